From an optimization exercise on the open Yosys and OpenROAD flow, aimed at small area; shortcuts taken in it are not production practice. The RTL was checked by simulation tests, not by an equivalence proof against the original design. Order is by start time. A run may have started before the one above it ended, and the first run may already hold edits. Some runs may be left out. An edit can pass the tests and still lose a function that they never use. The flow treats the clock pin as an ideal source, which a real chip does not have.

==> flow/design.v <==
module conv_interleaver_commutator #(
  parameter int unsigned WIDTH    = 8,
  parameter int unsigned BRANCHES = 12,
  parameter int unsigned DEPTH_M  = 8
) (
  input  logic             clk,
  input  logic             reset,
  input  logic             in_valid,
  input  logic [WIDTH-1:0] in_data,
  input  logic             in_sync,
  output logic             in_ready,
  input  logic             out_ready,
  output logic             out_valid,
  output logic [WIDTH-1:0] out_data,
  output logic             out_sync,
  output logic [3:0]       out_branch,
  output logic             sync_err
);
  logic [3:0]       r_cnt;
  logic             r_out_valid;
  logic [WIDTH-1:0] r_out_data;
  logic             r_out_sync;
  logic [3:0]       r_out_branch;
  logic             r_sync_err;
  logic             w_accept;
  logic             w_misalign;
  logic [3:0]       w_branch;
  logic [3:0]       w_cnt_next;
  logic [BRANCHES-1:0][WIDTH-1:0] w_rd_data;
  assign in_ready   = out_ready | ~r_out_valid;
  assign w_accept   = in_valid & in_ready;
  assign w_misalign = in_sync & (r_cnt != '0);
  assign w_branch   = w_misalign ? '0 : r_cnt;
  always_comb begin
    w_cnt_next = r_cnt + 4'd1;
    if (w_misalign)
      w_cnt_next = 4'd1;
    else if (r_cnt == 4'(BRANCHES - 1))
      w_cnt_next = '0;
  end
  assign w_rd_data[0] = in_data;
  for (genvar b = 1; b < BRANCHES; b++) begin : g_branch
    localparam int unsigned DEP = b * DEPTH_M;
    localparam int unsigned CW  = $clog2(DEP + 1);
    logic [DEP*WIDTH-1:0]      r_sr;
    logic [CW-1:0]             r_fill;
    logic                      w_sel;
    logic                      w_full;
    assign w_sel        = w_accept && (w_branch == 4'(b));
    assign w_full       = (r_fill == CW'(DEP));
    assign w_rd_data[b] = w_full ? r_sr[DEP*WIDTH-1 -: WIDTH] : '0;
    always_ff @(posedge clk) begin
      if (w_sel) r_sr <= {r_sr[(DEP-1)*WIDTH-1:0], in_data};
    end
    always_ff @(posedge clk or negedge reset) begin
      if (!reset)                r_fill <= '0;
      else if (w_sel && !w_full) r_fill <= r_fill + 1'b1;
    end
  end
  always_ff @(posedge clk or negedge reset) begin
    if (!reset) begin
      r_cnt        <= '0;
      r_out_valid  <= 1'b0;
      r_out_data   <= '0;
      r_out_sync   <= 1'b0;
      r_out_branch <= '0;
      r_sync_err   <= 1'b0;
    end else if (w_accept) begin
      r_cnt        <= w_cnt_next;
      r_out_valid  <= 1'b1;
      r_out_data   <= w_rd_data[w_branch];
      r_out_sync   <= in_sync;
      r_out_branch <= w_branch;
      r_sync_err   <= w_misalign;
    end else if (out_ready) begin
      r_out_valid  <= 1'b0;
      r_sync_err   <= 1'b0;
    end
  end
  assign out_valid  = r_out_valid;
  assign out_data   = r_out_data;
  assign out_sync   = r_out_sync;
  assign out_branch = r_out_branch;
  assign sync_err   = r_sync_err;
endmodule
==> flow/run.sh <==
#!/bin/bash
# synth_recipe.tcl (not shown) runs the flow's synth.tcl, then flattens the netlist and writes it again
# the make line also repeats each setting of config.mk as NAME=value (left out here)
make -C /OpenROAD-flow-scripts/flow DESIGN_CONFIG=/design/flow/config.mk WORK_HOME=/design/flow/orfs CLKGATE_MAP_FILE= SYNTH_SCRIPT=/design/flow/synth_recipe.tcl finish
==> flow/config.mk <==
export PLATFORM = sky130hd
export DESIGN_NAME = conv_interleaver_commutator
export DESIGN_NICKNAME = conv_interleaver_commutator
export VERILOG_FILES = /design/flow/design.v
export SDC_FILE = /design/flow/constraint.sdc
export NUM_CORES = 4
export LEC_CHECK = 0
export CAP_MARGIN = 20
export CORE_MARGIN = 2
export CORE_UTILIZATION = 40
export SLEW_MARGIN = 20
==> flow/constraint.sdc <==
create_clock -name core_clock -period 8.0 [get_ports {clk}]
set_input_delay 1.6000 -clock core_clock [delete_from_list [all_inputs] [get_ports {clk}]]
set_output_delay 1.6000 -clock core_clock [all_outputs]
set_load 0.01 [all_outputs]
==> results of run 1 <==
-- cells by family (layout without fill, tap and decap cells) --
logic type | after synthesis | after routing | share of synthesized area
flops | 4309 | 4309 | 0.977
buf+inv | 50 | 894 | 0.00172
compound gates | 113 | 113 | 0.00565
other cells | 0 | 7 | 0
xor+xnor | 55 | 55 | 0.00365
simple gates | 219 | 219 | 0.0100
fa+ha+maj | 24 | 24 | 0.00227
-- layout make-up --
class                      instances  area share
sequential                      4309       0.850
clock buffer                     487      0.0696
tap                             4346      0.0358
multi-input combinational        411      0.0194
clock inverter                   259      0.0161
timing repair buffer             119     0.00847
inverter                          29    0.000717
antenna                            7    0.000115
-- per-stage QoR --
| stage | std cells | hold WS (ns) | cell area [sq um] |
|---|---|---|---|
| 4_1_cts | 9958 | 0.301 | 152000 |
| 3_3_place_gp | 9212 | 0.400 | 139000 |
| 3_5_place_dp | 9212 | 0.405 | 139000 |
| 2_1_floorplan | 4770 | 0.400 | 132000 |
| 5_1_grt | 9961 | 0.324 | 152000 |
| 6_report | 9967 | 0.321 | 152000 |
-- placed cells by master (no fill, tap or decap), types with 7 or more instances in the layout --
master	count
edfxtp_1	4224
nand3_1	28
clkinv_2	78
clkinv_1	94
and3_1	10
nor2_4	8
diode_2	7
buf_12	24
inv_1	28
nor4_1	9
nor2_1	17
clkdlybuf4s50_1	27
clkbuf_16	408
a21oi_1	30
buf_4	66
clkbuf_1	73
and2_1	9
o21ai_0	29
inv_16	7
clkinv_4	11
a31oi_1	12
nand2_1	45
ha_1	24
bufinv_16	33
inv_6	11
xnor2_1	49
clkinv_16	7
nand4_1	27
clkinvlp_4	16
dfrtp_1	85
-- layer usage --
| metal | GRT usage | wire length, um | share of wire | vias to the layer above |
|---|---|---|---|---|
| met5 | 0 | 0 | 0 | - |
| met4 | 0.0420 | 5970 | 0.037 | 0 |
| met3 | 0.0187 | 8620 | 0.054 | 456 |
| met2 | 0.131 | 69500 | 0.44 | 920 |
| met1 | 0.138 | 75400 | 0.47 | 22600 |
| li1 | - | - | - | 20500 |
-- worst max-delay path by stage --
stage                 start                     end  slack, ns  cells past startpoint
floorplan           in_sync    g_branch[11].r_sr[0]      -5.08                      5
global placement    in_sync  g_branch[11].r_sr[278]       2.30                      6
detailed placement  in_sync  g_branch[11].r_sr[319]       2.23                      6
CTS                 in_sync  g_branch[11].r_sr[346]       3.19                      6
global route        in_sync  g_branch[11].r_sr[350]       2.90                      6
finish              in_sync  g_branch[11].r_sr[334]       3.08                      6
-- state kept, by name (all words and copies together) (netlist names) --
register	cells
r_cnt	4
r_out_sync	1
r_out_data	8
r_out_valid	1
r_out_branch	4
r_sync_err	1
g_branch.r_sr	4224
g_branch.r_fill	66
-- critical path: cells and delay by family --
kind / cells / cell delay, ns
and+or+nand+nor: 3 / 1.73
buffers and inverters: 3 / 1.86
==> impl_results.md, run 1 <==
- Mapped Cells: between 4k and 5k
- Syn avg cell area: approximately 28 sq um
- Area Overhead vs Synth: 14.9%
- Hold Path Cell Cnt: 0
- CP arrival: 5.41 ns
- Initial core utilization: 0.403
- Worst-Skew Late Latency: 0.93 ns
- Library cells used by synthesis: 72
- Largest cells by area after synthesis: edfxtp_1 96%, dfrtp_1 1.6%, xnor2_1 0.33%
- Hold path start: g_branch[7].r_sr[325]
- Critical-path maximum fanout: approximately 110
- Worst Setup Start Kind: input pin
- Number of synthesized register bits: about 4.3k
- Asr flop ratio synth: 0.0197
- Max-capacitance violation count: 0
- Max incr delay on CP: 0.85 ns
- Post-DP HPWL: between 70,000 and 80,000 um
- YS warnings: 1
- Core Area: 328,000 sq um
- Sequential area share after synthesis: 0.977
- Final min period: a little under 5 ns
- Hold EP: g_branch[7].r_sr[333]
- Final setup vio count: 0
- Wire length per cell: 16.0 um
- Setup WS post-layout: 3.08 ns
- Final #Nets: 5,311
- Routed Antenna Nets: 0
- First-pass GRT wire length: around 250,000 um
- Layout cell share with drive strength beyond 1: 0.126
- EDFF count, synth: 4,224
- Multi-input logic area: around 3000 sq um
- Die Y: 579 um
- Main flop type after synthesis: edfxtp_1
- Clock tree buffer depth: 4
- Tot GR Track Use: 0.0924
- Worst Setup Path Type: in -> reg
- Root Buffer: clkbuf_16
- Clock sinks: 4,309
- Filler cells: 26.3k
- CTS Hold Bufs: 0
- CTS Buf Count: 404
- R2R Path Start: r_cnt[0]
- Register Area: 129,000 sq um
- H-tree depth: 5
- Maximum number of pins on one net before global-route repair: 221
- Post-Route WL: ~160,000 um
- DRC viols: 0
- PortBufs: 28
- RR Endpoint: g_branch[11].r_sr[334]
- Clk slew on worst S/H paths: 0.06 ns
- Cell repeated most along the worst path: buf_12
- Grt total ovfl: 0
- Final period util: 0.615
- Postcts setup bufs: 0
- DIE WIDTH: 579 um
- Area leader, netlist: edfxtp_1
- Placer Congestion: 0.879
- Max_slew headroom: 0.313
- Pre-CTS setup slack: 2.23 ns
- # rows: 210
- Peak Freq: 0.203 GHz
- CP required: 8.49 ns
- CTS tree: built
- Clock Skew: between 0.1 and 0.15 ns
- Ports: 29
- Vias in the first global route: 43.9k
- Nature of the critical path endpoint: register
- Antenna violations before repair: 10
- R2R depth: 7
- Worst min path class: reg -> reg
- Slowest CP cell: clkdlybuf4s50_1
- Synth top cells by count: 4,224 x edfxtp_1, 85 x dfrtp_1, 49 x xnor2_1
- Final hold vios: 0
- Count of pins over their slew limit: 0
- Outcome: no timing/DRC/antenna violations
- Post-CTS resize count: 0
- Synthesized area: 132,000 sq um
- Worst Tran Pin Value: 1.03 ns
- Die area: 335,000 sq um
- RSZ-0062 raised after global routing: no
- Synth top area share: 0.961
- DR iter-0 viols: approximately 4.3k
- DRT Pass-1 Iters: 7
- FF-to-FF setup slack: roughly 3.7 ns
- Most common cell in the netlist: edfxtp_1
- TNS Setup: 0 ns
- Syn Nets: 4,807
- Routed vias/inst: 4.46
- Via Count: 44.5k
- Util after Layout: 0.463
- Worst path cell trace: clkdlybuf4s50_1, nor3b_4, nand3_2, nor2_4, buf_12, buf_12
Power of run 1 is not shown: the default activity estimate is doubtful for this run.
==> run 2, diff against run 1 <==
--- a/flow/design.v
+++ b/flow/design.v
@@ -29,2 +29,3 @@
   logic [BRANCHES-1:0][WIDTH-1:0] w_rd_data;
+  logic [BRANCHES-1:0]            w_full;
   assign in_ready   = out_ready | ~r_out_valid;
@@ -41,12 +42,14 @@
   assign w_rd_data[0] = in_data;
+  assign w_full[0]    = 1'b1;
   for (genvar b = 1; b < BRANCHES; b++) begin : g_branch
     localparam int unsigned DEP = b * DEPTH_M;
-    localparam int unsigned CW  = $clog2(DEP + 1);
-    logic [DEP*WIDTH-1:0]      r_sr;
-    logic [CW-1:0]             r_fill;
-    logic                      w_sel;
-    logic                      w_full;
+    localparam int unsigned W   = $clog2(DEP + 1);
+    localparam bit          POW = (DEP == (1 << (W - 1)));
+    localparam logic [W-1:0] FILL0 = POW ? '0 : W'((1 << W) - DEP);
+    logic [DEP*WIDTH-1:0] r_sr;
+    logic [W-1:0]         r_fill;
+    logic                 w_sel;
     assign w_sel        = w_accept && (w_branch == 4'(b));
-    assign w_full       = (r_fill == CW'(DEP));
-    assign w_rd_data[b] = w_full ? r_sr[DEP*WIDTH-1 -: WIDTH] : '0;
+    assign w_full[b]    = POW ? r_fill[W-1] : (r_fill == '0);
+    assign w_rd_data[b] = r_sr[DEP*WIDTH-1 -: WIDTH];
     always_ff @(posedge clk) begin
@@ -55,4 +58,4 @@
     always_ff @(posedge clk or negedge reset) begin
-      if (!reset)                r_fill <= '0;
-      else if (w_sel && !w_full) r_fill <= r_fill + 1'b1;
+      if (!reset)                   r_fill <= FILL0;
+      else if (w_sel && !w_full[b]) r_fill <= r_fill + 1'b1;
     end
@@ -63,5 +66,2 @@
       r_out_valid  <= 1'b0;
-      r_out_data   <= '0;
-      r_out_sync   <= 1'b0;
-      r_out_branch <= '0;
       r_sync_err   <= 1'b0;
@@ -70,5 +70,2 @@
       r_out_valid  <= 1'b1;
-      r_out_data   <= w_rd_data[w_branch];
-      r_out_sync   <= in_sync;
-      r_out_branch <= w_branch;
       r_sync_err   <= w_misalign;
@@ -77,2 +74,9 @@
       r_sync_err   <= 1'b0;
+    end
+  end
+  always_ff @(posedge clk) begin
+    if (w_accept) begin
+      r_out_data   <= w_rd_data[w_branch] & {WIDTH{w_full[w_branch]}};
+      r_out_sync   <= in_sync;
+      r_out_branch <= w_branch;
     end
--- a/flow/config.mk
+++ b/flow/config.mk
@@ -10,2 +10,4 @@
 export CORE_UTILIZATION = 40
+export CTS_CLUSTER_DIAMETER = 100
+export CTS_CLUSTER_SIZE = 30
 export SLEW_MARGIN = 20
==> run 2 against run 1 <==
Final cell count decreased by 6.4%. Register-to-register slack worse by 0.14 ns. Global-route usage is 0.86 points lower. Critical path depth unchanged. Final area shrank 5.7%. Non-clock buffer count fell by 14. First-iteration DRC count decreased by 5.7%. Clock-buffer cell count fell by 299. Worst setup slack improved by 0.30 ns.
==> impl_results.md, run 2 <==
- Met2 wire len: approximately 65,000 um
- Synthesized area: 132,000 sq um
- Mapped Cells: 4,691
- Setup crit start: in_sync
- Worst min path class: reg -> reg
- Clock Skew: 0.0702 ns
- Metal1 wirelength: roughly 71,000 um
- Critical-path maximum fanout: 211
- Final #Nets: 4,988
- Peak Freq: roughly 0.22 GHz
- CP arrival: slightly above 5 ns
- Initial core utilization: 0.402
- Wire length per cell: about 16 um
- Layout cell share with drive strength beyond 1: 0.0662
- Commonest non-fill, non-tap cell in the layout: edfxtp_1
- Vias in the first global route: between 40k and 50k
- H-tree depth: 4
- CP endpoint: g_branch[10].r_sr[458]
- Sequential area share after synthesis: 0.979
- DP Area: 138,000 sq um
- Final Instance Area: roughly 140,000 sq um
- Count of pins over their slew limit: 0
- Tot GR Track Use: 0.0837
- Routed vias/inst: 4.47
- Routed Antenna Nets: 0
- CP required: around 8.5 ns
- Max-capacitance violation count: 0
- Most frequent cells in the layout: 4,237 x edfxtp_1, 175 x clkbuf_16, 59 x dfrtp_1
- First-pass GRT wire length: 226,000 um
- Ports: 29
- Number of synthesized register bits: 4,309
- Root Buffer: clkbuf_16
- Clock sinks: about 4.3k
- Register Area: between 100,000 and 150,000 sq um
- CTS Hold Bufs: 0
- FF-to-FF setup slack: 3.53 ns
- R2R depth: 7
- Slowest CP cell: clkdlybuf4s50_1
- Grt total ovfl: 0
- DRT Pass-1 Iters: 8
- CTS Buf Count: 175
- Worst Setup Start Kind: input pin
- Die Y: approximately 580 um
- Top Registers: g_branch.r_sr (4224), g_branch.r_fill (66), r_out_data (8)
- R2R Path Start: r_cnt[0]
- # rows: 210
- Core Area: 328,000 sq um
- DR iter-0 viols: slightly above 4k
- Worst-Skew Late Latency: 0.86 ns
- PortBufs: 28
- Post-Route WL: ~150,000 um
- Wire length on met3: 5720 um
- RSZ-0062 raised after global routing: no
- Largest cells by area after synthesis: edfxtp_1 97%, dfrtp_1 1.1%, xnor2_1 0.30%
- Nature of the critical path endpoint: register
- EDFF count, synth: ~4.2k
- Library cells used by synthesis: between 60 and 70
- RR Endpoint: g_branch[11].r_sr[163]
- Main flop type after synthesis: edfxtp_1
- Syn avg cell area: 28.1 sq um
- Max FFs per register: 4,224
- Util after Layout: 0.437
- Cell repeated most along the worst path: buf_12
- Syn Nets: 4,724
- Final hold vios: 0
- CTS tree: built
- Multi-input logic area: about 2600 sq um
- Top sig layer: met4
- Worst Tran Pin Value: around 1.1 ns
- Outcome: no timing/DRC/antenna violations
- Final period util: 0.577
- Ant diodes: 0
- Final min period: 4.62 ns
- Placer Congestion: approximately 0.79
- Most common cell in the netlist: edfxtp_1
- Area leader, netlist: edfxtp_1
- Worst Setup Path Type: in -> reg
- Synth top area share: 0.965
- Post-DP HPWL: 71,500 um
- DRC viols: 0
- TNS Setup: 0 ns
- Post-CTS resize count: 0
- Via Count: 41.7k
- Worst path cell trace: clkdlybuf4s50_1, nor3b_4, nand3_4, nor3_4, buf_12, buf_12
- Final setup vio count: 0
- Max_slew headroom: 0.279
- Max incr delay on CP: 0.82 ns
- YS warnings: 1
- Clock tree buffer depth: 4
- Postcts setup bufs: 0
- Filler cells: ~27k
- Area Overhead vs Synth: 8.61%
- Clk slew on worst S/H paths: ~0.1 ns
- Antenna violations before repair: 10
- DIE WIDTH: 578 um
- Asr flop ratio synth: 0.0167
- Maximum number of pins on one net before global-route repair: 212
- Hold Path Cell Cnt: 0
- Largest Register: g_branch.r_sr
- Hold_ws: 0.364 ns
- Synth top cells by count: 4,237 x edfxtp_1, 60 x dfrtp_1, 45 x xnor2_1
- Die area: approximately 330,000 sq um
## run 2: cell count changes in the layout (fill, tap and decap cells not counted), sizes merged, moves of 13 or more
cell      change
mux2i        +16
clkbuf      -299
clkinvlp     -16
edfxtp       +13
dfrtp        -25
mux2         +13
buf          -14
bufinv       -32
a21oi        -16
clkinv      -185
nand3        -19
o221ai       +13
## run 2: critical path: cells and delay by family
family / cells / cell delay [ns]
buf+inv: 3 / 2.01
simple gates: 3 / 1.19
## run 2: per-layer routing
layer,up-vias,global-route usage
li1,19300,-
met4,0,0.0280
met5,-,0
met1,21600,0.125
met2,572,0.125
met3,249,0.0151
## run 2: worst min-delay path by stage
stage                     startpoint                      to  slack [ns]
4_1_cts         g_branch[10].r_sr[9]   g_branch[10].r_sr[17]        0.36
3_5_place_dp   g_branch[10].r_sr[97]  g_branch[10].r_sr[105]        0.40
6_report       g_branch[11].r_sr[17]   g_branch[11].r_sr[25]        0.36
5_1_grt         g_branch[10].r_sr[9]   g_branch[10].r_sr[17]        0.37
3_3_place_gp     g_branch[3].r_sr[1]     g_branch[3].r_sr[9]        0.40
2_1_floorplan  g_branch[10].r_sr[92]  g_branch[10].r_sr[100]        0.40
## run 2: final cells by class
cell class                      count  area share
Clock buffer                      188      0.0309
Sequential cell                  4309       0.902
Inverter                           28    0.000734
Multi-Input combinational cell    336      0.0185
Clock inverter                     17     0.00227
Timing Repair Buffer              105     0.00802
Tap cell                         4346      0.0380
## run 2: logic make-up after synthesis
family | after synthesis | share of synthesized area
buffers and inverters | 46 | 0.00144
XOR/XNOR | 51 | 0.00339
flip-flops | 4309 | 0.979
AO/OA/AOI/OAI | 94 | 0.00527
adder cells (fa/ha/maj) | 20 | 0.00190
multiplexers | 29 | 0.00233
AND/OR/NAND/NOR | 142 | 0.00650
## run 2: metrics by stage
step           worst slack [ns]  std cells
6_report                   3.38       9329
3_3_place_gp               2.64       9123
3_5_place_dp               2.55       9123
4_1_cts                    3.47       9328
2_1_floorplan            -11.26       4691
5_1_grt                    3.27       9329
Power of run 2 is not shown: the default activity estimate is doubtful for this run.
==> run 3, diff against run 2 <==
--- a/flow/config.mk
+++ b/flow/config.mk
@@ -9,3 +9,3 @@
 export CORE_MARGIN = 2
-export CORE_UTILIZATION = 40
+export CORE_UTILIZATION = 65
 export CTS_CLUSTER_DIAMETER = 100
==> run 3 against run 2 <==
Final area is 1.7% lower. Sequential cell count stayed put. Utilization grew 26 points. Worst setup slack worse by 0.11 ns. Non-clock buffer count grew 3. Fmax decreased by 2.2%. Critical endpoint is now g_branch[11].r_sr[562].
==> impl_results.md, run 3 <==
- Worst path cell trace: clkdlybuf4s50_1, nor3b_4, nand3_4, nor2_4, buf_12, buf_4
- Max FFs per register: 4,224
- Largest cells by area after synthesis: edfxtp_1 97%, dfrtp_1 1.1%, xnor2_1 0.30%
- Final Instance Area: 141,000 sq um
- Peak Freq: 0.212 GHz
- Worst-Skew Late Latency: 0.81 ns
- H-tree depth: 4
- DRT Pass-1 Iters: 5
- Die Y: approximately 450 um
- Nature of the critical path endpoint: register
- Vias in the first global route: approximately 39k
- Final min period: 4.72 ns
- Synth top cells by count: 4,237 x edfxtp_1, 60 x dfrtp_1, 45 x xnor2_1
- Routed Antenna Nets: 0
- Most common cell in the netlist: edfxtp_1
- Post-CTS resize count: 0
- Sequential area share after synthesis: 0.979
- Synthesized area: approximately 130,000 sq um
- Root Buffer: clkbuf_16
- Wire length per cell: 18.8 um
- Final setup vio count: 0
- Maximum number of pins on one net before global-route repair: 191
- Grt total ovfl: 0
- Asr flop ratio synth: 0.0167
- Max-capacitance violation count: 0
- DR iter-0 viols: about 4.6k
- EDFF count, synth: roughly 4.2k
- Placer Congestion: between 0.8 and 0.9
- DP Area: 136,000 sq um
- Outcome: no timing/DRC/antenna violations
- Commonest non-fill, non-tap cell in the layout: edfxtp_1
- CP required: 8.47 ns
- Core Area: 202,000 sq um
- Top Registers: g_branch.r_sr (4224), g_branch.r_fill (66), r_out_data (8)
- Syn avg cell area: 28.1 sq um
- Largest Register: g_branch.r_sr
- Count of pins over their slew limit: 0
- YS warnings: 1
- Synth top area share: 0.965
- Final period util: 0.590
- Clk slew on worst S/H paths: 0.11 ns
- Number of synthesized register bits: 4,309
- CTS Hold Bufs: 0
- Max_slew headroom: 0.313
- Layout cell share with drive strength beyond 1: 0.0632
- Main flop type after synthesis: edfxtp_1
- Mapped Cells: 4,691
- Via Count: 41.2k
- Die area: 206,000 sq um
- Worst Setup Start Kind: input pin
- Critical-path maximum fanout: 92
- Post-DP HPWL: 71,800 um
- Final hold vios: 0
- CTS tree: built
- Most frequent cells in the layout: 4,237 x edfxtp_1, 169 x clkbuf_16, 59 x dfrtp_1
- PortBufs: 28
- Area leader, netlist: edfxtp_1
- DRC viols: 0
- Worst path bufs/invs: 3
- CP arrival: 5.19 ns
- # rows: 165
- Ports: 29
- Syn Nets: about 4.7k
- TNS Setup: 0 ns
- Util after Layout: 0.697
- Top delay family on crit path: buffers and inverters
- Worst min path class: reg -> reg
- Tot GR Track Use: 0.139
- Filler cells: 11.7k
- Clock Skew: 0.0213 ns
- Worst Setup Path Type: in -> reg
- Final #Nets: 4,977
- RSZ-0062 raised after global routing: no
- Initial core utilization: 0.653
- Antenna violations before repair: 7
- First-pass GRT wire length: between 200,000 and 250,000 um
- Area Overhead vs Synth: 6.75%
- Max incr delay on CP: 0.83 ns
- Routed vias/inst: about 5.4
- Clock sinks: 4,309
- Multi-input logic area: 2650 sq um
- Slowest CP cell: clkdlybuf4s50_1
- DIE WIDTH: 454 um
- Clock tree buffer depth: 3
- Register Area: 129,000 sq um
- Worst Tran Pin Value: 1.03 ns
- CTS Buf Count: 161
- Postcts setup bufs: 0
- Library cells used by synthesis: 61
- Post-Route WL: ~140,000 um
-- run 3: cell counts after synthesis --
No cell type changed its count.
-- run 3: path summary, 6_finish.rpt --
kind | start | end | slack [ns] | cells past startpoint
setup / recovery | in_sync | g_branch[11].r_sr[562] | 3.28 | 6
hold / removal | g_branch[5].r_sr[241] | g_branch[5].r_sr[249] | 0.41 | 0
setup reg to reg | r_cnt[1] | g_branch[11].r_sr[562] | 3.63 | 7
hold reg to reg | g_branch[5].r_sr[241] | g_branch[5].r_sr[249] | 0.41 | 0
max in group asynchronous | reset | g_branch[7].r_fill[2] | 6.37 | 2
min in group asynchronous | reset | r_out_valid | 0.98 | 2
-- run 3: routing by layer --
layer	track usage	vias to the layer above	routed length, um
met5	0	-	0
met4	0.0408	0	3400
met3	0.0247	232	5210
met2	0.197	508	63900
met1	0.227	21200	71300
li1	-	19300	-
-- run 3: final cells by class --
type | count | share of cell area
Clock inverter | 5 | 0.000400
Sequential cell | 4309 | 0.917
Clock buffer | 196 | 0.0308
Inverter | 28 | 0.000747
Tap cell | 2672 | 0.0238
Antenna cell | 1 | 0.0000178
Timing Repair Buffer | 108 | 0.00823
Multi-Input combinational cell | 336 | 0.0188
-- run 3: cell families (layout without fill, tap and decap cells) --
logic type / count (synthesis) / in the layout / synth area share
AOI/OAI and AO/OA: 94 / 94 / 0.00527
buffers and inverters: 46 / 337 / 0.00144
xor gates and xnor gates: 51 / 51 / 0.00339
adders and majority gates: 20 / 20 / 0.00190
and+or+nand+nor: 142 / 142 / 0.00650
other: 0 / 1 / 0
DFF: 4309 / 4309 / 0.979
muxes: 29 / 29 / 0.00233
-- run 3: through the flow --
| stage | worst slack [ns] | hold slack, ns | std cells |
|---|---|---|---|
| final | 3.28 | 0.411 | 7655 |
| after global routing | 3.11 | 0.414 | 7655 |
| after CTS | 3.35 | 0.406 | 7654 |
| after detailed placement | 2.40 | 0.405 | 7453 |
| after global placement | 2.48 | 0.400 | 7453 |
| after floorplan | -11.26 | 0.400 | 4691 |
Power of run 3 is not shown: the default activity estimate is doubtful for this run.
==> run 4, diff against run 3 <==
==> flow/flow/run.sh (new file) <==
#!/bin/bash
# The standard layout, with two changes: clock tree synthesis clusters up to 30 sinks within
# 100 um per leaf buffer and inserts no dummy loads, and the port buffers are buf_1 cells.
set -euo pipefail
export CTS_ARGS="-sink_clustering_enable -repair_clock_nets -sink_clustering_size 30 -sink_clustering_max_diameter 100 -dont_use_dummy_load"
export BUFFER_PORTS_ARGS="-buffer_cell sky130_fd_sc_hd__buf_1"
bash standard.sh > standard.log 2>&1
==> flow/standard.sh (new file) <==
#!/bin/bash
# synth_recipe.tcl (not shown) runs the flow's synth.tcl, then flattens the netlist and writes it again
# the make line also repeats each setting of config.mk as NAME=value (left out here)
make -C /OpenROAD-flow-scripts/flow DESIGN_CONFIG=/design/flow/config.mk WORK_HOME=/design/flow/orfs CLKGATE_MAP_FILE= SYNTH_SCRIPT=/design/flow/synth_recipe.tcl "${@:-finish}"
--- a/flow/config.mk
+++ b/flow/config.mk
@@ -10,4 +10,2 @@
 export CORE_UTILIZATION = 65
-export CTS_CLUSTER_DIAMETER = 100
-export CTS_CLUSTER_SIZE = 30
 export SLEW_MARGIN = 20
removed: flow/run.sh
==> run 4 against run 3 <==
Final cell count down 0.54%. First-iteration DRC count fell by 4.3%. Die area is the same. Routed wire length decreased by 1.0%. Sequential share of layout area up 0.36 points. Synthesized area unchanged. Sequential cell count stayed put. Worst setup slack better by 0.23 ns. Largest cell class unchanged. Clock-buffer cell count fell by 34. Critical path depth is the same. Still clean. Final area decreased by 0.39%. Hold slack worse by 0.053 ns.
==> impl_results.md, run 4 <==
- Most common cell in the netlist: edfxtp_1
- Slowest CP cell: nor2_4
- Max incr delay on CP: 0.77 ns
- CTS tree: built
- Area leader, netlist: edfxtp_1
- CTS Buf Count: 162
- Die area: a little over 200,000 sq um
- Synth top area share: 0.965
- DR iter-0 viols: 4,438
- # rows: between 150 and 200
- Asr flop ratio synth: 0.0167
- Commonest non-fill, non-tap cell in the layout: edfxtp_1
- Count of pins over their slew limit: 0
- Mapped Cells: approximately 4.7k
- Main flop type after synthesis: edfxtp_1
- CP arrival: 4.93 ns
- DIE WIDTH: between 400 and 500 um
- Placer Congestion: 0.787
- Vias in the first global route: 38.9k
- DRT Pass-1 Iters: 8
- Final min period: 4.50 ns
- Most frequent cells in the layout: 4,237 x edfxtp_1, 162 x clkbuf_16, 59 x dfrtp_1
- Sequential area share after synthesis: 0.979
- Library cells used by synthesis: between 60 and 70
- Final hold vios: 0
- RSZ-0062 raised after global routing: no
- Worst min path class: reg -> reg
- Worst Setup Path Type: in -> reg
- Clock sinks: 4,309
- Postcts setup bufs: 0
- Routed Antenna Nets: 0
- Die Y: 454 um
- Post-DP HPWL: 71,300 um
- Syn avg cell area: ~28 sq um
- PortBufs: 28
- Via Count: 41.0k
- Filler cells: roughly 12k
- Root Buffer: clkbuf_16
- Worst path bufs/invs: 3
- Critical-path maximum fanout: 132
- Core Area: 202,000 sq um
- Post-Route WL: roughly 140,000 um
- CP required: 8.44 ns
- Clock tree buffer depth: 3
- Top delay family on crit path: simple AND/OR/NAND/NOR gates
- Synthesized area: 132,000 sq um
- Outcome: no timing/DRC/antenna violations
- Synth top cells by count: 4,237 x edfxtp_1, 60 x dfrtp_1, 45 x xnor2_1
- Area Overhead vs Synth: 6.33%
- Worst path cell trace: buf_1, nor3b_4, nand3_4, nor2_4, buf_4, buf_12
- Worst Setup Start Kind: input pin
- Worst-Skew Late Latency: 0.81 ns
- Maximum number of pins on one net before global-route repair: just under 200
- Final period util: 0.562
- Number of synthesized register bits: roughly 4.3k
- Layout cell share with drive strength beyond 1: 0.0602
- Clock Skew: 0.0493 ns
- TNS Setup: 0 ns
- Final #Nets: between 4k and 5k
- Top Registers: g_branch.r_sr (4224), g_branch.r_fill (66), r_out_data (8)
- Largest Register: g_branch.r_sr
- H-tree depth: 4
- Max FFs per register: around 4.2k
- DRC viols: 0
- YS warnings: 1
- Largest cells by area after synthesis: edfxtp_1 97%, dfrtp_1 1.1%, xnor2_1 0.30%
- Max-capacitance violation count: 0
- Post-CTS resize count: 0
- Syn Nets: between 4k and 5k
- Clk slew on worst S/H paths: 0.10 ns
- First-pass GRT wire length: 220,000 um
- Wire length per cell: 18.7 um
- Nature of the critical path endpoint: register
- Grt total ovfl: 0
- EDFF count, synth: 4,237
- Antenna violations before repair: 10
- Final setup vio count: 0
- Worst Tran Pin Value: about 1.0 ns
- Tot GR Track Use: 0.137
- Initial core utilization: 0.653
- CTS Hold Bufs: 0
- Ports: 29
- Routed vias/inst: 5.39
- Max_slew headroom: 0.305
- Peak Freq: about 0.22 GHz
-- run 4: cell count changes in the layout (fill, tap and decap cells not counted), moves of 2 or more --
cell | previous run | this run
buf_1 | 0 | 27
clkbuf_1 | 27 | 0
clkdlybuf4s50_1 | 26 | 0
clkbuf_16 | 169 | 162
buf_4 | 57 | 52
diode_2 | 1 | 5
buf_12 | 23 | 20
buf_8 | 0 | 2
clkinv_8 | 2 | 0
-- run 4: area by class of cell --
type	instances	area (sq um)	share of cell area
flip-flops and latches	4309	129000	0.921
clock buffers	162	4050	0.0289
well taps	2672	3340	0.0239
multi-input cells	336	2650	0.0189
repair buffers	102	927	0.00662
inverters	28	105	0.000750
diodes	5	12.5	0.0000893
-- run 4: per-layer routing --
layer  global-route usage  vias to the layer above  wire length [um]
li1                     -                    19200                 -
met2                0.199                      466             64500
met3               0.0237                      183              5820
met1                0.224                    21200             69300
met4               0.0329                        2              2650
met5                    0                        -                13
-- run 4: worst paths after layout --
kind | startpoint | slack, ns | depth (start not counted) | to
worst max register to register | r_cnt[1] | 3.66 | 7 | g_branch[11].r_sr[328]
worst min register to register | g_branch[11].r_sr[245] | 0.36 | 0 | g_branch[11].r_sr[253]
max in group asynchronous | reset | 6.31 | 2 | r_cnt[0]
worst min-delay path | g_branch[11].r_sr[245] | 0.36 | 0 | g_branch[11].r_sr[253]
min in group asynchronous | reset | 1.05 | 2 | r_cnt[3]
worst max-delay path | in_sync | 3.50 | 6 | g_branch[9].r_sr[69]
-- run 4: cells by family after synthesis --
logic type	after synthesis	synth area share
buffers and inverters	46	0.00144
and+or+nand+nor	142	0.00650
DFF	4309	0.979
xor gates and xnor gates	51	0.00339
adders and majority gates	20	0.00190
AOI/OAI and AO/OA	94	0.00527
muxes	29	0.00233
-- run 4: stage by stage --
stage | setup WS, ns | hold WS (ns) | util | area [sq um] | std cells
2_1_floorplan | -11.26 | 0.400 | - | 132000 | 4691
3_3_place_gp | 2.66 | 0.400 | 0.674 | 136000 | 7445
3_5_place_dp | 2.66 | 0.405 | 0.674 | 136000 | 7447
4_1_cts | 3.56 | 0.358 | 0.694 | 140000 | 7609
5_1_grt | 3.29 | 0.366 | 0.694 | 140000 | 7610
6_report | 3.50 | 0.359 | 0.694 | 140000 | 7614
Power of run 4 is not shown: the default activity estimate is doubtful for this run.
==> run 5, diff against run 4 <==
==> flow/run.sh (new file) <==
#!/bin/bash
# synth_recipe.tcl (not shown) runs the flow's synth.tcl, then flattens the netlist and writes it again
# the make line also repeats each setting of config.mk as NAME=value (left out here)
make -C /OpenROAD-flow-scripts/flow DESIGN_CONFIG=/design/flow/config.mk WORK_HOME=/design/flow/orfs CLKGATE_MAP_FILE= SYNTH_SCRIPT=/design/flow/synth_recipe.tcl finish
--- a/flow/config.mk
+++ b/flow/config.mk
@@ -7,5 +7,8 @@
 export LEC_CHECK = 0
-export CAP_MARGIN = 20
+export CAP_MARGIN = 10
 export CORE_MARGIN = 2
 export CORE_UTILIZATION = 65
-export SLEW_MARGIN = 20
+export CTS_CLUSTER_DIAMETER = 100
+export CTS_CLUSTER_SIZE = 30
+export GPL_TIMING_DRIVEN = 0
+export SLEW_MARGIN = 10
removed: flow/flow/run.sh
removed: flow/standard.sh
==> run 5 against run 4 <==
Routed wire length decreased by 2.9%. Sequential share of layout area decreased by 2.0 points. Still clean. Clock skew down 0.026 ns. Synthesized area stayed put. Non-clock buffer count up 123.
==> impl_results.md, run 5 <==
- Count of pins over their slew limit: 0
- First-pass GRT wire length: 220,000 um
- Placer Congestion: slightly above 0.8
- Layout cell share with drive strength beyond 1: 0.0854
- Syn Nets: 4,724
- Syn avg cell area: around 28 sq um
- YS warnings: 1
- Main flop type after synthesis: edfxtp_1
- Critical-path maximum fanout: 21
- PortBufs: 28
- Core Area: 202,000 sq um
- Most frequent cells in the layout: 4,237 x edfxtp_1, 168 x clkbuf_16, 85 x buf_12
- RSZ-0062 raised after global routing: no
- CP required: around 8.5 ns
- Top Registers: g_branch.r_sr (4224), g_branch.r_fill (66), r_out_data (8)
- Most common cell in the netlist: edfxtp_1
- Post-CTS resize count: 0
- Max incr delay on CP: just under 0.7 ns
- Vias in the first global route: 39.8k
- Final Instance Area: 143,000 sq um
- Max-capacitance violation count: 0
- Final period util: 0.707
- DRC viols: 0
- H-tree depth: 4
- Multi-input logic area: 2650 sq um
- Tot GR Track Use: 0.135
- Die Y: 454 um
- Max_slew headroom: 0.189
- Peak Freq: 0.177 GHz
- Clock sinks: 4,309
- # rows: ~170
- Synth top cells by count: 4,237 x edfxtp_1, 60 x dfrtp_1, 45 x xnor2_1
- Post-DP HPWL: between 70,000 and 80,000 um
- Worst path bufs/invs: 15
- Routed vias/inst: 5.34
- Worst Setup Path Type: in -> reg
- Number of synthesized register bits: 4,309
- CTS tree: built
- Grt total ovfl: 0
- Largest Register: g_branch.r_sr
- CTS Hold Bufs: 0
- Clk slew on worst S/H paths: 0.10 ns
- Post-Route WL: 138,000 um
- Asr flop ratio synth: 0.0167
- Final hold vios: 0
- Register Area: 129,000 sq um
- Worst min path class: reg -> reg
- Root Buffer: clkbuf_16
- Library cells used by synthesis: 61
- Largest cells by area after synthesis: edfxtp_1 97%, dfrtp_1 1.1%, xnor2_1 0.30%
- Util after Layout: 0.710
- Routed Antenna Nets: 0
- Final setup vio count: 0
- Top delay family on crit path: buffers and inverters
- EDFF count, synth: about 4.2k
- Worst Setup Start Kind: input pin
- Setup crit start: in_sync
- Antenna violations before repair: 7
- Synth top area share: 0.965
- DP Area: 139,000 sq um
- CP arrival: 6.20 ns
- Synthesized area: approximately 130,000 sq um
- Outcome: no timing/DRC/antenna violations
- Clock tree buffer depth: 3
- CTS Buf Count: 162
- Ports: 29
- Slowest CP cell: clkdlybuf4s50_1
- Clock Skew: 0.0237 ns
- Postcts setup bufs: 0
- Worst path cell trace: clkdlybuf4s50_1, nor3b_4, nand3_4, nor3_4, buf_8, buf_8, buf_16, buf_8, buf_8, buf_8, buf_8, buf_8, buf_16, buf_8, buf_6, buf_8, buf_8, buf_8
- Nature of the critical path endpoint: register
- Mapped Cells: 4,691
- Hold path start: g_branch[11].r_sr[499]
- DIE WIDTH: 454 um
- Worst-Skew Late Latency: 0.82 ns
- Cell repeated most along the worst path: buf_8
- Via Count: a little over 40k
- Worst Tran Pin Value: 1.21 ns
- Initial core utilization: 0.653
- TNS Setup: 0 ns
- Filler cells: 11.4k
- DRT Pass-1 Iters: 5
- Sequential area share after synthesis: 0.979
- R2R Path Start: r_cnt[1]
- Final #Nets: 5,095
- Area Overhead vs Synth: 8.70%
- Final min period: ~5.7 ns
- Wire length per cell: 17.8 um
- Commonest non-fill, non-tap cell in the layout: edfxtp_1
- Maximum number of pins on one net before global-route repair: 39
- DR iter-0 viols: 3,403
- Die area: 206,000 sq um
- Area leader, netlist: edfxtp_1
- Max FFs per register: 4,224
run 5: cell counts after synthesis:
No cell type changed its count.
run 5: worst register-to-register path, cell delays in order, from the launching register on:
cell and delay, ns:
dfrtp_1 0.39, buf_2 0.21, inv_1 0.27, ha_1 0.24, nor3b_2 0.47, o21ai_4 0.19
nor3_4 0.39, buf_8 0.25, buf_8 0.19, buf_16 0.18, buf_8 0.21, buf_8 0.23
buf_8 0.23, buf_8 0.22, buf_8 0.22, buf_16 0.18, buf_8 0.20, buf_6 0.19
buf_8 0.20, buf_8 0.19, buf_8 0.16
run 5: cell families after synthesis:
family / synth area share
DFF: 0.979
and+or+nand+nor: 0.00650
AOI/OAI and AO/OA: 0.00527
xor gates and xnor gates: 0.00339
buffers and inverters: 0.00144
muxes: 0.00233
adders and majority gates: 0.00190
run 5: per-stage QoR:
stage | hold slack (ns) | cells | setup slack (ns)
after CTS | 0.414 | 7764 | 2.36
after global routing | 0.423 | 7765 | 2.11
after detailed placement | 0.405 | 7570 | 1.39
after floorplan | 0.400 | 4691 | -11.26
after global placement | 0.400 | 7391 | -17.92
final | 0.407 | 7766 | 2.34
run 5: final cells by class:
class | count | area share
Timing Repair Buffer | 207 | 0.0255
Clock inverter | 8 | 0.000681
Multi-Input combinational cell | 336 | 0.0185
Sequential cell | 4309 | 0.901
Tap cell | 2672 | 0.0233
Buffer | 18 | 0.000664
Antenna cell | 2 | 0.0000349
Inverter | 28 | 0.000734
Clock buffer | 186 | 0.0298
run 5: layer usage:
| metal | GRT usage | part of all wire |
|---|---|---|
| met2 | 0.192 | 0.44 |
| met1 | 0.218 | 0.50 |
| met3 | 0.0230 | 0.034 |
| met5 | 0 | 0 |
| met4 | 0.0463 | 0.027 |
run 5: worst paths after layout:
path / to / slack, ns / cells after the start
worst max register to register: g_branch[10].r_sr[45] / 2.72 / 20
max in group asynchronous: g_branch[5].r_fill[3] / 6.63 / 2
min in group asynchronous: r_out_valid / 0.74 / 1
worst min register to register: g_branch[11].r_sr[507] / 0.41 / 0
worst min-delay path: g_branch[11].r_sr[507] / 0.41 / 0
worst max-delay path: g_branch[10].r_sr[45] / 2.34 / 18
Power of run 5 is not shown: the default activity estimate is doubtful for this run.
==> run 6, diff against run 5 <==
--- a/flow/design.v
+++ b/flow/design.v
@@ -18,3 +18,2 @@
 );
-  logic [3:0]       r_cnt;
   logic             r_out_valid;
@@ -25,5 +24,5 @@
   logic             w_accept;
+  logic [3:0]       w_cnt;
   logic             w_misalign;
   logic [3:0]       w_branch;
-  logic [3:0]       w_cnt_next;
   logic [BRANCHES-1:0][WIDTH-1:0] w_rd_data;
@@ -32,11 +31,5 @@
   assign w_accept   = in_valid & in_ready;
-  assign w_misalign = in_sync & (r_cnt != '0);
-  assign w_branch   = w_misalign ? '0 : r_cnt;
-  always_comb begin
-    w_cnt_next = r_cnt + 4'd1;
-    if (w_misalign)
-      w_cnt_next = 4'd1;
-    else if (r_cnt == 4'(BRANCHES - 1))
-      w_cnt_next = '0;
-  end
+  assign w_cnt      = (r_out_branch == 4'(BRANCHES - 1)) ? '0 : r_out_branch + 4'd1;
+  assign w_misalign = in_sync & (w_cnt != '0);
+  assign w_branch   = w_misalign ? '0 : w_cnt;
   assign w_rd_data[0] = in_data;
@@ -64,8 +57,8 @@
     if (!reset) begin
-      r_cnt        <= '0;
       r_out_valid  <= 1'b0;
+      r_out_branch <= 4'(BRANCHES - 1);
       r_sync_err   <= 1'b0;
     end else if (w_accept) begin
-      r_cnt        <= w_cnt_next;
       r_out_valid  <= 1'b1;
+      r_out_branch <= w_branch;
       r_sync_err   <= w_misalign;
@@ -80,3 +73,2 @@
       r_out_sync   <= in_sync;
-      r_out_branch <= w_branch;
     end
==> flow/flow/run.sh (new file) <==
#!/bin/bash
# The standard layout, with two changes: clock tree synthesis clusters up to 30 sinks within
# 100 um per leaf buffer and inserts no dummy loads, and the port buffers are buf_1 cells.
set -euo pipefail
export CTS_ARGS="-sink_clustering_enable -repair_clock_nets -sink_clustering_size 30 -sink_clustering_max_diameter 100 -dont_use_dummy_load"
export BUFFER_PORTS_ARGS="-buffer_cell sky130_fd_sc_hd__buf_1"
bash standard.sh > standard.log 2>&1
==> flow/standard.sh (new file) <==
#!/bin/bash
# synth_recipe.tcl (not shown) runs the flow's synth.tcl, then flattens the netlist and writes it again
# the make line also repeats each setting of config.mk as NAME=value (left out here)
make -C /OpenROAD-flow-scripts/flow DESIGN_CONFIG=/design/flow/config.mk WORK_HOME=/design/flow/orfs CLKGATE_MAP_FILE= SYNTH_SCRIPT=/design/flow/synth_recipe.tcl "${@:-finish}"
--- a/flow/config.mk
+++ b/flow/config.mk
@@ -7,8 +7,5 @@
 export LEC_CHECK = 0
-export CAP_MARGIN = 10
+export CAP_MARGIN = 20
 export CORE_MARGIN = 2
 export CORE_UTILIZATION = 65
-export CTS_CLUSTER_DIAMETER = 100
-export CTS_CLUSTER_SIZE = 30
-export GPL_TIMING_DRIVEN = 0
-export SLEW_MARGIN = 10
+export SLEW_MARGIN = 20
removed: flow/run.sh
==> run 6 against run 5 <==
Sequential cell count down 4. Clock skew up 0.012 ns. Global-route usage up 0.53 points. Register-to-register slack better by 1.1 ns. Worst setup slack better by 1.2 ns. Die area about the same. Clock-buffer cell count down 25. Critical path type unchanged. Largest cell class unchanged. Highest routed layer is now met5.
==> impl_results.md, run 6 <==
- Syn avg cell area: 28.0 sq um
- Routed vias/inst: 5.41
- Final setup vio count: 0
- H-tree depth: 4
- Worst min path class: reg -> reg
- DRC viols: 0
- Count of pins over their slew limit: 0
- EDFF count, synth: about 4.2k
- Largest Register: g_branch.r_sr
- Most common cell in the netlist: edfxtp_1
- YS warnings: 1
- Max incr delay on CP: roughly 0.81 ns
- Syn Nets: 4,733
- DIE WIDTH: between 400 and 500 um
- Worst Setup Path Type: in -> reg
- Maximum number of pins on one net before global-route repair: 207
- CP arrival: 4.86 ns
- Mapped Cells: 4,701
- Pre-CTS setup slack: 2.27 ns
- CTS Buf Count: 161
- Top delay family on crit path: simple AND/OR/NAND/NOR gates
- Sequential area share after synthesis: 0.978
- Top Registers: g_branch.r_sr (4224), g_branch.r_fill (66), r_out_data (8)
- Area leader, netlist: edfxtp_1
- DRT Pass-1 Iters: 7
- Worst path bufs/invs: 2
- Outcome: no timing/DRC/antenna violations
- Largest cells by area after synthesis: edfxtp_1 96%, dfrtp_1 1.1%, dfstp_2 0.30%
- Nature of the critical path endpoint: register
- Placer Congestion: a little under 0.8
- PortBufs: 28
- CTS Hold Bufs: 0
- Die area: 206,000 sq um
- Root Buffer: clkbuf_16
- First-pass GRT wire length: ~220,000 um
- Postcts setup bufs: 0
- Clock tree buffer depth: 3
- Peak Freq: 0.225 GHz
- Clock Skew: 0.0359 ns
- CTS tree: built
- Number of synthesized register bits: around 4.3k
- Worst Setup Start Kind: input pin
- Wire length per cell: 19.2 um
- Final period util: 0.556
- Antenna violations before repair: 18
- Worst path cell trace: buf_1, nor2_2, and2_4, nand3_1, nor2_4, buf_4
- Max_slew headroom: 0.198
- Routed Antenna Nets: 0
- Asr flop ratio synth: 0.0167
- Worst Tran Pin Value: 1.20 ns
- Post-Route WL: 146,000 um
- Commonest non-fill, non-tap cell in the layout: edfxtp_1
- DR iter-0 viols: 4,843
- CP required: 8.42 ns
- Final #Nets: roughly 5.0k
- Via Count: roughly 41k
- Grt total ovfl: 0
- Post-CTS resize count: 0
- Die Y: 454 um
- Worst-Skew Late Latency: 0.81 ns
- Max-capacitance violation count: 0
- # rows: 165
- Clock sinks: 4,305
- Vias in the first global route: 38.6k
- Max FFs per register: 4,224
- Post-DP HPWL: 74,400 um
- Synth top cells by count: 4,233 x edfxtp_1, 57 x dfrtp_1, 47 x nand2_1
- Library cells used by synthesis: between 50 and 60
- Ports: 29
- Critical-path maximum fanout: 72
- Initial core utilization: 0.653
- Core Area: 202,000 sq um
- Layout cell share with drive strength beyond 1: 0.0631
- Area Overhead vs Synth: 6.37%
- Tot GR Track Use: 0.140
- Most frequent cells in the layout: 4,233 x edfxtp_1, 161 x clkbuf_16, 57 x dfrtp_1, 57 x buf_4, 44 x nand2_1
- Main flop type after synthesis: edfxtp_1
- Clk slew on worst S/H paths: ~0.1 ns
- Setup WS post-layout: ~3.6 ns
- Synthesized area: between 100,000 and 150,000 sq um
- Synth top area share: 0.964
- Final min period: 4.45 ns
- Final hold vios: 0
- TNS Setup: 0 ns
- Slowest CP cell: buf_4
- RSZ-0062 raised after global routing: no
## run 6: through the flow
| stage | util | hold slack [ns] | cells | instance area (sq um) |
|---|---|---|---|---|
| finish | 0.695 | 0.392 | 7621 | 140000 |
| global route | 0.695 | 0.389 | 7621 | 140000 |
| CTS | 0.694 | 0.390 | 7618 | 140000 |
| detailed placement | 0.674 | 0.405 | 7457 | 136000 |
| global placement | 0.674 | 0.400 | 7456 | 136000 |
| floorplan | - | 0.400 | 4701 | 132000 |
## run 6: kinds of logic after synthesis
family                   synth area share
XOR/XNOR                          0.00351
multiplexers                      0.00423
AO/OA/AOI/OAI                     0.00390
AND/OR/NAND/NOR                   0.00710
buffers and inverters             0.00148
flip-flops                          0.978
adder cells (fa/ha/maj)           0.00180
## run 6: metal layers
metal	wire [um]	track usage
met1	71800	0.231
met2	65200	0.199
met3	6040	0.0251
met4	3290	0.0378
met5	13	0
## run 6: path summary, 6_finish.rpt
| kind | end | depth (start not counted) | slack [ns] | from |
|---|---|---|---|---|
| hold / removal | g_branch[7].r_sr[410] | 0 | 0.39 | g_branch[7].r_sr[402] |
| setup / recovery | g_branch[11].r_sr[651] | 6 | 3.55 | in_sync |
| setup reg to reg | g_branch[6].r_sr[5] | 7 | 3.81 | r_out_branch[0] |
| min in group asynchronous | g_branch[10].r_fill[2] | 2 | 0.88 | reset |
| hold reg to reg | g_branch[7].r_sr[410] | 0 | 0.39 | g_branch[7].r_sr[402] |
| max in group asynchronous | g_branch[11].r_fill[3] | 3 | 6.45 | reset |
## run 6: cell type report
type	count	area, sq um
Antenna cell	1	2.50
Clock buffer	161	4030
Fill cell	11800	61700
Inverter	21	82.6
Multi-Input combinational cell	353	2850
Sequential cell	4305	129000
Tap cell	2672	3340
Timing Repair Buffer	108	997
## run 6: worst reg2reg max path, stage by stage, from the launching register on
cell      delay [ns]
dfstp_2         0.62
ha_1            0.46
nand2b_1        0.20
nand2_1         0.13
a21o_1          0.57
nor3_4          0.38
buf_12          0.44
buf_12          0.79
Power of run 6 is not shown: the default activity estimate is doubtful for this run.
==> run 7, diff against run 6 <==
==> flow/flow/run.sh (replaced) <==
#!/bin/bash
# The standard layout, with two changes: clock tree synthesis clusters up to 30 sinks within
# 80 um per leaf buffer, builds the upper tree from clkbuf_4 cells and inserts no dummy loads;
# and the port buffers are buf_1 cells.
set -euo pipefail
export CTS_ARGS="-sink_clustering_enable -repair_clock_nets -sink_clustering_size 30 -sink_clustering_max_diameter 80 -tree_buf sky130_fd_sc_hd__clkbuf_4 -dont_use_dummy_load"
export BUFFER_PORTS_ARGS="-buffer_cell sky130_fd_sc_hd__buf_1"
bash standard.sh > standard.log 2>&1
==> run 7 against run 6 <==
Still clean on timing, DRC and antenna. Die area did not move. Final cell count increased by 0.14%. Synthesized cell count is the same. Sequential share of layout area up 0.14 points.
==> impl_results.md, run 7 <==
- Critical-path maximum fanout: 72
- Peak Freq: 0.232 GHz
- YS warnings: 1
- Maximum number of pins on one net before global-route repair: 207
- Routed Antenna Nets: 0
- Wire length per cell: 19.2 um
- Mapped Cells: 4,701
- DR iter-0 viols: about 4.6k
- Postcts setup bufs: 0
- CTS Hold Bufs: 0
- Hold_ws: 0.381 ns
- Final hold vios: 0
- Most frequent cells in the layout: 4,233 x edfxtp_1, 148 x clkbuf_16, 57 x dfrtp_1, 57 x buf_4, 44 x nand2_1
- Outcome: no timing/DRC/antenna violations
- Count of pins over their slew limit: 0
- Final setup vio count: 0
- Grt total ovfl: 0
- Tot GR Track Use: 0.141
- Worst Tran Pin Value: approximately 1.2 ns
- DRT Pass-1 Iters: 7
- Synth top area share: 0.964
- Post-DP HPWL: 74,400 um
- Antenna violations before repair: 19
- Ports: 29
- EDFF count, synth: 4,233
- Top Registers: g_branch.r_sr (4224), g_branch.r_fill (66), r_out_data (8)
- Worst path bufs/invs: 2
- Most common cell in the netlist: edfxtp_1
- Max-capacitance violation count: 0
- Final Instance Area: 140,000 sq um
- R2R Path Start: r_out_branch[0]
- TNS Setup: 0 ns
- Worst min path class: reg -> reg
- Root Buffer: clkbuf_16
- Vias in the first global route: 38.7k
- Filler cells: 11.8k
- CP arrival: 4.87 ns
- Worst Setup Path Type: in -> reg
- Area Overhead vs Synth: 6.21%
- Final min period: 4.32 ns
- Synth top cells by count: 4,233 x edfxtp_1, 57 x dfrtp_1, 47 x nand2_1
- Asr flop ratio synth: 0.0167
- # rows: between 150 and 200
- Area leader, netlist: edfxtp_1
- DRC viols: 0
- Largest cells by area after synthesis: edfxtp_1 96%, dfrtp_1 1.1%, dfstp_2 0.30%
- Clock Skew: 0.114 ns
- Final period util: 0.539
- DP Area: 136,000 sq um
- Die area: between 200,000 and 250,000 sq um
- Layout cell share with drive strength beyond 1: 0.0634
- Syn Nets: roughly 4.7k
- Clock tree buffer depth: 3
- H-tree depth: 4
- CTS tree: built
- Top delay family on crit path: simple AND/OR/NAND/NOR gates
- Slowest CP cell: buf_4
- Clk slew on worst S/H paths: 0.11 ns
- First-pass GRT wire length: 223,000 um
- CTS Buf Count: 164
- Core Area: a little over 200,000 sq um
- Post-Route WL: 147,000 um
- Max incr delay on CP: 0.80 ns
- Final #Nets: 4,984
- RSZ-0062 raised after global routing: no
- Routed vias/inst: roughly 5.4
- Util after Layout: 0.693
- Sequential area share after synthesis: 0.978
- Clock sinks: 4,305
- Syn avg cell area: between 20 and 30 sq um
- Worst path cell trace: buf_1, nor2_2, and2_4, nand3_1, nor2_4, buf_4
- Via Count: a little over 40k
- Worst Setup Start Kind: input pin
- Setup crit start: in_sync
- Post-CTS resize count: 0
- Commonest non-fill, non-tap cell in the layout: edfxtp_1
- Max_slew headroom: 0.173
- Main flop type after synthesis: edfxtp_1
- Max FFs per register: about 4.2k
- Number of synthesized register bits: between 4k and 5k
- DIE WIDTH: between 400 and 500 um
- CP required: 8.56 ns
- Worst-Skew Late Latency: 0.98 ns
- Library cells used by synthesis: 57
- Placer Congestion: 0.788
- Initial core utilization: 0.653
- Die Y: 454 um
- PortBufs: 28
- Largest Register: g_branch.r_sr
- Hold path start: g_branch[2].r_sr[9]
- Nature of the critical path endpoint: register
- Synthesized area: 132,000 sq um
run 7: cell counts after synthesis:
Identical to the previous run, type by type.
run 7: worst reg2reg max path, stage by stage (launching register included):
cell	delay, ns
dfstp_2	0.62
ha_1	0.46
nand2b_1	0.20
nand2_1	0.13
a21o_1	0.56
nor3_4	0.39
buf_12	0.43
buf_4	0.99
run 7: layout make-up:
cell class / instances / area [sq um] / area share
diodes: 10 / 25.0 / 0.000179
clock buffers: 164 / 3820 / 0.0273
inverters: 21 / 82.6 / 0.000590
multi-input cells: 353 / 2850 / 0.0203
flip-flops and latches: 4305 / 129000 / 0.921
well taps: 2672 / 3340 / 0.0239
repair buffers: 107 / 970 / 0.00693
run 7: worst paths after layout:
| path | end | cells after the start | slack [ns] |
|---|---|---|---|
| setup / recovery | g_branch[11].r_sr[671] | 6 | 3.68 |
| hold / removal | g_branch[2].r_sr[17] | 0 | 0.38 |
| setup reg to reg | g_branch[6].r_sr[243] | 7 | 3.80 |
| hold reg to reg | g_branch[2].r_sr[17] | 0 | 0.38 |
| max in group asynchronous | g_branch[11].r_fill[3] | 3 | 6.58 |
| min in group asynchronous | g_branch[10].r_fill[2] | 2 | 0.76 |
run 7: routing by layer:
metal	up-vias	part of all wire	track usage
met4	2	0.024	0.0397
met5	-	0.000089	0
met3	213	0.041	0.0255
li1	19200	-	-
met2	496	0.45	0.200
met1	21300	0.49	0.231
run 7: cells by family after synthesis:
group                      synth area share
muxes                               0.00423
and+or+nand+nor                     0.00710
AOI/OAI and AO/OA                   0.00390
xor gates and xnor gates            0.00351
adders and majority gates           0.00180
DFF                                   0.978
buffers and inverters               0.00148
run 7: per-stage QoR:
step           std cells  setup slack [ns]
3_3_place_gp        7456              2.44
5_1_grt             7630              3.51
2_1_floorplan       4701            -11.35
3_5_place_dp        7457              2.27
6_report            7632              3.68
4_1_cts             7621              3.33
Power of run 7 is not shown: the default activity estimate is doubtful for this run.
==> run 8, diff against run 7 <==
--- a/flow/config.mk
+++ b/flow/config.mk
@@ -9,3 +9,3 @@
 export CORE_MARGIN = 2
-export CORE_UTILIZATION = 65
+export CORE_UTILIZATION = 75
 export SLEW_MARGIN = 20
==> run 8 against run 7 <==
The run now fails in global routing. Synthesized area unchanged. Synthesized cell count is the same.
==> impl_results.md, run 8 <==
- Root Buffer: clkbuf_16
- Number of synthesized register bits: ~4.3k
- DP Area: 136,000 sq um
- EDFF count, synth: 4,233
- Pre-CTS setup slack: ~2.5 ns
- # rows: 153
- Asr flop ratio synth: 0.0167
- Post-CTS resize count: 0
- Syn avg cell area: 28.0 sq um
- Error message: [ERROR DPL-0033] detailed placement checks failed during check placement.
- PortBufs: 28
- Antenna violations before repair: 13
- Post-DP HPWL: approximately 76,000 um
- Syn Nets: 4,733
- Sequential area share after synthesis: 0.978
- Synth top cells by count: 4,233 x edfxtp_1, 57 x dfrtp_1, 47 x nand2_1
- Outcome: stopped before the end
- Postcts setup bufs: 0
- CTS Buf Count: 162
- Synthesized area: 132,000 sq um
- YS warnings: 1
- Main flop type after synthesis: edfxtp_1
- Mapped Cells: 4,701
- H-tree depth: 4
- DIE WIDTH: 423 um
- Initial core utilization: 0.757
- DP Cell Count: 7,103
- Area leader, netlist: edfxtp_1
- Largest cells by area after synthesis: edfxtp_1 96%, dfrtp_1 1.1%, dfstp_2 0.30%
- Ports: 29
- Die Y: 423 um
- Placer Congestion: roughly 0.84
- Synth top area share: 0.964
- Most common cell in the netlist: edfxtp_1
- Failed at: global routing
- Library cells used by synthesis: 57
- Clock sinks: 4,305
- CTS Hold Bufs: 0
- Clock tree buffer depth: 3
- Maximum number of pins on one net before global-route repair: about 170
==> run 8: cell counts after synthesis <==
Identical to the previous run, type by type.
==> run 8: kinds of logic after synthesis <==
kind of cell | Yosys count | share of synthesized area
AO/OA/AOI/OAI | 67 | 0.00390
XOR/XNOR | 52 | 0.00351
flip-flops | 4305 | 0.978
buffers and inverters | 43 | 0.00148
multiplexers | 52 | 0.00423
adder cells (fa/ha/maj) | 19 | 0.00180
AND/OR/NAND/NOR | 163 | 0.00710
==> run 8: worst min path at each step <==
| stage | from | cells after the start | slack [ns] | endpoint |
|---|---|---|---|---|
| floorplan | g_branch[10].r_sr[92] | 0 | 0.40 | g_branch[10].r_sr[100] |
| global placement | g_branch[1].r_sr[4] | 0 | 0.40 | g_branch[1].r_sr[12] |
| detailed placement | g_branch[10].r_sr[96] | 0 | 0.40 | g_branch[10].r_sr[104] |
| CTS | g_branch[11].r_sr[235] | 0 | 0.37 | g_branch[11].r_sr[243] |
==> run 8: metrics by stage <==
step | utilization | hold slack (ns)
CTS | 0.801 | 0.370
detailed placement | 0.779 | 0.405
global placement | 0.779 | 0.400
floorplan | - | 0.400
==> run 9, diff against run 8 <==
--- a/flow/config.mk
+++ b/flow/config.mk
@@ -9,3 +9,3 @@
 export CORE_MARGIN = 2
-export CORE_UTILIZATION = 75
+export CORE_UTILIZATION = 70
 export SLEW_MARGIN = 20
==> run 9 against run 8 <==
Now clean on timing, DRC and antenna. Synthesized cell count unchanged. Synthesized area unchanged.
==> impl_results.md, run 9 <==
- Clock tree buffer depth: 3
- DR iter-0 viols: 3,827
- Max FFs per register: 4,224
- First-pass GRT wire length: 216,000 um
- CTS Buf Count: 163
- R2R Path Start: r_out_branch[1]
- Worst path bufs/invs: 3
- Largest cells by area after synthesis: edfxtp_1 96%, dfrtp_1 1.1%, dfstp_2 0.30%
- Routed vias/inst: around 5.5
- Placer Congestion: a little over 0.8
- Hold Path Cell Cnt: 0
- Syn Nets: 4,733
- Worst Setup Path Type: in -> reg
- RSZ-0062 raised after global routing: no
- Synth top cells by count: 4,233 x edfxtp_1, 57 x dfrtp_1, 47 x nand2_1
- Main flop type after synthesis: edfxtp_1
- Worst path depth: 7
- CTS tree: built
- Area leader, netlist: edfxtp_1
- H-tree depth: 4
- Filler cells: 9,898
- EDFF count, synth: 4,233
- Worst path cell trace: buf_1, nor2_2, and2_2, nand3_1, nor2_4, buf_12, buf_12
- DRT Pass-1 Iters: 8
- Max_slew headroom: 0.242
- Most frequent cells in the layout: 4,233 x edfxtp_1, 147 x clkbuf_16, 57 x dfrtp_1
- Area Overhead vs Synth: 6.05%
- Layout cell share with drive strength beyond 1: 0.0619
- DRC viols: 0
- Max-capacitance violation count: 0
- Count of pins over their slew limit: 0
- Slowest CP cell: and2_2
- Synth top area share: 0.964
- Max incr delay on CP: 0.91 ns
- Final period util: 0.607
- Ports: 29
- FF-to-FF setup slack: about 3.5 ns
- Outcome: no timing/DRC/antenna violations
- Number of synthesized register bits: between 4k and 5k
- Tot GR Track Use: 0.146
- Final hold vios: 0
- Nature of the critical path endpoint: register
- Syn avg cell area: 28.0 sq um
- Peak Freq: 0.206 GHz
- PortBufs: 28
- Cell repeated most along the worst path: buf_12
- Initial core utilization: 0.703
- Post-Route WL: 141,000 um
- Die area: 192,000 sq um
- Routed Antenna Nets: 0
- Setup crit start: in_sync
- Grt total ovfl: 0
- Clock sinks: approximately 4.3k
- Asr flop ratio synth: 0.0167
- Top delay family on crit path: simple AND/OR/NAND/NOR gates
- # rows: 159
- Post-CTS resize count: 0
- Antenna violations before repair: 13
- Core Area: 187,000 sq um
- Mapped Cells: 4,701
- Top Registers: g_branch.r_sr (4224), g_branch.r_fill (66), r_out_data (8)
- Most common cell in the netlist: edfxtp_1
- Wire length per cell: 18.9 um
- Final setup vio count: 0
- Worst-Skew Late Latency: a little under 1 ns
- Final #Nets: 4,976
- Vias in the first global route: between 30k and 40k
- Die Y: 438 um
- Worst Tran Pin Value: between 1 and 1.5 ns
- Worst Setup Start Kind: input pin
- TNS Setup: 0 ns
- Hold path start: g_branch[5].r_sr[195]
- Post-DP HPWL: roughly 73,000 um
- Largest Register: g_branch.r_sr
- Via Count: roughly 41k
- Grt met2 use: 0.213
- CP required: 8.60 ns
- M1 GR Usage: 0.238
- YS warnings: 1
- Root Buffer: clkbuf_16
- Most used routing layer: met1
- Clock Skew: 0.126 ns
- Postcts setup bufs: 0
- Critical-path maximum fanout: 88
- Commonest non-fill, non-tap cell in the layout: edfxtp_1
- Library cells used by synthesis: 57
- Met3 global-route usage: 0.0238
- CTS Hold Bufs: 0
- Final min period: 4.85 ns
- DIE WIDTH: between 400 and 500 um
- Sequential area share after synthesis: 0.978
- R2R depth: 7
- Worst min path class: reg -> reg
- Maximum number of pins on one net before global-route repair: 200
- Clk slew on worst S/H paths: ~0.1 ns
- Synthesized area: ~130,000 sq um
- CP arrival: 5.45 ns
## run 9: final timing paths
kind / to
hold / removal: g_branch[5].r_sr[203]
setup reg to reg: g_branch[11].r_sr[77]
hold reg to reg: g_branch[5].r_sr[203]
setup / recovery: g_branch[11].r_sr[77]
min in group asynchronous: g_branch[11].r_fill[2]
max in group asynchronous: g_branch[5].r_fill[2]
## run 9: through the flow
stage                     std cells  cell area (sq um)  utilization  hold slack [ns]  setup slack (ns)
after floorplan                4701             132000            -            0.400            -11.35
after global placement         7270             136000        0.725            0.400              2.37
after detailed placement       7272             136000        0.725            0.405              2.22
after CTS                      7435             140000        0.746            0.332              3.30
after global routing           7448             140000        0.746            0.345              3.02
final                          7451             140000        0.746            0.341              3.15
## run 9: cell type report
type                       instances  area (sq um)  share of cell area
sequential                      4305        129000               0.922
clock buffer                     163          3800              0.0272
timing repair buffer             100          1000             0.00718
multi-input combinational        353          2840              0.0203
tap                             2495          3120              0.0223
antenna                           14          35.0            0.000251
inverter                          21          82.6            0.000591
## run 9: logic make-up (layout without fill, tap and decap cells)
group / count (synthesis) / in the layout / share of synthesized area
AND/OR/NAND/NOR: 163 / 163 / 0.00710
adder cells (fa/ha/maj): 19 / 19 / 0.00180
other: 0 / 14 / 0
flip-flops: 4305 / 4305 / 0.978
buffers and inverters: 43 / 284 / 0.00148
multiplexers: 52 / 52 / 0.00423
AO/OA/AOI/OAI: 67 / 67 / 0.00390
XOR/XNOR: 52 / 52 / 0.00351
## run 9: layer usage
| layer | vias to the layer above | share of wire |
|---|---|---|
| li1 | 19200 | - |
| met1 | 21000 | 0.48 |
| met2 | 512 | 0.45 |
| met3 | 205 | 0.037 |
| met4 | 0 | 0.026 |
| met5 | - | 0 |
Power of run 9 is not shown: the default activity estimate is doubtful for this run.
==> run 10, diff against run 9 <==
--- a/flow/design.v
+++ b/flow/design.v
@@ -50,5 +50,14 @@
     end
+    logic [W-1:0] w_fill_next;
+    always_comb begin
+      logic t;
+      t = w_sel & ~w_full[b];
+      for (int i = 0; i < W; i++) begin
+        w_fill_next[i] = r_fill[i] ^ t;
+        t = t & r_fill[i];
+      end
+    end
     always_ff @(posedge clk or negedge reset) begin
       if (!reset)                   r_fill <= FILL0;
-      else if (w_sel && !w_full[b]) r_fill <= r_fill + 1'b1;
+      else                          r_fill <= w_fill_next;
     end
--- a/flow/config.mk
+++ b/flow/config.mk
@@ -9,3 +9,3 @@
 export CORE_MARGIN = 2
-export CORE_UTILIZATION = 70
+export CORE_UTILIZATION = 65
 export SLEW_MARGIN = 20
==> run 10 against run 9 <==
Highest routed layer unchanged. Critical path type is now reg -> reg. First-iteration DRC count is 21% higher. Non-clock buffer count fell by 5. Clock skew decreased by 0.024 ns. Critical path depth rose by 1. Critical endpoint is now g_branch[10].r_sr[557]. Largest cell class unchanged.
==> impl_results.md, run 10 <==
- Tot GR Track Use: 0.139
- Vias in the first global route: 38.7k
- Final period util: 0.635
- Grt total ovfl: 0
- Critical-path maximum fanout: 66
- Postcts setup bufs: 0
- Synth top area share: 0.968
- TNS Setup: 0 ns
- Post-Route WL: 143,000 um
- Final setup vio count: 0
- Commonest non-fill, non-tap cell in the layout: edfxtp_1
- First-pass GRT wire length: 220,000 um
- Die area: 206,000 sq um
- R2R depth: 8
- Final #Nets: 4,925
- Antenna violations before repair: 13
- RR Endpoint: g_branch[10].r_sr[557]
- Worst Setup Start Kind: register
- Area leader, netlist: edfxtp_1
- Largest cells by area after synthesis: edfxtp_1 97%, dfrtp_1 1.1%, ha_1 0.53%
- Wire length per cell: around 19 um
- Synth top cells by count: 4,233 x edfxtp_1, 57 x dfrtp_1, 56 x ha_1
- Routed vias/inst: 5.40
- Layout cell share with drive strength beyond 1: 0.0602
- CP required: roughly 8.6 ns
- Clk slew on worst S/H paths: 0.10 ns
- DRC viols: 0
- CTS Buf Count: approximately 160
- Sequential area share after synthesis: 0.982
- Largest Register: g_branch.r_sr
- Number of synthesized register bits: between 4k and 5k
- Syn avg cell area: 28.5 sq um
- DIE WIDTH: 453 um
- Syn Nets: 4,683
- Hold Path Cell Cnt: 0
- Initial core utilization: 0.656
- Maximum number of pins on one net before global-route repair: roughly 210
- Root Buffer: clkbuf_16
- Placer Congestion: 0.751
- EDFF count, synth: 4,233
- Worst Setup Path Type: reg -> reg
- Core Area: around 200,000 sq um
- Max-capacitance violation count: 0
- Final min period: 5.08 ns
- # rows: around 160
- Hold path start: g_branch[10].r_sr[144]
- Final hold vios: 0
- Max_slew headroom: 0.260
- Main flop type after synthesis: edfxtp_1
- Max FFs per register: between 4k and 5k
- Clock Skew: approximately 0.10 ns
- Area Overhead vs Synth: 6.22%
- Top Registers: g_branch.r_sr (4224), g_branch.r_fill (66), r_out_data (8)
- Clock tree buffer depth: 3
- Via Count: 40.6k
- Worst Tran Pin Value: 1.11 ns
- Most common cell in the netlist: edfxtp_1
- Routed Antenna Nets: 0
- Clock sinks: about 4.3k
- Outcome: no timing/DRC/antenna violations
- Nature of the critical path endpoint: register
- H-tree depth: 4
- CTS Hold Bufs: 0
- DR iter-0 viols: 4,636
- Post-DP HPWL: 70,100 um
- Die Y: around 450 um
- Worst min path class: reg -> reg
- RSZ-0062 raised after global routing: no
- R2R Path Start: r_out_branch[0]
- Ports: 29
- CP arrival: 5.69 ns
- Hold EP: g_branch[10].r_sr[152]
- DRT Pass-1 Iters: 5
- Most frequent cells in the layout: 4,233 x edfxtp_1, 148 x clkbuf_16, 57 x dfrtp_1
- Synthesized area: 131,000 sq um
- Peak Freq: 0.197 GHz
- Library cells used by synthesis: just over 60
- Worst-Skew Late Latency: 0.99 ns
- CTS tree: built
- PortBufs: 28
- YS warnings: 1
- Mapped Cells: 4,614
- FF-to-FF setup slack: between 2 and 3 ns
- Post-CTS resize count: 0
- Asr flop ratio synth: 0.0167
- Count of pins over their slew limit: 0
==> run 10: kinds of logic (layout without fill, tap and decap cells) <==
family                     Yosys count  count (layout)  synth area share
AOI/OAI and AO/OA                   97              97           0.00553
xor gates and xnor gates            12              12          0.000800
adders and majority gates           56              56           0.00534
buffers and inverters               24             264           0.00131
DFF                               4305            4305             0.982
muxes                               11              11          0.000991
other                                0              14                 0
and+or+nand+nor                    109             109           0.00426
==> run 10: layout make-up <==
| type | count | area [sq um] |
|---|---|---|
| fillers | 11700 | 60800 |
| multi-input cells | 285 | 2410 |
| diodes | 14 | 35.0 |
| clock buffers | 164 | 3820 |
| repair buffers | 95 | 942 |
| well taps | 2656 | 3320 |
| inverters | 5 | 21.3 |
| flip-flops and latches | 4305 | 129000 |
==> run 10: metal layers <==
| layer | track usage | share of wire | vias to the layer above |
|---|---|---|---|
| li1 | - | - | 19000 |
| met1 | 0.229 | 0.49 | 21000 |
| met2 | 0.194 | 0.44 | 482 |
| met3 | 0.0255 | 0.042 | 211 |
| met4 | 0.0417 | 0.025 | 0 |
| met5 | 0 | 0 | - |
==> run 10: how the worst max path moves through the flow <==
stage                     slack (ns)                      to  depth (start not counted)       startpoint
after CTS                       2.91  g_branch[10].r_sr[557]                          8  r_out_branch[0]
after global placement          2.02  g_branch[10].r_sr[225]                          6          in_sync
after floorplan                -8.62     g_branch[9].r_sr[0]                          6          in_sync
after detailed placement        2.22  g_branch[10].r_sr[518]                          7          in_sync
final                           2.92  g_branch[10].r_sr[557]                          8  r_out_branch[0]
after global routing            2.64  g_branch[10].r_sr[557]                          8  r_out_branch[0]
==> run 10: per-stage QoR <==
step | cells | utilization | hold slack [ns] | cell area, sq um | worst slack (ns)
after floorplan | 4614 | - | 0.400 | 132000 | -8.62
after global placement | 7344 | 0.677 | 0.400 | 136000 | 2.02
after detailed placement | 7345 | 0.677 | 0.405 | 136000 | 2.22
after CTS | 7509 | 0.696 | 0.375 | 139000 | 2.91
after global routing | 7523 | 0.697 | 0.375 | 139000 | 2.64
final | 7524 | 0.697 | 0.379 | 139000 | 2.92
==> run 10: critical path, cell delays in order (launching register included) <==
cell	delay, ns
dfstp_2	0.72
ha_1	0.48
and3b_4	0.31
or2_1	0.81
nand3_1	0.74
nor2_4	0.67
buf_12	0.25
buf_12	0.34
buf_4	0.42
Power of run 10 is not shown: the default activity estimate is doubtful for this run.
==> run 11, diff against run 10 <==
--- a/flow/config.mk
+++ b/flow/config.mk
@@ -9,3 +9,3 @@
 export CORE_MARGIN = 2
-export CORE_UTILIZATION = 65
+export CORE_UTILIZATION = 70
 export SLEW_MARGIN = 20
==> run 11 against run 10 <==
Critical path type unchanged. Clock-buffer cell count shrank 1. Non-clock buffer count down 12. Clock skew up 0.018 ns. Register-to-register slack gained 0.096 ns. First-iteration DRC count is 17% lower.
==> impl_results.md, run 11 <==
- Top Registers: g_branch.r_sr (4224), g_branch.r_fill (66), r_out_data (8)
- EDFF count, synth: 4,233
- Layout cell share with drive strength beyond 1: 0.0578
- Setup crit start: r_out_branch[0]
- Setup WS post-layout: 3.01 ns
- Post-DP HPWL: 68,900 um
- First-pass GRT wire length: around 210,000 um
- Most frequent cells in the layout: 4,233 x edfxtp_1, 147 x clkbuf_16, 57 x dfrtp_1
- Core Area: 186,000 sq um
- Main flop type after synthesis: edfxtp_1
- Fin cells: 7,330
- Root Buffer: clkbuf_16
- Commonest non-fill, non-tap cell in the layout: edfxtp_1
- Max FFs per register: roughly 4.2k
- Mapped Cells: approximately 4.6k
- Most common cell in the netlist: edfxtp_1
- Number of synthesized register bits: 4,305
- Pre-CTS setup slack: 2.39 ns
- CTS tree: built
- DRT Pass-1 Iters: 6
- Post-synthesis simple-gate area fraction: 0.00426
- Count of pins over their slew limit: 0
- PortBufs: 28
- Antenna violations before repair: 16
- Syn Nets: 4,683
- Outcome: no timing/DRC/antenna violations
- Wire length per cell: roughly 19 um
- Clk slew on worst S/H paths: 0.10 ns
- Largest family of logic cells by synthesized area: compound AO/OA/AOI/OAI gates
- Clock tree buffer depth: 3
- Largest cells by area after synthesis: edfxtp_1 97%, dfrtp_1 1.1%, ha_1 0.53%
- DIE WIDTH: 437 um
- Initial core utilization: 0.707
- Area Overhead vs Synth: 5.93%
- DR iter-0 viols: a little under 4k
- Synth top area share: 0.968
- Peak Freq: roughly 0.2 GHz
- Max_slew headroom: 0.284
- Final #Nets: 4,912
- Clock Skew: 0.120 ns
- Die Y: approximately 440 um
- RSZ-0062 raised after global routing: no
- YS warnings: 1
- Postcts setup bufs: 0
- DP Cell Count: 7,156
- Die area: 191,000 sq um
- Final hold vios: 0
- Via Count: 40.3k
- DP Area: ~140,000 sq um
- Max-capacitance violation count: 0
- Final Instance Area: 139,000 sq um
- Synth top cells by count: 4,233 x edfxtp_1, 57 x dfrtp_1, 56 x ha_1
- Syn avg cell area: 28.5 sq um
- Worst min path class: reg -> reg
- Final min period: between 4 and 5 ns
- Library cells used by synthesis: 61
- Routed vias/inst: about 5.5
- CP arrival: 5.56 ns
- Maximum number of pins on one net before global-route repair: 221
- CP required: 8.57 ns
- Worst Setup Path Type: reg -> reg
- Final period util: 0.623
- Multiplexer area fraction after synthesis: 0.000991
- Worst Tran Pin Value: 1.07 ns
- Worst Setup Start Kind: register
- Post-synthesis compound-gate area fraction: 0.00553
- Post-synthesis xor/xnor area fraction: 0.000800
- Clock sinks: 4,305
- Largest Register: g_branch.r_sr
- Placer Congestion: a little under 0.8
- H-tree depth: 4
- Nature of the critical path endpoint: register
- Final setup vio count: 0
- R2R Path Start: r_out_branch[0]
- Synthesized area: 131,000 sq um
- Post-Route WL: ~140,000 um
- CTS Buf Count: 163
- Ports: 29
- Adder-Cell Fraction of Synth Area: 0.00534
- Tot GR Track Use: 0.144
- Post-CTS resize count: 0
- Grt total ovfl: 0
- Worst-Skew Late Latency: 1.00 ns
- Sequential area share after synthesis: 0.982
- Hold path start: g_branch[5].r_sr[247]
- # rows: 158
- Area leader, netlist: edfxtp_1
- Critical-path maximum fanout: a little over 60
- Asr flop ratio synth: 0.0167
- DRC viols: 0
- CTS Hold Bufs: 0
- Routed Antenna Nets: 0
- Vias in the first global route: 37.9k
- TNS Setup: 0 ns
## run 11: cell count changes in the layout (fill, tap and decap cells not counted), sizes merged
cell and change:
buf -13, diode -5
## run 11: critical path, stage by stage, from the launching register on
cell	delay (ns)
dfstp_2	0.73
ha_1	0.48
and3b_4	0.31
or2_1	0.83
nand3_1	0.72
nor2_4	0.85
buf_4	0.70
## run 11: final cells by class
cell class / instances / area, sq um
diodes: 9 / 22.5
clock buffers: 163 / 3800
fillers: 9706 / 46700
inverters: 5 / 21.3
multi-input cells: 285 / 2410
flip-flops and latches: 4305 / 129000
well taps: 2480 / 3100
repair buffers: 83 / 815
## run 11: worst paths after layout
kind | end | slack [ns] | cells after the start
max | g_branch[2].r_sr[38] | 3.01 | 6
min reg2reg | g_branch[5].r_sr[255] | 0.35 | 0
max in group asynchronous | g_branch[6].r_fill[0] | 6.45 | 2
min | g_branch[5].r_sr[255] | 0.35 | 0
max reg2reg | g_branch[2].r_sr[38] | 3.01 | 6
min in group asynchronous | g_branch[11].r_fill[2] | 0.89 | 2
## run 11: cell families after synthesis
| logic type | after synthesis |
|---|---|
| flip-flops | 4305 |
| AND/OR/NAND/NOR | 109 |
| AO/OA/AOI/OAI | 97 |
| adder cells (fa/ha/maj) | 56 |
| buffers and inverters | 24 |
| XOR/XNOR | 12 |
| multiplexers | 11 |
## run 11: stage by stage
step,utilization,hold slack (ns)
global placement,0.728,0.400
detailed placement,0.728,0.405
global route,0.749,0.351
finish,0.749,0.354
floorplan,-,0.400
CTS,0.748,0.349
## run 11: metal layers
layer	share of wire	global-route usage
met5	0	0
met4	0.026	0.0444
met3	0.039	0.0253
met2	0.45	0.206
met1	0.49	0.237
Power of run 11 is not shown: the default activity estimate is doubtful for this run.
==> run 12, diff against run 11 <==
--- a/flow/design.v
+++ b/flow/design.v
@@ -29,2 +29,4 @@
   logic [BRANCHES-1:0]            w_full;
+  logic [BRANCHES-1:0]            w_pick;
+  logic [WIDTH-1:0]               w_out_data;
   assign in_ready   = out_ready | ~r_out_valid;
@@ -36,2 +38,3 @@
   assign w_full[0]    = 1'b1;
+  assign w_pick[0]    = (w_branch == '0);
   for (genvar b = 1; b < BRANCHES; b++) begin : g_branch
@@ -45,2 +48,3 @@
     assign w_sel        = w_accept && (w_branch == 4'(b));
+    assign w_pick[b]    = (w_branch == 4'(b));
     assign w_full[b]    = POW ? r_fill[W-1] : (r_fill == '0);
@@ -64,2 +68,7 @@
   end
+  always_comb begin
+    w_out_data = '0;
+    for (int unsigned i = 0; i < BRANCHES; i++)
+      w_out_data |= w_rd_data[i] & {WIDTH{w_pick[i] & w_full[i]}};
+  end
   always_ff @(posedge clk or negedge reset) begin
@@ -80,3 +89,3 @@
     if (w_accept) begin
-      r_out_data   <= w_rd_data[w_branch] & {WIDTH{w_full[w_branch]}};
+      r_out_data   <= w_out_data;
       r_out_sync   <= in_sync;
==> run 12 against run 11 <==
First-iteration DRC count grew 6.8%. Still clean on timing, DRC and antenna. Routed wire length fell by 0.27%. Fmax is 2.2% higher. Final cell count decreased by 0.19%. Global-route usage barely moved. Via count grew 0.15%. Non-clock buffer count up 5. Final area about the same. Die area down 0.15%. Register-to-register slack improved by 0.11 ns. Clock skew down 0.019 ns. Sequential cell count is the same.
==> impl_results.md, run 12 <==
- Outcome: no timing/DRC/antenna violations
- CTS tree: built
- Synth top cells by count: 4,233 x edfxtp_1, 57 x dfrtp_1, 56 x ha_1
- Number of synthesized register bits: approximately 4.3k
- Peak Freq: 0.205 GHz
- Clock Skew: 0.101 ns
- # rows: 158
- Grt total ovfl: 0
- DIE WIDTH: around 440 um
- Tot GR Track Use: 0.145
- Worst Setup Path Type: reg -> reg
- Max_slew headroom: 0.225
- Max FFs per register: 4,224
- Worst min path class: reg -> reg
- Worst Tran Pin Value: 1.16 ns
- Asr flop ratio synth: 0.0167
- Sequential area share after synthesis: 0.983
- Fin cells: approximately 7.3k
- Ports: 29
- FF-to-FF setup slack: 3.12 ns
- Final Instance Area: 139,000 sq um
- Root Buffer: clkbuf_16
- Final #Nets: just under 5k
- Clock sinks: 4,305
- CP required: 8.58 ns
- DP Area: approximately 140,000 sq um
- Core Area: between 150,000 and 200,000 sq um
- Max-capacitance violation count: 0
- PortBufs: 28
- Vias in the first global route: 38.2k
- DRT Pass-1 Iters: 8
- Largest Register: g_branch.r_sr
- Count of pins over their slew limit: 0
- Critical-path maximum fanout: 216
- Synth top area share: 0.969
- Antenna violations before repair: 8
- Filler cells: 9,757
- CTS Buf Count: approximately 160
- Final setup vio count: 0
- Die area: 191,000 sq um
- EDFF count, synth: 4,233
- First-pass GRT wire length: 214,000 um
- Syn Nets: 4,654
- Synthesized area: between 100,000 and 150,000 sq um
- Post-Route WL: 138,000 um
- DR iter-0 viols: 4,110
- Initial core utilization: 0.706
- RSZ-0062 raised after global routing: no
- H-tree depth: 4
- Worst-Skew Late Latency: 0.97 ns
- Nature of the critical path endpoint: register
- Most frequent cells in the layout: 4,233 x edfxtp_1, 146 x clkbuf_16, 57 x dfrtp_1
- Layout cell share with drive strength beyond 1: 0.0566
- Via Count: 40.4k
- Library cells used by synthesis: 62
- Syn avg cell area: roughly 29 sq um
- Worst Setup Start Kind: register
- Placer Congestion: 0.868
- CP arrival: 5.46 ns
- Top Registers: g_branch.r_sr (4224), g_branch.r_fill (66), r_out_data (8)
- Final period util: 0.610
- YS warnings: 1
- DP Cell Count: 7,141
- Wire length per cell: 18.9 um
- Die Y: 437 um
- Routed Antenna Nets: 0
- Post-CTS resize count: 0
- Main flop type after synthesis: edfxtp_1
- Area leader, netlist: edfxtp_1
- Area Overhead vs Synth: 6.01%
- Clk slew on worst S/H paths: 0.10 ns
- Commonest non-fill, non-tap cell in the layout: edfxtp_1
- DRC viols: 0
- Maximum number of pins on one net before global-route repair: 222
- Final hold vios: 0
- Clock tree buffer depth: 3
- CTS Hold Bufs: 0
- Largest cells by area after synthesis: edfxtp_1 97%, dfrtp_1 1.1%, ha_1 0.53%
- Post-DP HPWL: roughly 70,000 um
- Postcts setup bufs: 0
- Final min period: approximately 4.9 ns
- Mapped Cells: 4,585
- Routed vias/inst: around 5.5
- TNS Setup: 0 ns
- Most common cell in the netlist: edfxtp_1
run 12: cell types whose count changed after synthesis, moves of 5 or more:
cell | before | now
a21oi_1 | 24 | 5
o2bb2ai_1 | 15 | 0
mux2_2 | 8 | 0
a22oi_1 | 8 | 14
buf_6 | 7 | 1
nand2_1 | 33 | 27
nand3_1 | 3 | 9
o2111a_1 | 7 | 1
a22o_1 | 0 | 5
o21ai_0 | 14 | 9
o21ai_1 | 5 | 0
run 12: routing by layer:
metal / vias to the layer above / part of all wire / global-route usage
li1: 18900 / - / -
met1: 20800 / 0.49 / 0.235
met2: 509 / 0.45 / 0.209
met3: 206 / 0.037 / 0.0246
met4: 0 / 0.027 / 0.0458
met5: - / 0 / 0
run 12: cell families after synthesis:
kind of cell | after synthesis | share of synthesized area
flops | 4305 | 0.983
simple gates | 118 | 0.00501
compound gates | 77 | 0.00491
fa+ha+maj | 56 | 0.00534
buf+inv | 15 | 0.000563
xor+xnor | 14 | 0.000935
run 12: final cells by class:
type / instances / area (sq um) / share of cell area
sequential: 4305 / 129000 / 0.928
timing repair buffer: 88 / 840 / 0.00604
multi-input combinational: 265 / 2310 / 0.0166
antenna: 12 / 30.0 / 0.000216
tap: 2480 / 3100 / 0.0223
clock buffer: 162 / 3770 / 0.0271
inverter: 4 / 15.0 / 0.000108
run 12: critical path: stages (launching register included):
cell and delay [ns]:
dfstp_2 0.74, ha_1 0.55, nor3b_1 0.48, a41oi_4 0.12
or3_1 0.67, nor2_4 0.21, buf_12 0.46, buf_12 0.76
run 12: final timing paths:
check / cells after the start / endpoint / start
setup / recovery: 7 / g_branch[7].r_sr[149] / r_out_branch[0]
min in group asynchronous: 2 / g_branch[4].r_fill[1] / reset
max in group asynchronous: 2 / g_branch[2].r_fill[3] / reset
hold reg to reg: 0 / g_branch[2].r_sr[125] / g_branch[2].r_sr[117]
hold / removal: 0 / g_branch[2].r_sr[125] / g_branch[2].r_sr[117]
setup reg to reg: 7 / g_branch[7].r_sr[149] / r_out_branch[0]
run 12: stage by stage:
| stage | utilization | worst slack [ns] | hold slack [ns] |
|---|---|---|---|
| after global routing | 0.748 | 2.93 | 0.370 |
| after floorplan | - | -5.99 | 0.400 |
| after detailed placement | 0.727 | 2.86 | 0.405 |
| after CTS | 0.748 | 3.28 | 0.368 |
| final | 0.748 | 3.12 | 0.369 |
| after global placement | 0.727 | 2.98 | 0.400 |
Power of run 12 is not shown: the default activity estimate is doubtful for this run.
==> run 13, diff against run 12 <==
==> flow/flow/run.sh (replaced) <==
#!/bin/bash
# The standard layout, with two changes: clock tree synthesis clusters up to 34 sinks within
# 80 um per leaf buffer, builds the upper tree from clkbuf_4 cells and inserts no dummy loads;
# and the port buffers are buf_1 cells.
set -euo pipefail
export CTS_ARGS="-sink_clustering_enable -repair_clock_nets -sink_clustering_size 34 -sink_clustering_max_diameter 80 -tree_buf sky130_fd_sc_hd__clkbuf_4 -dont_use_dummy_load"
export BUFFER_PORTS_ARGS="-buffer_cell sky130_fd_sc_hd__buf_1"
bash standard.sh > standard.log 2>&1
==> run 13 against run 12 <==
Worst setup slack worse by 0.046 ns. Clock-buffer cell count is 14 lower. Hold slack worse by 0.019 ns. Highest routed layer unchanged. Synthesized cell count stayed put. Synthesized area stayed put. Via count hardly changed. Final area is 0.28% lower. Routed wire length is 0.18% lower. Die area stayed put. Clock skew is 0.0020 ns lower. Critical path depth stayed put. Still clean on timing, DRC and antenna.
==> impl_results.md, run 13 <==
- Slowest CP cell: buf_12
- CP arrival: approximately 5.5 ns
- Maximum number of pins on one net before global-route repair: 222
- Core Area: ~190,000 sq um
- Final hold vios: 0
- # rows: 158
- Hold EP: g_branch[5].r_sr[35]
- Library cells used by synthesis: 62
- PortBufs: 28
- Routed vias/inst: 5.53
- R2R depth: 7
- Worst Setup Start Kind: register
- Wire length per cell: 18.9 um
- Synth top cells by count: 4,233 x edfxtp_1, 57 x dfrtp_1, 56 x ha_1
- Antenna violations before repair: 9
- Placer Congestion: between 0.8 and 0.9
- Nature of the critical path endpoint: register
- Most common cell in the netlist: edfxtp_1
- Adder-Cell Fraction of Synth Area: 0.00534
- Critical-path maximum fanout: 216
- Final min period: 4.92 ns
- Top delay family on crit path: simple AND/OR/NAND/NOR gates
- Worst path depth: 7
- Peak Freq: roughly 0.20 GHz
- Hold path start: g_branch[5].r_sr[27]
- Largest family of logic cells by synthesized area: adder cells
- Ports: 29
- Post-synthesis xor/xnor area fraction: 0.000935
- First-pass GRT wire length: around 210,000 um
- R2R Path Start: r_out_branch[0]
- CTS tree: built
- Post-synthesis compound-gate area fraction: 0.00491
- Post-DP HPWL: around 70,000 um
- Max_slew headroom: 0.166
- Final period util: 0.615
- Clock sinks: 4,305
- Mapped Cells: 4,585
- Top Registers: g_branch.r_sr (4224), g_branch.r_fill (66), r_out_data (8)
- EDFF count, synth: 4,233
- Largest cells by area after synthesis: edfxtp_1 97%, dfrtp_1 1.1%, ha_1 0.53%
- Count of pins over their slew limit: 0
- Worst path bufs/invs: 2
- Cell repeated most along the worst path: buf_12
- Worst Setup Path Type: reg -> reg
- Grt total ovfl: 0
- Initial core utilization: 0.706
- DR iter-0 viols: about 4k
- Worst min path class: reg -> reg
- Synth top area share: 0.969
- Syn avg cell area: 28.6 sq um
- RSZ-0062 raised after global routing: no
- Worst Tran Pin Value: 1.25 ns
- Die area: between 150,000 and 200,000 sq um
- Post-synthesis simple-gate area fraction: 0.00501
- Post-Route WL: 138,000 um
- Root Buffer: clkbuf_16
- Most frequent cells in the layout: 4,233 x edfxtp_1, 132 x clkbuf_16, 57 x dfrtp_1
- Vias in the first global route: 38.0k
- Die Y: 437 um
- Worst-Skew Late Latency: 0.97 ns
- Filler cells: 9,801
- Area Overhead vs Synth: 5.71%
- Number of synthesized register bits: 4,305
- Max FFs per register: 4,224
- Commonest non-fill, non-tap cell in the layout: edfxtp_1
- Clk slew on worst S/H paths: 0.12 ns
- FF-to-FF setup slack: just over 3 ns
- Tot GR Track Use: 0.144
- H-tree depth: 4
- Clock Skew: 0.0993 ns
- Largest Register: g_branch.r_sr
- Final #Nets: between 4k and 5k
- RR Endpoint: g_branch[7].r_sr[245]
- Clock tree buffer depth: 3
- CP required: approximately 8.5 ns
- Routed Antenna Nets: 0
- Main flop type after synthesis: edfxtp_1
- Outcome: no timing/DRC/antenna violations
- Area leader, netlist: edfxtp_1
- Worst path cell trace: ha_1, nor3b_1, a41oi_4, or3_1, nor2_4, buf_12, buf_12
- Via Count: 40.3k
- DRT Pass-1 Iters: 6
- Layout cell share with drive strength beyond 1: 0.0536
- Multiplexer area fraction after synthesis: 0
- Hold Path Cell Cnt: 0
- CTS Buf Count: 148
- Synthesized area: roughly 130,000 sq um
- YS warnings: 1
- Max incr delay on CP: 0.77 ns
- Syn Nets: 4,654
- DRC viols: 0
- Post-CTS resize count: 0
- Asr flop ratio synth: 0.0167
- DIE WIDTH: 437 um
- Sequential area share after synthesis: 0.983
- Max-capacitance violation count: 0
- TNS Setup: 0 ns
- Util after Layout: 0.746
- Postcts setup bufs: 0
- CTS Hold Bufs: 0
- Final setup vio count: 0
-- run 13: how the worst max path moves through the flow --
stage / start / to / slack (ns)
after floorplan: out_ready / g_branch[11].r_fill[6] / -5.99
after global placement: in_sync / g_branch[4].r_sr[55] / 2.98
after detailed placement: in_sync / g_branch[4].r_sr[66] / 2.86
after CTS: r_out_branch[0] / g_branch[7].r_sr[14] / 3.25
after global routing: r_out_branch[0] / g_branch[7].r_sr[29] / 2.87
final: r_out_branch[0] / g_branch[7].r_sr[245] / 3.08
-- run 13: cells by family (layout without fill, tap and decap cells) --
group / after synthesis / in the layout
XOR/XNOR: 14 / 14
other: 0 / 6
AO/OA/AOI/OAI: 77 / 77
adder cells (fa/ha/maj): 56 / 56
buffers and inverters: 15 / 239
flip-flops: 4305 / 4305
AND/OR/NAND/NOR: 118 / 118
-- run 13: stage by stage --
stage | hold WS (ns) | setup WS [ns] | cell area (sq um) | cells
final | 0.350 | 3.08 | 139000 | 7295
after global placement | 0.400 | 2.98 | 135000 | 7141
after global routing | 0.356 | 2.87 | 139000 | 7295
after CTS | 0.354 | 3.25 | 139000 | 7289
after floorplan | 0.400 | -5.99 | 131000 | 4585
after detailed placement | 0.405 | 2.86 | 135000 | 7141
-- run 13: area by class of cell --
cell class	instances	area [sq um]	share of cell area
Sequential cell	4305	129000	0.930
Timing Repair Buffer	87	812	0.00586
Antenna cell	6	15.0	0.000108
Multi-Input combinational cell	265	2310	0.0167
Clock buffer	148	3420	0.0247
Tap cell	2480	3100	0.0224
Inverter	4	15.0	0.000108
-- run 13: layer usage --
layer,share of wire,global-route usage
met3,0.036,0.0245
met5,0,0
met2,0.45,0.207
met4,0.031,0.0491
met1,0.49,0.233
Power of run 13 is not shown: the default activity estimate is doubtful for this run.

static timing again, ports no longer ideal:
The flow's constraints put no driver on any port. The routed layouts listed below were extracted and timed again, unchanged, in two steps.
Step 1: set_driving_cell puts a clkbuf_16 on clk and a buf_2 on each other input, an assumption about the parent block.
Step 2, shift: input delay + t, output delay - t, t = (earliest + latest rising clock arrival at the registers) / 2. This alone moves slack from input paths to output paths.
Three values: ideal ports, drivers, drivers and shift; two values: the first two.
run | t (ns) | setup WS [ns] | hold WS [ns] | worst register clock-pin slew, ns | worst slew at a driven data input, ns
run 1 | 0.972 | 3.080 / 3.131 / 2.160 | 0.321 / 0.321 / 0.321 | 0.08 / 0.08 | 0.05
run 2 | 0.921 | 3.382 / 3.437 / 2.516 | 0.364 / 0.364 / 0.364 | 0.11 / 0.11 | 0.04
run 3 | 0.887 | 3.276 / 3.335 / 2.447 | 0.411 / 0.411 / 0.411 | 0.12 / 0.12 | 0.04
run 4 | 0.869 | 3.503 / 3.560 / 2.691 | 0.359 / 0.359 / 0.359 | 0.11 / 0.11 | 0.04
run 5 | 0.897 | 2.341 / 2.404 / 1.506 | 0.407 / 0.407 / 0.407 | 0.11 / 0.11 | 0.04
run 6 | 0.879 | 3.553 / 3.600 / 2.721 | 0.392 / 0.392 / 0.392 | 0.11 / 0.11 | 0.05
run 7 | 1.010 | 3.685 / 3.728 / 2.718 | 0.381 / 0.381 / 0.381 | 0.11 / 0.11 | 0.06
run 9 | 1.012 | 3.148 / 3.209 / 2.197 | 0.341 / 0.341 / 0.341 | 0.11 / 0.11 | 0.04
run 10 | 1.026 | 2.918 / 2.918 / 2.616 | 0.379 / 0.379 / 0.379 | 0.11 / 0.11 | 0.03
run 11 | 1.030 | 3.015 / 3.015 / 2.399 | 0.354 / 0.354 / 0.354 | 0.11 / 0.11 | 0.03
run 12 | 1.006 | 3.123 / 3.123 / 2.884 | 0.369 / 0.369 / 0.369 | 0.11 / 0.11 | 0.04
run 13 | 1.009 | 3.077 / 3.077 / 2.822 | 0.350 / 0.350 / 0.350 | 0.12 / 0.12 | 0.04
After both steps setup and hold are still met in every run listed. For run 7, which loses most, drivers alone change the setup slack by +0.043 ns; drivers and shift together by -0.967 ns.
